This design comes from an exercise in tuning for small area and a short achievable clock period on the open sky130 flow, not from production work. The RTL was checked by simulation tests, not by an equivalence proof against the original design. Order is by start time. A run may have started before the one above it ended, and the first run may already hold edits. The series may have gaps, and a smaller design here may also do less where the tests do not look. Power figures rest on the tool's default switching activity, not on a simulated workload.

==> flow/design.v <==
package elastic_memory_responder_pkg;
  localparam int DATA_WIDTH        = 16;
  localparam int ADDRESS_WIDTH     = 10;
  localparam int LOAD_CYCLE        = 3;
  localparam int DEFAULT_MEM_DEPTH = 256;
endpackage
module memory_array
#(
  parameter int DATA_WIDTH    = elastic_memory_responder_pkg::DATA_WIDTH,
  parameter int ADDRESS_WIDTH = elastic_memory_responder_pkg::ADDRESS_WIDTH,
  parameter int MEM_DEPTH     = elastic_memory_responder_pkg::DEFAULT_MEM_DEPTH
) (
  input  logic                     clk,
  input  logic                     i_we,
  input  logic [ADDRESS_WIDTH-1:0] i_waddr,
  input  logic [DATA_WIDTH-1:0]    i_wdata,
  input  logic [ADDRESS_WIDTH-1:0] i_raddr,
  output logic [DATA_WIDTH-1:0]    o_rdata
);
  localparam int IDX_W = (MEM_DEPTH > 1) ? $clog2(MEM_DEPTH) : 1;
  localparam logic [ADDRESS_WIDTH:0] DEPTH_L = (ADDRESS_WIDTH + 1)'(MEM_DEPTH);
  logic [DATA_WIDTH-1:0] r_mem [MEM_DEPTH];
  logic                  w_wr_ok;
  logic                  w_rd_ok;
  assign w_wr_ok = ({1'b0, i_waddr} < DEPTH_L);
  assign w_rd_ok = ({1'b0, i_raddr} < DEPTH_L);
  always_ff @(posedge clk) begin
    if (i_we && w_wr_ok) begin
      r_mem[i_waddr[IDX_W-1:0]] <= i_wdata;
    end
  end
  assign o_rdata = w_rd_ok ? r_mem[i_raddr[IDX_W-1:0]] : '0;
endmodule
module elastic_memory_responder
#(
  parameter int DATA_WIDTH    = elastic_memory_responder_pkg::DATA_WIDTH,
  parameter int ADDRESS_WIDTH = elastic_memory_responder_pkg::ADDRESS_WIDTH,
  parameter int MEM_DEPTH     = elastic_memory_responder_pkg::DEFAULT_MEM_DEPTH,
  parameter int READ_CYCLE    = elastic_memory_responder_pkg::LOAD_CYCLE
) (
  input  logic                     clk,
  input  logic                     reset,
  input  logic                     start_exec,
  input  logic                     init_write,
  input  logic [ADDRESS_WIDTH-1:0] init_address,
  input  logic [DATA_WIDTH-1:0]    init_data,
  input  logic                     req_valid,
  output logic                     req_stop,
  input  logic                     req_write,
  input  logic [ADDRESS_WIDTH-1:0] req_address,
  input  logic [DATA_WIDTH-1:0]    req_write_data,
  output logic                     resp_valid,
  input  logic                     resp_stop,
  output logic [DATA_WIDTH-1:0]    resp_data
);
  typedef enum logic [1:0] {
    ST_IDLE      = 2'd0,
    ST_READ_WAIT = 2'd1,
    ST_RESPOND   = 2'd2
  } state_t;
  localparam int CNT_W = (READ_CYCLE > 1) ? $clog2(READ_CYCLE) : 1;
  state_t                  r_state;
  state_t                  w_next_state;
  logic                    r_exec_en;
  logic [CNT_W-1:0]        r_cnt;
  logic [DATA_WIDTH-1:0]   r_rdata;
  logic                    w_req_stop;
  logic                    w_resp_valid;
  logic                    w_req_fire;
  logic                    w_resp_fire;
  logic                    w_rd_fire;
  logic                    w_wr_fire;
  logic                    w_init_we;
  logic                    w_mem_we;
  logic [ADDRESS_WIDTH-1:0] w_mem_waddr;
  logic [DATA_WIDTH-1:0]   w_mem_wdata;
  logic [DATA_WIDTH-1:0]   w_mem_rdata;
  assign w_req_fire  = req_valid & ~w_req_stop;
  assign w_resp_fire = w_resp_valid & ~resp_stop;
  assign w_rd_fire   = w_req_fire & ~req_write;
  assign w_wr_fire   = w_req_fire & req_write;
  always_ff @(posedge clk) begin
    if (reset) begin
      r_exec_en <= 1'b0;
    end else if (start_exec) begin
      r_exec_en <= 1'b1;
    end
  end
  always_ff @(posedge clk) begin
    if (reset) begin
      r_state <= ST_IDLE;
    end else begin
      r_state <= w_next_state;
    end
  end
  always_comb begin
    w_next_state = r_state;
    case (r_state)
      ST_IDLE: begin
        if (w_rd_fire) begin
          w_next_state = (READ_CYCLE == 1) ? ST_RESPOND : ST_READ_WAIT;
        end
      end
      ST_READ_WAIT: begin
        if (r_cnt == CNT_W'(1)) begin
          w_next_state = ST_RESPOND;
        end
      end
      ST_RESPOND: begin
        if (w_resp_fire) begin
          w_next_state = ST_IDLE;
        end
      end
      default: w_next_state = ST_IDLE;
    endcase
  end
  always_comb begin
    w_req_stop   = 1'b1;
    w_resp_valid = 1'b0;
    case (r_state)
      ST_IDLE:    w_req_stop   = ~r_exec_en;
      ST_RESPOND: w_resp_valid = 1'b1;
      default: begin
        w_req_stop   = 1'b1;
        w_resp_valid = 1'b0;
      end
    endcase
  end
  always_ff @(posedge clk) begin
    if (reset) begin
      r_cnt   <= '0;
      r_rdata <= '0;
    end else if (w_rd_fire) begin
      r_cnt   <= CNT_W'(READ_CYCLE - 1);
      r_rdata <= w_mem_rdata;
    end else if (r_state == ST_READ_WAIT && r_cnt != '0) begin
      r_cnt <= r_cnt - CNT_W'(1);
    end
  end
  assign w_init_we   = init_write & ~r_exec_en;
  assign w_mem_we    = w_init_we | w_wr_fire;
  assign w_mem_waddr = w_init_we ? init_address : req_address;
  assign w_mem_wdata = w_init_we ? init_data : req_write_data;
  memory_array #(
    .DATA_WIDTH    (DATA_WIDTH),
    .ADDRESS_WIDTH (ADDRESS_WIDTH),
    .MEM_DEPTH     (MEM_DEPTH)
  ) u_memory_array (
    .clk     (clk),
    .i_we    (w_mem_we),
    .i_waddr (w_mem_waddr),
    .i_wdata (w_mem_wdata),
    .i_raddr (req_address),
    .o_rdata (w_mem_rdata)
  );
  assign req_stop   = w_req_stop;
  assign resp_valid = w_resp_valid;
  assign resp_data  = r_rdata;
endmodule
==> flow/run.sh <==
#!/bin/bash
# synth_recipe.tcl (not shown) runs the flow's synth.tcl, then flattens the netlist and writes it again
# the make line also repeats each setting of config.mk as NAME=value (left out here)
make -C /OpenROAD-flow-scripts/flow DESIGN_CONFIG=/design/flow/config.mk WORK_HOME=/design/flow/orfs CLKGATE_MAP_FILE= SYNTH_SCRIPT=/design/flow/synth_recipe.tcl finish
==> flow/config.mk <==
export PLATFORM = sky130hd
export DESIGN_NAME = elastic_memory_responder
export DESIGN_NICKNAME = elastic_memory_responder
export VERILOG_FILES = /design/flow/design.v
export SDC_FILE = /design/flow/constraint.sdc
export NUM_CORES = 4
export LEC_CHECK = 0
export CAP_MARGIN = 20
export CORE_MARGIN = 2
export CORE_UTILIZATION = 40
export SLEW_MARGIN = 20
==> flow/constraint.sdc <==
create_clock -name core_clock -period 5.0 [get_ports {clk}]
set_input_delay 1.0000 -clock core_clock [delete_from_list [all_inputs] [get_ports {clk}]]
set_output_delay 1.0000 -clock core_clock [all_outputs]
set_load 0.01 [all_outputs]
==> key figures, run 1 <==
Run status
  – Status: finished clean

Synth
  – Mean Syn Cell Area: about 21 um^2
  – Yosys cell types: 54
  – Synth top area share: 0.775
  – Most area-hungry cell type in the Yosys netlist: edfxtp_1
  – Largest family of logic cells by synthesized area: multiplexers
  – Synth async-reset ratio: 0
  – Post-Syn Area: 0.159 mm^2
  – Synth warn: 2
  – Seq/Total Area, Yosys: 0.778
  – Seq cells post-synth: a little over 4,000
  – Syn nets: 7,555
  – Post-synthesis adder-cell area fraction: 0.000158
  – Area contributors post-synth: edfxtp_1 78%, mux4_2 11%, mux2i_1 3.8%
  – Syn Inst Count: around 7,500
  – Number of synthesized flops with an enable pin: roughly 4,100
  – Fraction of the mapped netlist area in simple logic gates: 0.0190
  – XOR/XNOR Fraction of Synth Area: 0.0000552
  – Post-synthesis compound-gate area fraction: 0.0371
  – Multiplexer share of the synthesized area: 0.150
  – Top_reg_cell synth: edfxtp_1

Pwr
  – Lkg Pwr: 0.0586 uW
  – Switching power: around 16,000 uW
  – Power density cells: 399 mW/mm^2
  – Combinational Power Share: 0.060
  – Switch share: 0.219
  – Internal power: roughly 57,000 uW
  – Clock network power share: 0.417
  – Peak supply drop: ~370 uV
  – Sequential power share: 0.523

Critical path
  – Reg2Reg Setup Slack: around 1500 ps
  – Crit Path Category: in -> reg
  – Critical Path End Type: flip-flop
  – CP required: around 5900 ps
  – Startpoint Class: input pin
  – Worst path arrival time: between 4000 and 5000 ps
  – CP Max Fanout: 36

CTS
  – Cts repair resizes: 0
  – Reg clk slew, reported paths: approximately 60 ps
  – Post-CTS Setup Inserts: 0
  – Maximum root-to-sink buffer count: 4
  – CTS tree: built
  – H-Tree Depth: 5
  – Clock sinks: about 4,100
  – Hold Buf Count CTS: 0
  – CTS root buffer: clkbuf_16
  – Clk latency of the worst-skew pair: a little under 1000 ps
  – TritonCTS buffer count: around 410

Route
  – DRT Pass-1 Iters: 6
  – WL/cell: around 32 um
  – Final wirelength: 443 mm
  – 1st-iter DRT viols: about 11,000
  – Wl on met1: between 150 and 200 mm
  – Via count: roughly 80,000
  – Routed Antenna Nets: 0
  – Top Metal Used: met5
  – Met2 routed WL: 212 mm
  – Drt drc: 0
  – Via density per instance: 5.89
  – Met3 wire len: roughly 35 mm

Timing
  – Max Clock Freq: around 260 MHz
  – RSZ-0062 raised after global routing: no
  – Layout Skew: about 62 ps
  – Pin slew with the least headroom to its limit: around 1300 ps
  – Final setup TNS: 0 ps
  – Crit share post-route: 0.777
  – Setup slack after layout: around 1100 ps
  – Final hold viol count: 0
  – Clock period minus final worst setup slack: slightly below 4000 ps
  – Slew Viols, Final: 0
  – Setup violators final: 0
  – Max transition margin: 0.157

Floorplan
  – Initial Utilization: 0.401
  – Die height: 634 um
  – DIE AREA: between 0.4 and 0.5 mm^2
  – Die Wd: around 630 um
  – Core area: about 0.4 mm^2
  – Rows: 231
  – Ports: 77

Layout
  – Most frequent cells in the layout: 4,096 x edfxtp_1, 778 x mux4_2, 608 x mux2i_1, 580 x buf_4, 417 x clkbuf_16
  – Non-Filler Instances: ~14,000
  – # fillers: 32,500
  – Utilization after layout: 0.465
  – Commonest non-fill, non-tap cell in the layout: edfxtp_1
  – Layout Nets: 8,287
  – Layout Area Growth over Synthesis: 15.9%
  – Layout cell share with drive strength beyond 1: 0.249
  – Register Area: about 0.12 mm^2
  – Area of the multi-input gates: ~0.033 mm^2

GRT
  – Vias in the first global route: 80,300
  – First-pass GRT wire length: approximately 620 mm
  – All-layer global routing usage: 0.217
  – Total gr overflow: 0
  – Largest net degree at the start of global routing: about 130
  – Initial antenna violation count: 29

Worst hold path
  – Hold Path Class: reg -> reg

Placement
  – Port Buffers: between 70 and 80
  – RePlAce Congestion: 0.924
  – Placed insts: roughly 13,000
  – Post-place setup slack: 210 ps
  – Post-detail-place hpwl: around 280 mm

Job
  – Max cap viols: 0
-- cell type report --
cell class / count / area share
multi-input cells: 2924 / 0.180
diodes: 14 / 0.000191
well taps: 5242 / 0.0357
clock inverters: 245 / 0.0135
clock buffers: 511 / 0.0588
flip-flops and latches: 4117 / 0.671
repair buffers: 767 / 0.0401
inverters: 5 / 0.000143
-- through the flow --
step / total power, uW / area [um^2] / hold slack [ps]
5_1_grt: 75300 / 184000 / 501
3_5_place_dp: 43500 / 170000 / 467
2_1_floorplan: 41600 / 159000 / 478
4_1_cts: 73800 / 184000 / 481
3_3_place_gp: 43500 / 170000 / 460
6_report: 73400 / 184000 / 476
-- critical path, stage by stage --
cell and delay [ps]:
buf_16 250, buf_12 300, buf_12 320, buf_4 320, nand2b_1 390, o221ai_1 190
o21ai_0 450, o21ai_0 140, nor4_1 500, buf_4 250, nor4_1 60, buf_4 180
a32o_1 260
-- state kept, by name, indices dropped and copies added (netlist names) --
| name | flops |
|---|---|
| r_cnt | 2 |
| u_memory_array.r_mem | 4096 |
| r_exec_en | 1 |
| r_state | 2 |
| r_rdata | 16 |
-- metal layers --
metal / track usage / vias to the layer above
met1: 0.300 / 43700
met4: 0.0775 / 8
met2: 0.351 / 3837
met3: 0.0332 / 701
li1: - / 33100
met5: 0 / -
-- synthesized netlist by cell type, types with 12 or more instances --
master     number
a211oi_1       62
a21oi_1       176
a221oi_1       12
a22o_1         20
a22oi_1        66
a31oi_1        12
buf_1          49
buf_2          79
buf_4          89
buf_6          37
clkbuf_1      190
dfxtp_1        21
edfxtp_1     4096
mux2_2         16
mux2i_1       608
mux4_2        778
nand2_1       139
nand3_1        38
nand3b_1       12
nor2_1        303
nor2b_1        24
nor3_1         70
nor4_1         34
o2111ai_1      15
o211ai_1       12
o21ai_0        69
o221ai_1      216
o22ai_1       154
or3_1          15
-- power groups by stage --
| stage | combinational (uW) | clock [uW] | sequential, uW |
|---|---|---|---|
| global route | 4600 | 32300 | 38400 |
| floorplan | 2240 | 0 | 39300 |
| detailed placement | 4420 | 0 | 39100 |
| global placement | 4340 | 0 | 39100 |
| CTS | 4430 | 31000 | 38400 |
| finish | 4410 | 30600 | 38400 |
-- worst paths after layout --
| path | start | endpoint | cells after the start |
|---|---|---|---|
| setup reg to reg | r_exec_en | u_memory_array.r_mem[16][12] | 7 |
| hold / removal | r_rdata[6] | r_rdata[6] | 1 |
| hold reg to reg | r_rdata[6] | r_rdata[6] | 1 |
| setup / recovery | req_address[0] | r_rdata[1] | 13 |
-- cell families (layout without fill, tap and decap cells) --
group,Yosys count,count (layout)
flip-flops,4117,4117
AND/OR/NAND/NOR,675,675
AO/OA/AOI/OAI,843,843
other,0,14
buffers and inverters,453,1528
adder cells (fa/ha/maj),2,2
XOR/XNOR,1,1
multiplexers,1403,1403
==> run 2: changes to the inputs <==
==> flow/design.v (replaced) <==
package elastic_memory_responder_pkg;
  localparam int DATA_WIDTH        = 16;
  localparam int ADDRESS_WIDTH     = 10;
  localparam int LOAD_CYCLE        = 3;
  localparam int DEFAULT_MEM_DEPTH = 256;
endpackage
module memory_array
#(
  parameter int DATA_WIDTH = elastic_memory_responder_pkg::DATA_WIDTH,
  parameter int ROWS       = 16,
  parameter int COLS       = 16,
  parameter int GROUP_ROWS = 4,
  parameter int GROUPS     = ROWS / GROUP_ROWS
) (
  input  logic                  clk,
  input  logic [ROWS-1:0]       i_row_wr,    
  input  logic [ROWS-1:0]       i_row_rd,    
  input  logic [COLS-1:0]       i_col,       
  input  logic [DATA_WIDTH-1:0] i_wdata,
  output logic [GROUPS-1:0][DATA_WIDTH-1:0] o_part
);
  logic [DATA_WIDTH-1:0] r_mem [ROWS*COLS];
  always_ff @(posedge clk) begin
    for (int r = 0; r < ROWS; r++) begin
      for (int c = 0; c < COLS; c++) begin
        if (i_row_wr[r] && i_col[c]) begin
          r_mem[r*COLS+c] <= i_wdata;
        end
      end
    end
  end
  logic [DATA_WIDTH-1:0] w_row_data [ROWS];
  always_comb begin
    for (int r = 0; r < ROWS; r++) begin
      w_row_data[r] = '0;
      for (int c = 0; c < COLS; c++) begin
        w_row_data[r] = w_row_data[r] | ({DATA_WIDTH{i_col[c]}} & r_mem[r*COLS+c]);
      end
    end
    for (int g = 0; g < GROUPS; g++) begin
      o_part[g] = '0;
      for (int rr = 0; rr < GROUP_ROWS; rr++) begin
        o_part[g] = o_part[g] | ({DATA_WIDTH{i_row_rd[g*GROUP_ROWS+rr]}} & w_row_data[g*GROUP_ROWS+rr]);
      end
    end
  end
endmodule
module elastic_memory_responder
#(
  parameter int DATA_WIDTH    = elastic_memory_responder_pkg::DATA_WIDTH,
  parameter int ADDRESS_WIDTH = elastic_memory_responder_pkg::ADDRESS_WIDTH,
  parameter int MEM_DEPTH     = elastic_memory_responder_pkg::DEFAULT_MEM_DEPTH,
  parameter int READ_CYCLE    = elastic_memory_responder_pkg::LOAD_CYCLE
) (
  input  logic                     clk,
  input  logic                     reset,
  input  logic                     start_exec,
  input  logic                     init_write,
  input  logic [ADDRESS_WIDTH-1:0] init_address,
  input  logic [DATA_WIDTH-1:0]    init_data,
  input  logic                     req_valid,
  output logic                     req_stop,
  input  logic                     req_write,
  input  logic [ADDRESS_WIDTH-1:0] req_address,
  input  logic [DATA_WIDTH-1:0]    req_write_data,
  output logic                     resp_valid,
  input  logic                     resp_stop,
  output logic [DATA_WIDTH-1:0]    resp_data
);
  localparam int COLS       = 16;
  localparam int ROWS       = MEM_DEPTH / COLS;
  localparam int GROUP_ROWS = 4;
  localparam int GROUPS     = ROWS / GROUP_ROWS;
  logic                    r_exec_en;
  logic                    r_req_stop;
  logic                    r_resp_valid;
  logic [READ_CYCLE-2:0]   r_rd_pipe;      
  logic [DATA_WIDTH-1:0]   r_rdata;
  logic [ROWS-1:0]         r_row_wr;
  logic [ROWS-1:0]         r_row_rd;
  logic [COLS-1:0]         r_col;
  logic [DATA_WIDTH-1:0]   r_wdata;
  logic [GROUPS-1:0][DATA_WIDTH-1:0] r_part;
  logic                    w_req_fire;
  logic                    w_rd_fire;
  logic                    w_exec_next;
  logic                    w_resp_hold;
  logic                    w_wr;
  logic [ADDRESS_WIDTH-1:0] w_addr;
  logic [ROWS-1:0]         w_row;
  logic [COLS-1:0]         w_col;
  logic [GROUPS-1:0][DATA_WIDTH-1:0] w_part;
  logic [DATA_WIDTH-1:0]   w_rdata;
  assign w_req_fire  = req_valid & ~r_req_stop;
  assign w_rd_fire   = w_req_fire & ~req_write;
  assign w_exec_next = ~reset & (r_exec_en | start_exec);
  assign w_resp_hold = r_resp_valid & resp_stop;
  always_ff @(posedge clk) begin
    if (reset) begin
      r_exec_en <= 1'b0;
    end else if (start_exec) begin
      r_exec_en <= 1'b1;
    end
  end
  always_ff @(posedge clk) begin
    if (reset) begin
      r_rd_pipe    <= '0;
      r_resp_valid <= 1'b0;
    end else begin
      r_rd_pipe    <= {r_rd_pipe[READ_CYCLE-3:0], w_rd_fire};
      r_resp_valid <= r_rd_pipe[READ_CYCLE-2] | w_resp_hold;
    end
  end
  always_ff @(posedge clk) begin
    r_req_stop <= ~w_exec_next | w_rd_fire | (|r_rd_pipe) | w_resp_hold;
  end
  assign w_addr = r_exec_en ? req_address : init_address;
  assign w_wr   = r_exec_en ? (req_valid & ~r_req_stop & req_write) : init_write;
  always_comb begin
    for (int r = 0; r < ROWS; r++) begin
      w_row[r] = ({1'b0, w_addr} >> 4) == (ADDRESS_WIDTH + 1)'(r);
    end
    for (int c = 0; c < COLS; c++) begin
      w_col[c] = w_addr[3:0] == 4'(c);
    end
  end
  always_ff @(posedge clk) begin
    r_row_wr <= w_row & {ROWS{w_wr}};
    r_row_rd <= w_row;
    r_col    <= w_col;
    r_wdata  <= r_exec_en ? req_write_data : init_data;
  end
  memory_array #(
    .DATA_WIDTH (DATA_WIDTH),
    .ROWS       (ROWS),
    .COLS       (COLS),
    .GROUP_ROWS (GROUP_ROWS)
  ) u_memory_array (
    .clk      (clk),
    .i_row_wr (r_row_wr),
    .i_row_rd (r_row_rd),
    .i_col    (r_col),
    .i_wdata  (r_wdata),
    .o_part   (w_part)
  );
  always_ff @(posedge clk) begin
    r_part <= w_part;
  end
  always_comb begin
    w_rdata = '0;
    for (int g = 0; g < GROUPS; g++) begin
      w_rdata = w_rdata | r_part[g];
    end
  end
  always_ff @(posedge clk) begin
    if (r_rd_pipe[1]) begin
      r_rdata <= w_rdata;
    end
  end
  assign req_stop   = r_req_stop;
  assign resp_valid = r_resp_valid;
  assign resp_data  = r_rdata;
endmodule
--- a/flow/config.mk
+++ b/flow/config.mk
@@ -7,5 +7,6 @@
 export LEC_CHECK = 0
 export CAP_MARGIN = 20
 export CORE_MARGIN = 2
-export CORE_UTILIZATION = 40
+export CORE_UTILIZATION = 55
+export SETUP_SLACK_MARGIN = 2.7
 export SLEW_MARGIN = 20
==> key figures, run 2 <==
Run status
  – Status: finished clean

Synth
  – Area contributors post-synth: edfxtp_1 81%, a221oi_1 4.1%, a22o_1 4.1%
  – Mean Syn Cell Area: 19.3 um^2 (-9.0%)
  – Top_reg_cell synth: edfxtp_1
  – Syn nets: 7,926 (+4.9%)
  – Seq/Total Area, Yosys: 0.832 (+0.0540)
  – Post-Syn Area: 0.152 mm^2 (-4.4%)
  – Fraction of the mapped netlist area in simple logic gates: 0.0301 (+0.0111)
  – Syn Inst Count: 7,867 (+5.0%)
  – Synth async-reset ratio: 0 (unchanged)
  – Largest family of logic cells by synthesized area: compound AO/OA/AOI/OAI gates
  – XOR/XNOR Fraction of Synth Area: 0 (-0.0000552)
  – Yosys cell types: 32 (-41%)
  – Seq cells post-synth: 4,245 (+3.1%)
  – Post-synth top cells: 4,112 x edfxtp_1, 704 x a221oi_1, 704 x a22o_1, 704 x a22oi_1, 332 x clkbuf_1
  – Number of synthesized flops with an enable pin: 4,112 (+0.39%)
  – Multiplexer share of the synthesized area: 0.00119 (-0.149)
  – Post-synthesis compound-gate area fraction: 0.121 (+0.0842)
  – Synth top area share: 0.814 (+0.0390)
  – Most area-hungry cell type in the Yosys netlist: edfxtp_1
  – Most frequent cell after synthesis: edfxtp_1
  – Synth warn: 4 (+2)
  – Post-synthesis adder-cell area fraction: 0 (-0.000158)

Critical path
  – Crit-path cells: buf_2
  – Startpoint Class: flip-flop
  – CP required: 4000 ps (-1860 ps)
  – Top delay family on crit path: flip-flops
  – Crit Path Category: reg -> out
  – Buf/Inv on CP: 1 (-5)
  – Largest stage delay, worst path: 590 ps (+90 ps)
  – Worst path arrival time: 1770 ps (-2980 ps)
  – Crit-path slowest cell: edfxtp_1
  – Critical Path End Type: output pin
  – CP Max Fanout: 1 (-97%)

Route
  – Routed Antenna Nets: 0 (unchanged)
  – Via count: 84,600 (+3.9%)
  – DRT Pass-1 Iters: 6 (unchanged)
  – Via density per instance: 6.95 (+18%)
  – WL/cell: 37.4 um (+17%)
  – Final wirelength: 455 mm (+2.6%)
  – 1st-iter DRT viols: 13,100 (+22%)
  – Drt drc: 0 (unchanged)

Pwr
  – Sequential power share: 0.534 (+0.011)
  – Peak supply drop: 316 uV (-15%)
  – Clock network power share: 0.417 (about the same)
  – Lkg Pwr: 0.0560 uW (-4.4%)
  – Internal power: 58,300 uW (+1.8%)
  – Power density cells: 420 mW/mm^2 (+5.2%)
  – Switch share: 0.216 (-0.00345)
  – Combinational Power Share: 0.049 (-0.011)
  – Switching power: 16,100 uW (-0.29%)

CTS
  – Clk latency of the worst-skew pair: 960 ps (-30 ps)
  – Reg clk slew, reported paths: 60 ps (about the same)
  – TritonCTS buffer count: 416 (+1.2%)
  – CTS root buffer: clkbuf_16
  – H-Tree Depth: 5 (unchanged)
  – Clock sinks: 4,245 (+3.1%)
  – Maximum root-to-sink buffer count: 4 (unchanged)
  – CTS tree: built

GRT
  – First-pass GRT wire length: 615 mm (-0.90%)
  – All-layer global routing usage: 0.313 (+0.0962)
  – Vias in the first global route: 79,400 (-1.1%)
  – Initial antenna violation count: 51 (+76%)
  – Total gr overflow: 0 (unchanged)
  – Largest net degree at the start of global routing: 174 (+36%)

Floorplan
  – DIE AREA: 0.280 mm^2 (-30%)
  – Rows: 192 (-17%)
  – Die height: 529 um (-17%)
  – Ports: 77 (unchanged)
  – Die Wd: 529 um (-17%)
  – Core area: 0.274 mm^2 (-31%)
  – Initial Utilization: 0.554 (+0.152)

Layout
  – Most frequent cells in the layout: 4,112 x edfxtp_1, 694 x a22o_1, 650 x a22oi_1, 441 x clkbuf_16, 421 x a221oi_1
  – Layout Area Growth over Synthesis: 16.7%
  – Layout cell share with drive strength beyond 1: 0.191 (-0.0578)
  – Layout Nets: 8,275 (-0.14%)
  – Number of flip-flops in the largest register: 4,096 (unchanged)
  – Utilization after layout: 0.646 (+0.181)
  – Commonest non-fill, non-tap cell in the layout: edfxtp_1

Job
  – Max cap viols: 0 (unchanged)

Placement
  – Port Buffers: 76 (unchanged)
  – RePlAce Congestion: 0.841 (-9.0%)
  – Post-detail-place hpwl: 235 mm (-16%)

Timing
  – Setup violators final: 0 (unchanged)
  – Pin slew with the least headroom to its limit: 1390 ps (+135 ps)
  – Final hold viol count: 0 (unchanged)
  – Final setup TNS: 0 ps (unchanged)
  – Slew Viols, Final: 0 (unchanged)
  – Max transition margin: 0.0751 (-0.0823)
  – Clock period minus final worst setup slack: 2770 ps (-1110 ps)
  – Layout Skew: 53.0 ps (-9.19 ps)
  – Max Clock Freq: 361 MHz (+40%)
  – RSZ-0062 raised after global routing: yes
  – Crit share post-route: 0.554 (-0.223)

Worst hold path
  – Hold Path Class: reg -> reg
## run 2: changes by cell type in the layout (fill, tap and decap cells not counted), sizes merged, moves of 219 or more
cell	delta
a221oi	+692
mux4	-779
and2	+249
buf	-331
a22oi	+638
nand3	+219
mux2i	-608
nor2	-242
a22o	+684
## run 2: worst paths after layout
| check | startpoint | depth (start not counted) | slack (ps) | to |
|---|---|---|---|---|
| worst max-delay path | r_rdata[3] | 1 | 2230 | resp_data[3] |
| worst min-delay path | r_rd_pipe[0] | 1 | 470 | r_rd_pipe[1] |
| worst max register to register | r_col[12] | 5 | 2420 | r_part[7] |
| worst min register to register | r_rd_pipe[0] | 1 | 470 | r_rd_pipe[1] |
## run 2: stage by stage
| step | total power (uW) | setup WS [ps] | hold slack (ps) | std cells | cell area (um^2) |
|---|---|---|---|---|---|
| 6_report | 74300 | 2230 | 471 | 12200 | 177000 |
| 5_1_grt | 75900 | 2230 | 483 | 12200 | 177000 |
| 4_1_cts | 74300 | 2210 | 474 | 12100 | 174000 |
| 3_5_place_dp | 43400 | 1680 | 463 | 11200 | 157000 |
| 3_3_place_gp | 43400 | 1590 | 451 | 11200 | 157000 |
| 2_1_floorplan | 41800 | 3210 | 436 | 7867 | 152000 |
## run 2: power by group through the flow
stage | sequential, uW | clock [uW] | combinational (uW)
6_report | 39700 | 31000 | 3620
5_1_grt | 39700 | 32500 | 3740
4_1_cts | 39700 | 31200 | 3370
3_5_place_dp | 40500 | 0 | 2900
3_3_place_gp | 40500 | 0 | 2850
2_1_floorplan | 40600 | 0 | 1160
## run 2: routing by layer
layer / up-vias / share of wire / global-route usage
li1: 34400 / - / -
met1: 44500 / 0.39 / 0.461
met2: 5045 / 0.46 / 0.479
met3: 649 / 0.11 / 0.0554
met4: 12 / 0.036 / 0.104
met5: - / 0.00020 / 0
## run 2: final cells by class
class                           count  area (um^2)
Sequential cell                  4245       126000
Fill cell                       18400        96900
Multi-Input combinational cell   3085        26400
Clock buffer                      573        11600
Timing Repair Buffer              457         6320
Tap cell                         3589         4490
Clock inverter                    201         1910
Inverter                           11         41.3
Antenna cell                       14         35.0
## run 2: cells by family (layout without fill, tap and decap cells)
group / Yosys count / in the layout
AND/OR/NAND/NOR: 809 / 809
buffers and inverters: 537 / 1242
flip-flops: 4245 / 4245
multiplexers: 16 / 16
AO/OA/AOI/OAI: 2260 / 2260
other: 0 / 14
## run 2: worst reg2reg max path: stages (launching register included)
cell      delay (ps)
dfxtp_4          390
buf_12           190
a221oi_4         850
nand4_1          540
a22oi_1          340
nand3_1          120
## run 2: repair_timing
action | 4_1_cts | 5_1_grt
endpoints found under the setup margin | 3367 | 1110
setup buffers | 112 | 57
hold buffers | 0 | 0
hold endpoints to repair | 0 | 0
pin swaps | 88 | 166
gates cloned | 25 | 16
resized for setup | 552 | 330
==> run 3: changes to the inputs <==
--- a/flow/design.v
+++ b/flow/design.v
@@ -126,7 +126,7 @@
   end
   always_ff @(posedge clk) begin
     r_row_wr <= w_row & {ROWS{w_wr}};
-    r_row_rd <= w_row;
+    r_row_rd <= w_row & {ROWS{w_rd_fire}};
     r_col    <= w_col;
     r_wdata  <= r_exec_en ? req_write_data : init_data;
   end
@@ -153,9 +153,7 @@
     end
   end
   always_ff @(posedge clk) begin
-    if (r_rd_pipe[1]) begin
-      r_rdata <= w_rdata;
-    end
+    r_rdata <= w_rdata | (r_rdata & {DATA_WIDTH{~r_rd_pipe[1]}});
   end
   assign req_stop   = r_req_stop;
   assign resp_valid = r_resp_valid;
--- a/flow/config.mk
+++ b/flow/config.mk
@@ -8,5 +8,7 @@
 export CAP_MARGIN = 20
 export CORE_MARGIN = 2
 export CORE_UTILIZATION = 55
-export SETUP_SLACK_MARGIN = 2.7
+export CTS_CLUSTER_DIAMETER = 100
+export CTS_CLUSTER_SIZE = 25
+export SETUP_SLACK_MARGIN = 2.5
 export SLEW_MARGIN = 20
==> key figures, run 3 <==
GRT
  – Total gr overflow: 0 (unchanged)
  – First-pass GRT wire length: 576 mm (-6.4%)
  – Largest net degree at the start of global routing: 165 (-5.2%)
  – Vias in the first global route: 75,500 (-5.0%)
  – All-layer global routing usage: 0.288 (-0.0251)
  – Initial antenna violation count: 25 (-51%)

Pwr
  – Peak supply drop: 321 uV (+1.5%)
  – Sequential power share: 0.650 (+0.116)
  – Switching power: 13,300 uW (-17%)
  – Combinational Power Share: 0.052 (+0.003)
  – Internal power: 47,800 uW (-18%)
  – Switch share: 0.217 (+0.00114)
  – Lkg Pwr: 0.0499 uW (-11%)
  – Power density cells: 372 mW/mm^2 (-12%)
  – Clock network power share: 0.298 (-0.119)
  – Total power: 61,100 uW (-18%)

Synth
  – Syn nets: 7,957 (+0.39%)
  – Seq/Total Area, Yosys: 0.827 (-0.00459)
  – Mean Syn Cell Area: 19.3 um^2 (about the same)
  – Synth async-reset ratio: 0 (unchanged)
  – Post-synth top cells: 4,096 x edfxtp_1, 704 x a22o_1, 704 x a22oi_1
  – Syn Inst Count: 7,898 (+0.39%)
  – Yosys cell types: 33 (+3.1%)
  – Post-Syn Area: 0.152 mm^2 (+0.43%)
  – Most area-hungry cell type in the Yosys netlist: edfxtp_1
  – Most frequent cell after synthesis: edfxtp_1
  – Top_reg_cell synth: edfxtp_1
  – Seq cells post-synth: 4,245 (unchanged)
  – Synth warn: 4 (unchanged)
  – Synth top area share: 0.808 (-0.00661)
  – Area contributors post-synth: edfxtp_1 81%, a22o_1 4.0%, a221oi_1 3.5%
  – Number of synthesized flops with an enable pin: 4,096 (-0.39%)

Floorplan
  – Core area: 0.276 mm^2 (+0.79%)
  – Rows: 193 (+0.52%)
  – Die Wd: 530 um (+0.21%)
  – Initial Utilization: 0.552 (-0.00197)
  – DIE AREA: 0.281 mm^2 (+0.42%)
  – Die height: 530 um (+0.21%)
  – Ports: 77 (unchanged)

Route
  – DRT Pass-1 Iters: 6 (unchanged)
  – Final wirelength: 412 mm (-9.4%)
  – Via density per instance: 6.78 (-2.5%)
  – Via count: 79,600 (-6.0%)
  – WL/cell: 35.1 um (-6.0%)
  – Routed Antenna Nets: 0 (unchanged)
  – 1st-iter DRT viols: 10,900 (-17%)
  – Drt drc: 0 (unchanged)

Placement
  – Placed instance area: 0.157 mm^2 (+0.45%)
  – Placed insts: 11,300 (+1.3%)
  – Post-detail-place hpwl: 236 mm (+0.27%)
  – RePlAce Congestion: 0.821 (-2.4%)
  – Port Buffers: 76 (unchanged)

CTS
  – CTS root buffer: clkbuf_16
  – Clk latency of the worst-skew pair: 920 ps (-40 ps)
  – H-Tree Depth: 4 (-1)
  – CTS tree: built
  – TritonCTS buffer count: 192 (-54%)
  – Reg clk slew, reported paths: 100 ps (+40 ps)
  – Hold Buf Count CTS: 0 (unchanged)
  – Maximum root-to-sink buffer count: 4 (unchanged)
  – Clock sinks: 4,245 (unchanged)

Layout
  – Layout Nets: 7,927 (-4.2%)
  – Layout Area Growth over Synthesis: 7.98%
  – Design Area, Final: 0.164 mm^2 (-7.1%)
  – Most frequent cells in the layout: 4,096 x edfxtp_1, 704 x a22o_1, 676 x a22oi_1, 545 x a221oi_1, 258 x nand3_1
  – Number of flip-flops in the largest register: 4,096 (unchanged)
  – Commonest non-fill, non-tap cell in the layout: edfxtp_1
  – Area of the multi-input gates: 0.0245 mm^2 (-7.1%)
  – # fillers: 19,800 (+7.8%)
  – Layout cell share with drive strength beyond 1: 0.0962 (-0.0952)
  – Register Area: 0.126 mm^2 (-0.11%)
  – Non-Filler Instances: 11,700 (-3.6%)

Critical path
  – CP Max Fanout: 80 (+79)
  – CP required: 5770 ps (+1770 ps)
  – Critical Path End Type: flip-flop
  – Worst path arrival time: 3350 ps (+1580 ps)
  – Crit Path Category: reg -> reg
  – Most frequent CP cell: nand3_1
  – Top delay family on crit path: compound AO/OA/AOI/OAI gates
  – Crit-path cells: buf_12, a22o_1, a221oi_2, nand3_1, o21ai_0, nand3_1
  – Crit-path slowest cell: o21ai_0
  – Buf/Inv on CP: 1 (unchanged)
  – Largest stage delay, worst path: 630 ps (+40 ps)
  – Startpoint Class: flip-flop

Timing
  – Final hold viol count: 0 (unchanged)
  – Final setup TNS: 0 ps (unchanged)
  – Crit share post-route: 0.517 (-0.0373)
  – Pin slew with the least headroom to its limit: 1210 ps (-177 ps)
  – Max Clock Freq: 387 MHz (+7.2%)
  – Clock period minus final worst setup slack: 2580 ps (-187 ps)
  – Slew Viols, Final: 0 (unchanged)
  – Layout Skew: 45.1 ps (-7.82 ps)
  – Max transition margin: 0.185 (+0.110)
  – RSZ-0062 raised after global routing: yes
  – Setup violators final: 0 (unchanged)

Job
  – Max cap viols: 0 (unchanged)

Worst hold path
  – Hold Path Class: reg -> reg

Run status
  – Status: finished clean
-- run 3: cell count changes after synthesis, moves of 5 or more --
cell | previous run | this run
o21ai_0 | 85 | 80
o21ai_1 | 45 | 66
a221oi_1 | 704 | 611
buf_6 | 26 | 33
or4_1 | 16 | 0
clkbuf_1 | 332 | 316
dfxtp_1 | 133 | 149
buf_2 | 97 | 139
nor4_1 | 0 | 16
a221oi_2 | 0 | 93
edfxtp_1 | 4112 | 4096
buf_1 | 69 | 35
inv_1 | 11 | 25
-- run 3: metal layers --
metal  vias up  wire [um]  track usage
met4        12      11300       0.0767
met1     42300     170000        0.423
met3       441      31200       0.0332
met5         -         83            0
met2      3427     199000        0.464
li1      33400          -            -
-- run 3: cells by family (layout without fill, tap and decap cells) --
| family | count (synthesis) | count (layout) | synth area share |
|---|---|---|---|
| other | 0 | 19 | 0 |
| AND/OR/NAND/NOR | 811 | 811 | 0.0299 |
| AO/OA/AOI/OAI | 2275 | 2275 | 0.125 |
| buffers and inverters | 551 | 671 | 0.0164 |
| multiplexers | 16 | 16 | 0.00118 |
| flip-flops | 4245 | 4245 | 0.827 |
-- run 3: worst register-to-register path, delay by kind of cell, from the launching register on --
family                 cells  cell delay, ps
buffers and inverters      1             260
AO/OA/AOI/OAI              3            1390
AND/OR/NAND/NOR            2             340
flip-flops                 1             450
-- run 3: power groups by stage --
stage               clock network [uW]  logic (uW)  registers (uW)
global route                     19500        3340           39700
detailed placement                   0        3030           40500
finish                           18200        3170           39700
CTS                              18400        3140           39700
floorplan                            0        1200           40700
global placement                     0        2950           40500
-- run 3: layout make-up --
type | instances | area share
well taps | 3705 | 0.0282
clock buffers | 336 | 0.0332
repair buffers | 302 | 0.0210
flip-flops and latches | 4245 | 0.767
inverters | 25 | 0.000571
multi-input cells | 3102 | 0.149
clock inverters | 8 | 0.000685
diodes | 19 | 0.000289
-- run 3: timing repair --
action,4_1_cts,5_1_grt
endpoints found under the hold margin,0,0
setup endpoints to repair,2300,333
gates cloned,0,0
resized for setup,212,66
pin swaps,8,13
setup buffers,43,11
-- run 3: stage by stage --
step | utilization | worst slack [ps] | hold WS (ps)
finish | 0.596 | 2420 | 449
global route | 0.596 | 2470 | 469
floorplan | - | 2520 | 399
CTS | 0.594 | 2330 | 454
global placement | 0.570 | 2040 | 438
detailed placement | 0.570 | 2080 | 441
-- run 3: final timing paths --
kind                   start         end  slack, ps  cells past startpoint
hold / removal    r_rdata[0]  r_rdata[0]        450                      2
hold reg to reg   r_rdata[0]  r_rdata[0]        450                      2
setup / recovery    r_col[9]  r_part[34]       2420                      6
setup reg to reg    r_col[9]  r_part[34]       2420                      6
==> run 4: changes to the inputs <==
--- a/flow/config.mk
+++ b/flow/config.mk
@@ -7,7 +7,7 @@
 export LEC_CHECK = 0
 export CAP_MARGIN = 20
 export CORE_MARGIN = 2
-export CORE_UTILIZATION = 55
+export CORE_UTILIZATION = 70
 export CTS_CLUSTER_DIAMETER = 100
 export CTS_CLUSTER_SIZE = 25
 export SETUP_SLACK_MARGIN = 2.5
==> key figures, run 4 <==
Run status
  – Status: finished clean

Route
  – DRT Pass-1 Iters: 6 (unchanged)
  – WL/cell: 36.5 um (+3.9%)
  – Via density per instance: 7.47 (+10%)
  – Final wirelength: 396 mm (-4.0%)
  – Drt drc: 0 (unchanged)
  – Routed Antenna Nets: 0 (unchanged)
  – 1st-iter DRT viols: 12,500 (+15%)
  – Via count: 81,100 (+1.9%)

Placement
  – Placed instance area: 0.156 mm^2 (-0.80%)
  – RePlAce Congestion: 0.862 (+5.0%)
  – Port Buffers: 76 (unchanged)
  – Post-detail-place hpwl: 219 mm (-7.3%)

Synth
  – Syn Inst Count: 7,898 (unchanged)
  – Number of synthesized flops with an enable pin: 4,096 (unchanged)
  – Mean Syn Cell Area: 19.3 um^2 (unchanged)
  – Yosys cell types: 33 (unchanged)
  – Seq cells post-synth: 4,245 (unchanged)
  – Synth top area share: 0.808 (unchanged)
  – Synth warn: 4 (unchanged)
  – Post-Syn Area: 0.152 mm^2 (unchanged)
  – Area contributors post-synth: edfxtp_1 81%, a22o_1 4.0%, a221oi_1 3.5%
  – Most frequent cell after synthesis: edfxtp_1
  – Seq/Total Area, Yosys: 0.827 (unchanged)
  – Top_reg_cell synth: edfxtp_1
  – Most area-hungry cell type in the Yosys netlist: edfxtp_1
  – Post-synth top cells: 4,096 x edfxtp_1, 704 x a22o_1, 704 x a22oi_1
  – Syn nets: 7,957 (unchanged)
  – Synth async-reset ratio: 0 (unchanged)

CTS
  – Maximum root-to-sink buffer count: 3 (-1)
  – TritonCTS buffer count: 187 (-2.6%)
  – CTS tree: built
  – Clock sinks: 4,245 (unchanged)
  – H-Tree Depth: 4 (unchanged)
  – Clk latency of the worst-skew pair: 890 ps (-30 ps)
  – Reg clk slew, reported paths: 100 ps (about the same)
  – CTS root buffer: clkbuf_16

Pwr
  – Switch share: 0.214 (-0.00313)
  – Total power: 60,600 uW (-0.73%)
  – Combinational Power Share: 0.053 (about the same)
  – Internal power: 47,700 uW (-0.33%)
  – Sequential power share: 0.654 (+0.004)
  – Power density cells: 372 mW/mm^2 (about the same)
  – Lkg Pwr: 0.0498 uW (-0.36%)
  – Peak supply drop: 436 uV (+36%)
  – Switching power: 13,000 uW (-2.2%)
  – Clock network power share: 0.293 (-0.005)

Floorplan
  – Ports: 77 (unchanged)
  – Rows: 171 (-11%)
  – Initial Utilization: 0.703 (+0.151)
  – Die Wd: 470 um (-11%)
  – Core area: 0.217 mm^2 (-21%)
  – Die height: 470 um (-11%)
  – DIE AREA: 0.221 mm^2 (-21%)

Layout
  – Layout Nets: 7,895 (-0.40%)
  – Number of flip-flops in the largest register: 4,096 (unchanged)
  – Design Area, Final: 0.163 mm^2 (-0.81%)
  – Most frequent cells in the layout: 4,096 x edfxtp_1, 704 x a22o_1, 688 x a22oi_1, 576 x a221oi_1, 256 x nand3_1
  – Layout cell share with drive strength beyond 1: 0.0882 (-0.00793)
  – Layout Area Growth over Synthesis: 7.11%
  – Commonest non-fill, non-tap cell in the layout: edfxtp_1

Timing
  – Max Clock Freq: 381 MHz (-1.6%)
  – Crit share post-route: 0.525 (+0.00864)
  – Pin slew with the least headroom to its limit: 1280 ps (+74.3 ps)
  – Setup violators final: 0 (unchanged)
  – Clock period minus final worst setup slack: 2630 ps (+43.2 ps)
  – Final setup TNS: 0 ps (unchanged)
  – Layout Skew: 38.1 ps (-7.07 ps)
  – Worst hold margin: 461 ps (+11.8 ps)
  – RSZ-0062 raised after global routing: yes
  – Final hold viol count: 0 (unchanged)
  – Slew Viols, Final: 0 (unchanged)
  – Max transition margin: 0.136 (-0.0500)

Critical path
  – CP required: 5720 ps (-50 ps)
  – Startpoint Class: flip-flop
  – Buf/Inv on CP: 1 (unchanged)
  – Crit-path slowest cell: dfxtp_4
  – Largest stage delay, worst path: 530 ps (-100 ps)
  – Crit Path Category: reg -> reg
  – FF-to-FF Start: r_col[0]
  – Critical Path End Type: flip-flop
  – Crit-path cells: buf_12, a22o_1, a221oi_2, nand4_1, a22oi_2, nand3_1
  – Top delay family on crit path: compound AO/OA/AOI/OAI gates
  – Worst path arrival time: 3350 ps (about the same)
  – Crit path from: r_col[0]
  – CP Max Fanout: 72 (-10%)

Job
  – Max cap viols: 0 (unchanged)

GRT
  – Total gr overflow: 0 (unchanged)
  – Initial antenna violation count: 17 (-32%)
  – All-layer global routing usage: 0.349 (+0.0609)
  – Vias in the first global route: 75,700 (+0.24%)
  – Largest net degree at the start of global routing: 177 (+7.3%)
  – First-pass GRT wire length: 552 mm (-4.3%)

Worst hold path
  – Hold Startpoint: r_part[0]
  – Hold Path Class: reg -> reg
-- run 4: per-stage QoR --
step,util,cells,setup slack (ps)
2_1_floorplan,-,7898,2520
3_3_place_gp,0.720,10400,2040
3_5_place_dp,0.720,10400,1990
4_1_cts,0.750,10800,2390
5_1_grt,0.752,10800,2400
6_report,0.752,10900,2370
-- run 4: power by group through the flow --
| stage | sequential (uW) | combinational, uW | clock, uW |
|---|---|---|---|
| 3_5_place_dp | 40500 | 2960 | 0 |
| 6_report | 39700 | 3200 | 17800 |
| 2_1_floorplan | 40700 | 1200 | 0 |
| 5_1_grt | 39700 | 3340 | 18900 |
| 3_3_place_gp | 40500 | 2880 | 0 |
| 4_1_cts | 39700 | 3050 | 17800 |
-- run 4: area by class of cell --
cell class	count	area (um^2)
clock buffer	336	5410
clock inverter	8	68.8
timing repair buffer	275	3500
antenna	5	12.5
tap	2854	3570
sequential	4245	126000
inverter	25	93.8
multi-input combinational	3102	24300
fill	12200	53600
-- run 4: timing repair --
| item | 4_1_cts | 5_1_grt |
|---|---|---|
| cloned | 2 | 3 |
| resized for setup | 194 | 51 |
| endpoints found under the setup margin | 2281 | 600 |
| hold buffers | 0 | 0 |
| setup buffers | 22 | 28 |
| pin swaps | 16 | 17 |
-- run 4: kinds of logic after synthesis --
| kind of cell | count (synthesis) | share of synthesized area |
|---|---|---|
| simple gates | 811 | 0.0299 |
| buf+inv | 551 | 0.0164 |
| compound gates | 2275 | 0.125 |
| mux | 16 | 0.00118 |
| flops | 4245 | 0.827 |
-- run 4: layer usage --
layer / GRT usage / share of wire / vias up
met3: 0.0604 / 0.11 / 547
met5: 0 / 0.00016 / -
li1: - / - / 33300
met2: 0.536 / 0.47 / 5101
met1: 0.532 / 0.39 / 42100
met4: 0.0964 / 0.030 / 8
-- run 4: worst reg2reg max path, cell delays in order, from the launching register on --
cell,delay (ps)
dfxtp_4,530
buf_12,330
a22o_1,480
a221oi_2,230
nand4_1,350
a22oi_2,400
nand3_1,160
-- run 4: worst paths after layout --
kind	to	slack, ps	cells past startpoint
setup / recovery	r_part[42]	2370	6
hold / removal	r_rdata[0]	460	2
setup reg to reg	r_part[42]	2370	6
hold reg to reg	r_rdata[0]	460	2
==> run 5: changes to the inputs <==
--- a/flow/config.mk
+++ b/flow/config.mk
@@ -10,5 +10,5 @@
 export CORE_UTILIZATION = 70
 export CTS_CLUSTER_DIAMETER = 100
 export CTS_CLUSTER_SIZE = 25
-export SETUP_SLACK_MARGIN = 2.5
+export SETUP_SLACK_MARGIN = 2.8
 export SLEW_MARGIN = 20
==> key figures, run 5 <==
Layout
  – Layout Nets: 8,023 (+1.6%)
  – Number of flip-flops in the largest register: 4,096 (unchanged)
  – Commonest non-fill, non-tap cell in the layout: edfxtp_1
  – Layout Area Growth over Synthesis: 10.5%
  – Layout cell share with drive strength beyond 1: 0.164 (+0.0754)
  – Register Area: 0.126 mm^2 (about the same)
  – # fillers: 11,400 (-7.1%)
  – Area of the multi-input gates: 0.0271 mm^2 (+12%)
  – Most frequent cells in the layout: 4,096 x edfxtp_1, 697 x a22o_1, 657 x a22oi_1, 339 x a221oi_1, 322 x a221oi_2

Critical path
  – Crit Path Category: reg -> reg
  – Top delay family on crit path: compound AO/OA/AOI/OAI gates
  – Levels on crit path: 8 (+2)
  – Most frequent CP cell: nand3_1
  – CP Max Fanout: 12 (-83%)
  – Crit-path slowest cell: o21ai_1
  – Buf/Inv on CP: 3 (+2)
  – Worst path arrival time: 3100 ps (-250 ps)
  – Critical Path End Type: flip-flop
  – Crit-path cells: buf_12, buf_4, clkbuf_16, a22o_1, a221oi_1, nand3_1, o21ai_1, nand3_1
  – R2R cell count: 8 (+2)
  – CP required: 5740 ps (+20 ps)
  – Startpoint Class: flip-flop
  – Largest stage delay, worst path: 440 ps (-90 ps)

Route
  – Via density per instance: 7.63 (+2.2%)
  – Drt drc: 0 (unchanged)
  – DRT Pass-1 Iters: 6 (unchanged)
  – Routed Antenna Nets: 0 (unchanged)
  – WL/cell: 38.9 um (+6.6%)
  – 1st-iter DRT viols: 14,000 (+12%)
  – Via count: 83,700 (+3.2%)
  – Final wirelength: 426 mm (+7.7%)

Timing
  – Max transition margin: 0.0474 (-0.0881)
  – Slew Viols, Final: 0 (unchanged)
  – Clock period minus final worst setup slack: 2360 ps (-263 ps)
  – Final setup TNS: 0 ps (unchanged)
  – Max Clock Freq: 423 MHz (+11%)
  – Layout Skew: 24.0 ps (-14.1 ps)
  – RSZ-0062 raised after global routing: yes
  – Crit share post-route: 0.473 (-0.0527)
  – Pin slew with the least headroom to its limit: 1430 ps (+142 ps)
  – Final hold viol count: 0 (unchanged)
  – Setup slack after layout: 2640 ps (+263 ps)
  – Setup violators final: 0 (unchanged)

Pwr
  – Internal power: 47,800 uW (+0.31%)
  – Switch share: 0.215 (+0.00143)
  – Clock network power share: 0.288 (-0.005)
  – Sequential power share: 0.651 (-0.003)
  – Lkg Pwr: 0.0518 uW (+4.1%)
  – Total power: 60,900 uW (+0.49%)
  – Power density cells: 362 mW/mm^2 (-2.6%)
  – Peak supply drop: 427 uV (-2.0%)
  – Combinational Power Share: 0.061 (+0.008)
  – Switching power: 13,100 uW (+1.2%)

Synth
  – Yosys cell types: 33 (unchanged)
  – Synth top area share: 0.808 (unchanged)
  – Post-Syn Area: 0.152 mm^2 (unchanged)
  – Synth async-reset ratio: 0 (unchanged)
  – Area contributors post-synth: edfxtp_1 81%, a22o_1 4.0%, a221oi_1 3.5%
  – Synth warn: 4 (unchanged)
  – Syn Inst Count: 7,898 (unchanged)
  – Post-synth top cells: 4,096 x edfxtp_1, 704 x a22o_1, 704 x a22oi_1
  – Top_reg_cell synth: edfxtp_1
  – Mean Syn Cell Area: 19.3 um^2 (unchanged)
  – Number of synthesized flops with an enable pin: 4,096 (unchanged)
  – Most area-hungry cell type in the Yosys netlist: edfxtp_1
  – Syn nets: 7,957 (unchanged)
  – Seq/Total Area, Yosys: 0.827 (unchanged)
  – Most frequent cell after synthesis: edfxtp_1
  – Seq cells post-synth: 4,245 (unchanged)

GRT
  – Total gr overflow: 0 (unchanged)
  – Vias in the first global route: 76,800 (+1.5%)
  – All-layer global routing usage: 0.365 (+0.0159)
  – First-pass GRT wire length: 571 mm (+3.5%)
  – Initial antenna violation count: 24 (+7)
  – Largest net degree at the start of global routing: 184 (+4.0%)

Floorplan
  – Die height: 470 um (unchanged)
  – Ports: 77 (unchanged)
  – Initial Utilization: 0.703 (unchanged)
  – Die Wd: 470 um (unchanged)
  – DIE AREA: 0.221 mm^2 (unchanged)
  – Rows: 171 (unchanged)
  – Core area: 0.217 mm^2 (unchanged)

CTS
  – Clock sinks: 4,245 (unchanged)
  – Clk latency of the worst-skew pair: 870 ps (-20 ps)
  – Reg clk slew, reported paths: 100 ps (about the same)
  – TritonCTS buffer count: 187 (unchanged)
  – CTS root buffer: clkbuf_16
  – Hold Buf Count CTS: 0 (unchanged)
  – H-Tree Depth: 4 (unchanged)
  – Maximum root-to-sink buffer count: 3 (unchanged)
  – CTS tree: built

Run status
  – Status: finished clean

Placement
  – Post-detail-place hpwl: 218 mm (-0.42%)
  – RePlAce Congestion: 0.848 (-1.7%)
  – Port Buffers: 76 (unchanged)
  – Post-place setup slack: 2110 ps (+120 ps)

Worst hold path
  – Hold Path Depth: 2 (unchanged)
  – Hold Path Class: reg -> reg

Job
  – Max cap viols: 0 (unchanged)
[run 5: cell counts after synthesis]
No cell type changed its count.
[run 5: worst paths after layout]
check | startpoint | endpoint | slack [ps]
worst min-delay path | r_rdata[9] | r_rdata[9] | 470
worst min register to register | r_rdata[9] | r_rdata[9] | 470
worst max register to register | r_col[0] | r_part[45] | 2640
worst max-delay path | r_col[0] | r_part[45] | 2640
[run 5: metal layers]
layer / global-route usage / routed length (um) / vias up
met4: 0.130 / 16300 / 12
li1: - / - / 33600
met2: 0.540 / 194000 / 6025
met1: 0.547 / 157000 / 43400
met5: 0 / 78 / -
met3: 0.0843 / 58400 / 685
[run 5: per-stage QoR]
stage                     instances  instance area (um^2)  hold slack [ps]   util
final                         11000                168000              472  0.776
after global routing          11000                168000              506  0.776
after CTS                     10900                165000              465  0.763
after detailed placement      10400                156000              447  0.720
after global placement        10400                156000              441  0.720
after floorplan                7898                152000              399      -
[run 5: cells by family (layout without fill, tap and decap cells)]
kind of cell,count (synthesis),in the layout,synth area share
AO/OA/AOI/OAI,2275,2275,0.125
buffers and inverters,551,752,0.0164
AND/OR/NAND/NOR,811,811,0.0299
multiplexers,16,16,0.00118
flip-flops,4245,4245,0.827
other,0,11,0
[run 5: layout make-up]
type | instances | share of cell area
timing repair buffer | 403 | 0.0359
sequential | 4245 | 0.750
antenna | 11 | 0.000164
tap | 2854 | 0.0212
multi-input combinational | 3102 | 0.161
clock inverter | 1 | 0.0000446
inverter | 25 | 0.000558
clock buffer | 323 | 0.0316
[run 5: what timing repair did]
item / CTS / global route
setup buffers: 96 / 43
pin swaps: 88 / 161
gates resized for setup: 641 / 310
endpoints found under the setup margin: 3793 / 927
gates cloned: 16 / 31
hold endpoints to repair: 0 / 0
[run 5: worst min-delay path: stages, from the launching register on]
cell,delay (ps)
dfxtp_2,340
inv_1,40
o21ai_0,60
[run 5: power groups by stage]
stage               logic [uW]  registers [uW]  clock network, uW
floorplan                 1200           40700                  0
detailed placement        2900           40500                  0
global placement          2820           40500                  0
CTS                       3320           39600              17500
finish                    3700           39700              17600
global route              3810           39700              18700
==> run 6: changes to the inputs <==
--- a/flow/config.mk
+++ b/flow/config.mk
@@ -7,7 +7,7 @@
 export LEC_CHECK = 0
 export CAP_MARGIN = 20
 export CORE_MARGIN = 2
-export CORE_UTILIZATION = 70
+export CORE_UTILIZATION = 80
 export CTS_CLUSTER_DIAMETER = 100
 export CTS_CLUSTER_SIZE = 25
 export SETUP_SLACK_MARGIN = 2.8
==> key figures, run 6 <==
Synth
  – Syn nets: 7,957 (unchanged)
  – Synth top area share: 0.808 (unchanged)
  – Most frequent cell after synthesis: edfxtp_1
  – Synth warn: 4 (unchanged)
  – Seq/Total Area, Yosys: 0.827 (unchanged)
  – Top_reg_cell synth: edfxtp_1
  – Mean Syn Cell Area: 19.3 um^2 (unchanged)
  – Most area-hungry cell type in the Yosys netlist: edfxtp_1
  – Post-Syn Area: 0.152 mm^2 (unchanged)
  – Number of synthesized flops with an enable pin: 4,096 (unchanged)
  – Yosys cell types: 33 (unchanged)
  – Synth async-reset ratio: 0 (unchanged)
  – Seq cells post-synth: 4,245 (unchanged)
  – Area contributors post-synth: edfxtp_1 81%, a22o_1 4.0%, a221oi_1 3.5%
  – Syn Inst Count: 7,898 (unchanged)
  – Post-synth top cells: 4,096 x edfxtp_1, 704 x a22o_1, 704 x a22oi_1

Layout
  – Non-Filler Instances: 10,700 (-2.2%)
  – Layout Nets: 8,109 (+1.1%)
  – Number of flip-flops in the largest register: 4,096 (unchanged)
  – Commonest non-fill, non-tap cell in the layout: edfxtp_1
  – Most frequent cells in the layout: 4,096 x edfxtp_1, 685 x a22o_1, 652 x a22oi_1, 339 x a221oi_2, 319 x a221oi_1
  – Layout cell share with drive strength beyond 1: 0.174 (+0.0108)
  – Layout Area Growth over Synthesis: 11.5%

Timing
  – Layout Skew: 56.0 ps (+32.1 ps)
  – Final hold viol count: 0 (unchanged)
  – RSZ-0062 raised after global routing: yes
  – Crit share post-route: 0.544 (+0.0715)
  – Max Clock Freq: 368 MHz (-13%)
  – Worst hold margin: 476 ps (+3.78 ps)
  – Final setup TNS: 0 ps (unchanged)
  – Slew Viols, Final: 0 (unchanged)
  – Setup violators final: 0 (unchanged)
  – Max transition margin: 0.0760 (+0.0287)
  – Setup slack after layout: 2280 ps (-358 ps)
  – Pin slew with the least headroom to its limit: 1380 ps (-42.9 ps)
  – Clock period minus final worst setup slack: 2720 ps (+358 ps)

Route
  – Drt drc: 0 (unchanged)
  – 1st-iter DRT viols: 20,100 (+43%)
  – Routed Antenna Nets: 0 (unchanged)
  – DRT Pass-1 Iters: 9 (+3)
  – Via density per instance: 8.63 (+13%)
  – WL/cell: 45.5 um (+17%)
  – Final wirelength: 488 mm (+14%)
  – Via count: 92,500 (+11%)

Floorplan
  – Die height: 440 um (-6.4%)
  – Die Wd: 440 um (-6.4%)
  – Ports: 77 (unchanged)
  – Core area: 0.190 mm^2 (-13%)
  – DIE AREA: 0.194 mm^2 (-12%)
  – Initial Utilization: 0.803 (+0.101)
  – Rows: 160 (-6.4%)

Critical path
  – Crit Path Category: reg -> reg
  – Largest stage delay, worst path: 570 ps (+130 ps)
  – Worst path arrival time: 3460 ps (+360 ps)
  – Top delay family on crit path: compound AO/OA/AOI/OAI gates
  – Startpoint Class: flip-flop
  – Buf/Inv on CP: 2 (-1)
  – CP required: 5740 ps (about the same)
  – CP Max Fanout: 10 (-2)
  – Crit-path cells: buf_12, buf_16, a22o_1, a221oi_2, nand4_1, a22oi_2, nand3_1
  – Crit-path slowest cell: a22oi_2
  – Critical Path End Type: flip-flop

CTS
  – Clock sinks: 4,245 (unchanged)
  – Hold Buf Count CTS: 0 (unchanged)
  – CTS root buffer: clkbuf_16
  – H-Tree Depth: 4 (unchanged)
  – Reg clk slew, reported paths: 120 ps (+20 ps)
  – CTS tree: built
  – Clk latency of the worst-skew pair: 930 ps (+60 ps)
  – Maximum root-to-sink buffer count: 3 (unchanged)
  – TritonCTS buffer count: 187 (unchanged)

GRT
  – Vias in the first global route: 81,200 (+5.8%)
  – First-pass GRT wire length: 591 mm (+3.6%)
  – All-layer global routing usage: 0.438 (+0.0727)
  – Total gr overflow: 0 (unchanged)
  – Initial antenna violation count: 24 (unchanged)
  – Largest net degree at the start of global routing: 225 (+22%)

Placement
  – RePlAce Congestion: 0.869 (+2.5%)
  – Port Buffers: 76 (unchanged)
  – Post-place setup slack: 2100 ps (-18.2 ps)
  – Placed insts: 10,100 (-3.3%)
  – Post-detail-place hpwl: 219 mm (+0.65%)

Pwr
  – Lkg Pwr: 0.0527 uW (+1.7%)
  – Power density cells: 364 mW/mm^2 (+0.43%)
  – Peak supply drop: 485 uV (+14%)
  – Total power: 61,700 uW (+1.3%)

Run status
  – Status: finished clean

Worst hold path
  – Hold Path Class: reg -> reg

Job
  – Max cap viols: 0 (unchanged)
run 6: cell counts after synthesis:
No cell type changed its count.
run 6: worst paths after layout:
| check | start | to | slack, ps | cells after the start |
|---|---|---|---|---|
| max | r_col[5] | r_part[17] | 2280 | 7 |
| min | r_rdata[6] | r_rdata[6] | 480 | 2 |
| max reg2reg | r_col[5] | r_part[17] | 2280 | 7 |
| min reg2reg | r_rdata[6] | r_rdata[6] | 480 | 2 |
run 6: cells by family (layout without fill, tap and decap cells):
family                 Yosys count  after routing  synth area share
AO/OA/AOI/OAI                 2275           2275             0.125
buffers and inverters          551            836            0.0164
flip-flops                    4245           4245             0.827
multiplexers                    16             16           0.00118
other                            0             26                 0
AND/OR/NAND/NOR                811            811            0.0299
run 6: through the flow:
| step | utilization | cell area, um^2 |
|---|---|---|
| floorplan | - | 152000 |
| global placement | 0.821 | 156000 |
| detailed placement | 0.821 | 156000 |
| CTS | 0.870 | 165000 |
| global route | 0.895 | 170000 |
| finish | 0.895 | 170000 |
run 6: layout make-up:
| class | count | area, um^2 |
|---|---|---|
| Fill cell | 6154 | 19900 |
| Sequential cell | 4245 | 126000 |
| Clock buffer | 314 | 5330 |
| Timing Repair Buffer | 489 | 7620 |
| Antenna cell | 26 | 65.1 |
| Tap cell | 2511 | 3140 |
| Clock inverter | 8 | 68.8 |
| Inverter | 25 | 93.8 |
| Multi-Input combinational cell | 3102 | 27300 |
run 6: tightest hold or removal path, cell delays in order, from the launching register on:
cell and delay (ps):
dfxtp_2 330, inv_1 50, o21ai_0 60
run 6: power breakdown:
| part | switching, uW | internal, uW |
|---|---|---|
| clock | 10600 | 7360 |
| combinational | 2860 | 1230 |
| sequential | 277 | 39400 |
| total | 13800 | 48000 |
run 6: routing by layer:
layer	share of wire	wire length [um]	GRT usage	up-vias
li1	-	-	-	33800
met2	0.44	215000	0.651	11500
met5	0.00049	240	0	-
met1	0.29	141000	0.607	45000
met4	0.085	41500	0.245	12
met3	0.18	90300	0.115	2317
run 6: what timing repair did:
item,in CTS,in global routing
pin swaps,91,193
endpoints found under the hold margin,0,0
resized for setup,619,386
setup endpoints to repair,3731,1040
cloned,20,62
setup buffers,89,100
==> run 7: changes to the inputs <==
--- a/flow/config.mk
+++ b/flow/config.mk
@@ -7,8 +7,8 @@
 export LEC_CHECK = 0
 export CAP_MARGIN = 20
 export CORE_MARGIN = 2
-export CORE_UTILIZATION = 80
+export CORE_UTILIZATION = 70
 export CTS_CLUSTER_DIAMETER = 100
 export CTS_CLUSTER_SIZE = 25
-export SETUP_SLACK_MARGIN = 2.8
+export SETUP_SLACK_MARGIN = 3.0
 export SLEW_MARGIN = 20
==> key figures, run 7 <==
Critical path
  – CP Max Fanout: 51 (+41)
  – Reg2Reg Setup Slack: 2600 ps (+320 ps)
  – Startpoint Class: flip-flop
  – R2R cell count: 6 (-1)
  – Worst path arrival time: 3140 ps (-320 ps)
  – Critical Path End Type: flip-flop
  – R2r endpoint: r_part[59]
  – Crit Path Category: reg -> reg
  – CP required: 5740 ps (about the same)
  – FF-to-FF Start: r_col[15]

Placement
  – Placed insts: 10,400 (+3.4%)
  – RePlAce Congestion: 0.848 (-2.5%)
  – Post-detail-place hpwl: 218 mm (-0.65%)
  – Port Buffers: 76 (unchanged)

Synth
  – Syn nets: 7,957 (unchanged)
  – Most area-hungry cell type in the Yosys netlist: edfxtp_1
  – Synth warn: 4 (unchanged)
  – Post-Syn Area: 0.152 mm^2 (unchanged)
  – Area contributors post-synth: edfxtp_1 81%, a22o_1 4.0%, a221oi_1 3.5%
  – Synth top area share: 0.808 (unchanged)
  – Number of synthesized flops with an enable pin: 4,096 (unchanged)
  – Seq cells post-synth: 4,245 (unchanged)
  – Synth async-reset ratio: 0 (unchanged)
  – Most frequent cell after synthesis: edfxtp_1
  – Mean Syn Cell Area: 19.3 um^2 (unchanged)
  – Top_reg_cell synth: edfxtp_1
  – Yosys cell types: 33 (unchanged)
  – Post-synth top cells: 4,096 x edfxtp_1, 704 x a22o_1, 704 x a22oi_1
  – Syn Inst Count: 7,898 (unchanged)
  – Seq/Total Area, Yosys: 0.827 (unchanged)

Route
  – DRT Pass-1 Iters: 6 (-3)
  – Via density per instance: 7.77 (-9.9%)
  – Routed Antenna Nets: 0 (unchanged)
  – Via count: 86,500 (-6.5%)
  – WL/cell: 41.2 um (-9.4%)
  – Drt drc: 0 (unchanged)
  – Final wirelength: 459 mm (-5.9%)
  – 1st-iter DRT viols: 15,200 (-24%)

GRT
  – Initial antenna violation count: 30 (+25%)
  – Largest net degree at the start of global routing: 184 (-18%)
  – All-layer global routing usage: 0.398 (-0.0398)
  – First-pass GRT wire length: 614 mm (+3.9%)
  – Total gr overflow: 0 (unchanged)
  – Vias in the first global route: 79,500 (-2.1%)

Timing
  – RSZ-0062 raised after global routing: yes
  – Layout Skew: 28.6 ps (-27.4 ps)
  – Clock period minus final worst setup slack: 2400 ps (-322 ps)
  – Max Clock Freq: 417 MHz (+13%)
  – Final hold viol count: 0 (unchanged)
  – Setup violators final: 0 (unchanged)
  – Slew Viols, Final: 0 (unchanged)
  – Crit share post-route: 0.480 (-0.0643)
  – Pin slew with the least headroom to its limit: 1390 ps (+1.25 ps)
  – Final setup TNS: 0 ps (unchanged)
  – Max transition margin: 0.0765 (+0.000431)

CTS
  – Clk latency of the worst-skew pair: 870 ps (-60 ps)
  – CTS tree: built
  – Clock sinks: 4,245 (unchanged)
  – Maximum root-to-sink buffer count: 3 (unchanged)
  – Reg clk slew, reported paths: 100 ps (-20 ps)
  – CTS root buffer: clkbuf_16
  – H-Tree Depth: 4 (unchanged)
  – TritonCTS buffer count: 187 (unchanged)
  – Hold Buf Count CTS: 0 (unchanged)

Job
  – Max cap viols: 0 (unchanged)

Worst hold path
  – Hold Path Depth: 2 (unchanged)
  – Hold Startpoint: r_rd_pipe[0]
  – Hold Path Class: reg -> reg
  – Worst hold endpoint: r_req_stop

Floorplan
  – Die height: 470 um (+6.8%)
  – Ports: 77 (unchanged)
  – Rows: 171 (+6.9%)
  – DIE AREA: 0.221 mm^2 (+14%)
  – Initial Utilization: 0.703 (-0.101)
  – Die Wd: 470 um (+6.8%)
  – Core area: 0.217 mm^2 (+14%)

Layout
  – Non-Filler Instances: 11,100 (+3.8%)
  – # fillers: 10,600 (+73%)
  – Most frequent cells in the layout: 4,096 x edfxtp_1, 692 x a22o_1, 641 x a22oi_1, 405 x a221oi_2, 229 x nand3_1
  – Layout cell share with drive strength beyond 1: 0.207 (+0.0328)
  – Commonest non-fill, non-tap cell in the layout: edfxtp_1
  – Number of flip-flops in the largest register: 4,096 (unchanged)
  – Layout Area Growth over Synthesis: 13.7%
  – Layout Nets: 8,190 (+1.0%)
  – Utilization after layout: 0.799 (-0.0964)

Run status
  – Status: finished clean

Pwr
  – Lkg Pwr: 0.0539 uW (+2.2%)
  – Power density cells: 355 mW/mm^2 (-2.3%)
  – Peak supply drop: 433 uV (-11%)
[run 7: cell count changes in the layout (fill, tap and decap cells not counted), moves of 15 or more]
cell / previous run / this run
a221oi_1: 319 / 228
a221oi_2: 339 / 405
a221oi_4: 46 / 71
and2_1: 73 / 2
and2_4: 3 / 89
buf_12: 98 / 114
buf_16: 53 / 106
buf_6: 58 / 79
clkbuf_16: 248 / 214
diode_2: 26 / 11
o21ai_1: 45 / 20
o21ai_4: 18 / 34
[run 7: kinds of logic (layout without fill, tap and decap cells)]
kind of cell / count (synthesis) / in the layout / share of synthesized area
buf+inv: 551 / 916 / 0.0164
simple gates: 811 / 814 / 0.0299
mux: 16 / 16 / 0.00118
other cells: 0 / 11 / 0
flops: 4245 / 4245 / 0.827
compound gates: 2275 / 2275 / 0.125
[run 7: timing repair]
action	CTS	global route
gates resized for setup	1200	279
setup buffers	174	73
endpoints found under the setup margin	4571	1405
pin swaps	254	232
gates cloned	82	24
[run 7: worst max-delay path by stage]
stage | startpoint | end | slack [ps] | cells past startpoint
final | r_col[15] | r_part[59] | 2600 | 6
after global routing | r_rdata[1] | resp_data[1] | 2620 | 1
after CTS | r_rdata[8] | resp_data[8] | 2610 | 1
after detailed placement | r_col[12] | u_memory_array.r_mem[60][15] | 2110 | 3
after global placement | r_col[9] | r_part[43] | 2100 | 7
after floorplan | init_address[8] | r_row_rd[0] | 3210 | 3
[run 7: cell type report]
cell class                 instances  area [um^2]  area share
inverter                          25         93.8    0.000542
clock buffer                     323         5320      0.0307
multi-input combinational       3105        28600       0.165
clock inverter                     1         7.51   0.0000434
sequential                      4245       126000       0.729
tap                             2854         3570      0.0206
timing repair buffer             567         9340      0.0540
antenna                           11         27.5    0.000159
[run 7: power breakdown]
group / leakage, uW / switching, uW / internal, uW
clock: 0.00253 / 10400 / 7290
combinational: 0.0133 / 2830 / 1370
sequential: 0.0380 / 251 / 39400
total: 0.0539 / 13500 / 48000
[run 7: layer usage]
metal / routed length, um / part of all wire / global-route usage / vias up
met5: 208 / 0.00045 / 0 / -
li1: - / - / - / 34000
met3: 70300 / 0.15 / 0.105 / 1069
met2: 204000 / 0.44 / 0.577 / 7039
met1: 161000 / 0.35 / 0.588 / 44400
met4: 23300 / 0.051 / 0.161 / 18
[run 7: stage by stage]
| step | cell area [um^2] | power (uW) | setup slack (ps) | hold WS (ps) |
|---|---|---|---|---|
| floorplan | 152000 | 41900 | 3210 | 399 |
| detailed placement | 156000 | 43400 | 2110 | 447 |
| global route | 173000 | 62600 | 2620 | 506 |
| CTS | 170000 | 60900 | 2610 | 465 |
| global placement | 156000 | 43300 | 2100 | 441 |
| finish | 173000 | 61500 | 2600 | 471 |
[run 7: critical path, stage by stage (launching register included)]
cell	delay, ps
dfxtp_4	400
buf_12	180
a22o_1	320
a221oi_1	260
nand4_1	340
a22oi_2	450
nand3_1	140
==> run 8: changes to the inputs <==
--- a/flow/config.mk
+++ b/flow/config.mk
@@ -7,8 +7,8 @@
 export LEC_CHECK = 0
 export CAP_MARGIN = 20
 export CORE_MARGIN = 2
-export CORE_UTILIZATION = 70
-export CTS_CLUSTER_DIAMETER = 100
-export CTS_CLUSTER_SIZE = 25
-export SETUP_SLACK_MARGIN = 3.0
+export CORE_UTILIZATION = 65
+export CTS_CLUSTER_DIAMETER = 80
+export CTS_CLUSTER_SIZE = 20
+export SETUP_SLACK_MARGIN = 2.8
 export SLEW_MARGIN = 20
==> key figures, run 8 <==
Layout
  – Number of flip-flops in the largest register: 4,096 (unchanged)
  – Utilization after layout: 0.733 (-0.0655)
  – Most frequent cells in the layout: 4,096 x edfxtp_1, 700 x a22o_1, 650 x a22oi_1, 349 x a221oi_2, 323 x a221oi_1
  – Layout cell share with drive strength beyond 1: 0.175 (-0.0319)
  – Layout Area Growth over Synthesis: 12.1%
  – # fillers: 13,500 (+27%)
  – Layout Nets: 8,115 (-0.92%)
  – Design Area, Final: 0.171 mm^2 (-1.4%)
  – Commonest non-fill, non-tap cell in the layout: edfxtp_1

Worst hold path
  – Hold Startpoint: r_rdata[0]
  – Worst hold endpoint: r_rdata[0]
  – Hold Path Depth: 2 (unchanged)
  – Hold Path Class: reg -> reg

Floorplan
  – Core area: 0.233 mm^2 (+7.4%)
  – Die height: 488 um (+3.7%)
  – Rows: 177 (+3.5%)
  – Die Wd: 488 um (+3.7%)
  – Ports: 77 (unchanged)
  – Initial Utilization: 0.654 (-0.0484)
  – DIE AREA: 0.238 mm^2 (+7.6%)

Critical path
  – Crit Path Category: reg -> reg
  – CP required: 5740 ps (about the same)
  – Largest stage delay, worst path: 440 ps (about the same)
  – Worst path arrival time: 3260 ps (+120 ps)
  – Crit-path cells: buf_12, a22o_1, a221oi_1, nand3_1, o21ai_2, nand3_1
  – CP Max Fanout: 79 (+55%)
  – Most frequent CP cell: nand3_1
  – Critical Path End Type: flip-flop
  – Startpoint Class: flip-flop
  – R2r endpoint: r_part[45]
  – Reg2Reg Setup Slack: 2480 ps (-130 ps)
  – Crit-path slowest cell: dfxtp_4
  – R2R cell count: 6 (unchanged)
  – FF-to-FF Start: r_col[12]

Timing
  – RSZ-0062 raised after global routing: yes
  – Clock period minus final worst setup slack: 2520 ps (+125 ps)
  – Max transition margin: 0.152 (+0.0755)
  – Slew Viols, Final: 0 (unchanged)
  – Max Clock Freq: 396 MHz (-5.0%)
  – Final hold viol count: 0 (unchanged)
  – Layout Skew: 38.5 ps (+9.94 ps)
  – Worst hold margin: 458 ps (-12.6 ps)
  – Setup violators final: 0 (unchanged)
  – Crit share post-route: 0.505 (+0.0250)
  – Final setup TNS: 0 ps (unchanged)
  – Pin slew with the least headroom to its limit: 1260 ps (-125 ps)

Run status
  – Status: finished clean

Pwr
  – Peak supply drop: 320 uV (-26%)
  – Switching power: 13,700 uW (+1.6%)
  – Lkg Pwr: 0.0529 uW (-1.9%)
  – Switch share: 0.217 (-0.00185)
  – Sequential power share: 0.629 (-0.015)
  – Power density cells: 370 mW/mm^2 (+4.0%)
  – Internal power: 49,400 uW (+2.8%)
  – Total power: 63,100 uW (+2.5%)
  – Combinational Power Share: 0.059 (-0.009)
  – Clock network power share: 0.311 (+0.023)

GRT
  – Vias in the first global route: 77,800 (-2.1%)
  – Total gr overflow: 0 (unchanged)
  – Largest net degree at the start of global routing: 173 (-6.0%)
  – First-pass GRT wire length: 589 mm (-4.1%)
  – Initial antenna violation count: 31 (+3.3%)
  – All-layer global routing usage: 0.352 (-0.0458)

Placement
  – Port Buffers: 76 (unchanged)
  – Placed instance area: 0.156 mm^2 (+0.27%)
  – Post-detail-place hpwl: 222 mm (+1.9%)
  – RePlAce Congestion: 0.857 (+1.0%)

Synth
  – Syn nets: 7,957 (unchanged)
  – Top_reg_cell synth: edfxtp_1
  – Mean Syn Cell Area: 19.3 um^2 (unchanged)
  – Synth warn: 4 (unchanged)
  – Number of synthesized flops with an enable pin: 4,096 (unchanged)
  – Yosys cell types: 33 (unchanged)
  – Seq cells post-synth: 4,245 (unchanged)
  – Most area-hungry cell type in the Yosys netlist: edfxtp_1
  – Area contributors post-synth: edfxtp_1 81%, a22o_1 4.0%, a221oi_1 3.5%
  – Seq/Total Area, Yosys: 0.827 (unchanged)
  – Post-synth top cells: 4,096 x edfxtp_1, 704 x a22o_1, 704 x a22oi_1
  – Synth async-reset ratio: 0 (unchanged)
  – Most frequent cell after synthesis: edfxtp_1
  – Post-Syn Area: 0.152 mm^2 (unchanged)
  – Synth top area share: 0.808 (unchanged)
  – Syn Inst Count: 7,898 (unchanged)

CTS
  – H-Tree Depth: 4 (unchanged)
  – Clock sinks: 4,245 (unchanged)
  – TritonCTS buffer count: 230 (+23%)
  – CTS tree: built
  – Reg clk slew, reported paths: 90 ps (about the same)
  – Clk latency of the worst-skew pair: 910 ps (+40 ps)
  – CTS root buffer: clkbuf_16
  – Maximum root-to-sink buffer count: 3 (unchanged)

Route
  – DRT Pass-1 Iters: 5 (-1)
  – 1st-iter DRT viols: 12,900 (-16%)
  – Final wirelength: 434 mm (-5.5%)
  – Via count: 83,700 (-3.3%)
  – Drt drc: 0 (unchanged)
  – Routed Antenna Nets: 0 (unchanged)
  – Via density per instance: 7.35 (-5.4%)
  – WL/cell: 38.1 um (-7.6%)

Job
  – Max cap viols: 0 (unchanged)
run 8: cells by family (layout without fill, tap and decap cells):
logic type,count (synthesis),in the layout,synth area share
compound gates,2275,2275,0.125
buf+inv,551,882,0.0164
flops,4245,4245,0.827
mux,16,16,0.00118
other cells,0,16,0
simple gates,811,811,0.0299
run 8: area by class of cell:
class,instances,area (um^2),area share
tap,3132,3920,0.0230
clock buffer,402,6510,0.0381
multi-input combinational,3102,27000,0.158
antenna,16,40.0,0.000235
sequential,4245,126000,0.739
inverter,25,93.8,0.000550
timing repair buffer,452,6920,0.0406
clock inverter,3,48.8,0.000286
run 8: how the worst max path moves through the flow:
| stage | endpoint | slack, ps | start |
|---|---|---|---|
| after floorplan | r_row_rd[0] | 3210 | init_address[8] |
| after global placement | r_row_rd[0] | 1660 | init_address[8] |
| after detailed placement | u_memory_array.r_mem[234][7] | 2010 | r_col[10] |
| after CTS | resp_data[11] | 2550 | r_rdata[11] |
| after global routing | resp_data[10] | 2560 | r_rdata[10] |
| final | r_part[45] | 2480 | r_col[12] |
run 8: repair_timing:
item,in CTS,in global routing
hold buffers,0,0
pin swaps,131,194
resized for setup,727,267
gates cloned,31,25
hold endpoints to repair,0,0
setup buffers,122,61
endpoints found under the setup margin,3843,831
run 8: metal layers:
| layer | vias to the layer above | track usage | routed length [um] |
|---|---|---|---|
| met5 | - | 0 | 118 |
| met4 | 18 | 0.109 | 15300 |
| li1 | 33900 | - | - |
| met2 | 5270 | 0.540 | 202000 |
| met3 | 665 | 0.0679 | 51400 |
| met1 | 43800 | 0.522 | 165000 |
run 8: power groups by stage:
stage	Combinational [uW]	Clock (uW)	Sequential, uW
4_1_cts	3450	19600	39700
2_1_floorplan	1200	0	40700
3_3_place_gp	2870	0	40500
3_5_place_dp	2950	0	40500
6_report	3750	19600	39700
5_1_grt	3880	20800	39700
run 8: metrics by stage:
| stage | instances | worst slack (ps) |
|---|---|---|
| after global routing | 11400 | 2560 |
| final | 11400 | 2480 |
| after floorplan | 7898 | 3210 |
| after CTS | 11300 | 2550 |
| after detailed placement | 10700 | 2010 |
| after global placement | 10700 | 1660 |
run 8: critical path: cells and delay by family, from the launching register on:
family                 cells  cell delay (ps)
and+or+nand+nor            2              400
AOI/OAI and AO/OA          3             1000
buffers and inverters      1              200
DFF                        1              440
==> run 9: changes to the inputs <==
--- a/flow/config.mk
+++ b/flow/config.mk
@@ -7,8 +7,8 @@
 export LEC_CHECK = 0
 export CAP_MARGIN = 20
 export CORE_MARGIN = 2
-export CORE_UTILIZATION = 65
-export CTS_CLUSTER_DIAMETER = 80
-export CTS_CLUSTER_SIZE = 20
-export SETUP_SLACK_MARGIN = 2.8
+export CORE_UTILIZATION = 70
+export CTS_CLUSTER_DIAMETER = 100
+export CTS_CLUSTER_SIZE = 25
+export SETUP_SLACK_MARGIN = 2.7
 export SLEW_MARGIN = 20
==> key figures, run 9 <==
Run status
  – Status: finished clean

Layout
  – # fillers: 11,800 (-12%)
  – Area of the multi-input gates: 0.0255 mm^2 (-5.4%)
  – Commonest non-fill, non-tap cell in the layout: edfxtp_1
  – Register Area: 0.126 mm^2 (about the same)
  – Layout Nets: 7,943 (-2.1%)
  – Layout Area Growth over Synthesis: 8.23%
  – Layout cell share with drive strength beyond 1: 0.126 (-0.0489)
  – Most frequent cells in the layout: 4,096 x edfxtp_1, 704 x a22o_1, 667 x a22oi_1, 461 x a221oi_1, 256 x nand3_1
  – Number of flip-flops in the largest register: 4,096 (unchanged)

Floorplan
  – DIE AREA: 0.221 mm^2 (-7.1%)
  – Initial Utilization: 0.703 (+0.0484)
  – Die Wd: 470 um (-3.6%)
  – Core area: 0.217 mm^2 (-6.9%)
  – Rows: 171 (-3.4%)
  – Ports: 77 (unchanged)
  – Die height: 470 um (-3.6%)

Pwr
  – Switching power: 12,900 uW (-6.2%)
  – Lkg Pwr: 0.0504 uW (-4.6%)
  – Internal power: 47,700 uW (-3.5%)
  – Combinational Power Share: 0.055 (-0.004)
  – Peak supply drop: 428 uV (+34%)
  – Clock network power share: 0.289 (-0.022)
  – Switch share: 0.213 (-0.00483)
  – Power density cells: 367 mW/mm^2 (-0.62%)
  – Sequential power share: 0.655 (+0.026)

Timing
  – Clock period minus final worst setup slack: 2500 ps (-21.1 ps)
  – RSZ-0062 raised after global routing: yes
  – Crit share post-route: 0.501 (-0.00422)
  – Final setup TNS: 0 ps (unchanged)
  – Setup violators final: 0 (unchanged)
  – Final hold viol count: 0 (unchanged)
  – Max transition margin: 0.0536 (-0.0984)
  – Slew Viols, Final: 0 (unchanged)
  – Pin slew with the least headroom to its limit: 1420 ps (+157 ps)
  – Layout Skew: 22.7 ps (-15.9 ps)
  – Max Clock Freq: 400 MHz (+0.84%)
  – Setup slack after layout: 2500 ps (+21.1 ps)

Synth
  – Synth async-reset ratio: 0 (unchanged)
  – Area contributors post-synth: edfxtp_1 81%, a22o_1 4.0%, a221oi_1 3.5%
  – Most area-hungry cell type in the Yosys netlist: edfxtp_1
  – Synth top area share: 0.808 (unchanged)
  – Synth warn: 4 (unchanged)
  – Post-synth top cells: 4,096 x edfxtp_1, 704 x a22o_1, 704 x a22oi_1
  – Post-Syn Area: 0.152 mm^2 (unchanged)
  – Top_reg_cell synth: edfxtp_1
  – Seq cells post-synth: 4,245 (unchanged)
  – Mean Syn Cell Area: 19.3 um^2 (unchanged)
  – Most frequent cell after synthesis: edfxtp_1
  – Number of synthesized flops with an enable pin: 4,096 (unchanged)
  – Yosys cell types: 33 (unchanged)
  – Seq/Total Area, Yosys: 0.827 (unchanged)
  – Syn Inst Count: 7,898 (unchanged)
  – Syn nets: 7,957 (unchanged)

Placement
  – RePlAce Congestion: 0.848 (-1.0%)
  – Post-detail-place hpwl: 218 mm (-1.9%)
  – Post-place setup slack: 2110 ps (+99.6 ps)
  – Port Buffers: 76 (unchanged)

Critical path
  – CP Max Fanout: 68 (-14%)
  – Startpoint Class: flip-flop
  – Critical Path End Type: flip-flop
  – Crit Path Category: reg -> reg
  – Worst path arrival time: 3220 ps (-40 ps)
  – R2R cell count: 5 (-1)
  – CP required: 5720 ps (-20 ps)

GRT
  – Total gr overflow: 0 (unchanged)
  – Vias in the first global route: 75,700 (-2.7%)
  – First-pass GRT wire length: 559 mm (-5.1%)
  – Initial antenna violation count: 16 (-48%)
  – All-layer global routing usage: 0.355 (+0.00256)
  – Largest net degree at the start of global routing: 184 (+6.4%)

Route
  – Routed Antenna Nets: 0 (unchanged)
  – Top Metal Used: met5
  – Final wirelength: 400 mm (-7.7%)
  – DRT Pass-1 Iters: 6 (+1)
  – Met2 routed WL: 185 mm (-8.4%)
  – Met3 wire len: 49.2 mm (-4.4%)
  – WL/cell: 36.8 um (-3.5%)
  – Via count: 81,500 (-2.6%)
  – Drt drc: 0 (unchanged)
  – Wl on met1: 153 mm (-7.1%)
  – 1st-iter DRT viols: 12,900 (+0.66%)
  – Via density per instance: 7.49 (+1.8%)

Job
  – Max cap viols: 0 (unchanged)

Worst hold path
  – Hold Path Class: reg -> reg
  – Hold Path Depth: 2 (unchanged)

CTS
  – CTS tree: built
  – Hold Buf Count CTS: 0 (unchanged)
  – Maximum root-to-sink buffer count: 3 (unchanged)
  – Reg clk slew, reported paths: 100 ps (about the same)
  – TritonCTS buffer count: 187 (-19%)
  – Clock sinks: 4,245 (unchanged)
  – Clk latency of the worst-skew pair: 860 ps (-50 ps)
  – CTS root buffer: clkbuf_16
  – H-Tree Depth: 4 (unchanged)
[run 9: area by class of cell]
| class | count | area share |
|---|---|---|
| sequential | 4245 | 0.765 |
| multi-input combinational | 3102 | 0.155 |
| clock buffer | 323 | 0.0323 |
| timing repair buffer | 323 | 0.0250 |
| tap | 2854 | 0.0217 |
| inverter | 25 | 0.000569 |
| antenna | 5 | 0.0000759 |
| clock inverter | 1 | 0.0000456 |
[run 9: per-layer routing]
layer  up-vias  track usage
met5         -            0
met1     42300        0.542
met4         4        0.103
met3       549       0.0708
li1      33400            -
met2      5194        0.533
[run 9: cells by family after synthesis]
group                  count (synthesis)  share of synthesized area
AO/OA/AOI/OAI                       2275                      0.125
AND/OR/NAND/NOR                      811                     0.0299
buffers and inverters                551                     0.0164
multiplexers                          16                    0.00118
flip-flops                          4245                      0.827
[run 9: power by group through the flow]
stage / Combinational [uW] / Clock (uW) / Sequential [uW]
after floorplan: 1200 / 0 / 40700
after global placement: 2820 / 0 / 40500
after detailed placement: 2900 / 0 / 40500
after CTS: 3170 / 17500 / 39700
after global routing: 3490 / 18700 / 39700
final: 3340 / 17500 / 39700
[run 9: repair_timing]
action                     in CTS  in global routing
setup endpoints to repair    3547               1013
setup buffers                  75                 20
cloned                          6                  5
pin swaps                      34                 68
resized for setup             440                155
[run 9: critical path: stages (launching register included)]
cell and delay (ps):
dfxtp_4 470, buf_12 240, a221oi_2 470, nand4_1 330, a22oi_2 430, nand3_1 130
[run 9: per-stage QoR]
stage	util	hold WS, ps	cell area, um^2	cells	power (uW)
after floorplan	-	399	152000	7898	41900
after global placement	0.720	441	156000	10400	43300
after detailed placement	0.720	447	156000	10400	43400
after CTS	0.755	465	164000	10800	60400
after global routing	0.760	506	165000	10900	61800
final	0.760	470	165000	10900	60500
[run 9: path summary, 6_finish.rpt]
path,start,endpoint,slack [ps]
max,r_col[2],r_part[21],2500
min,r_rdata[9],r_rdata[9],470
max reg2reg,r_col[2],r_part[21],2500
min reg2reg,r_rdata[9],r_rdata[9],470
==> run 10: changes to the inputs <==
--- a/flow/config.mk
+++ b/flow/config.mk
@@ -7,8 +7,8 @@
 export LEC_CHECK = 0
 export CAP_MARGIN = 20
 export CORE_MARGIN = 2
-export CORE_UTILIZATION = 70
+export CORE_UTILIZATION = 75
 export CTS_CLUSTER_DIAMETER = 100
 export CTS_CLUSTER_SIZE = 25
-export SETUP_SLACK_MARGIN = 2.7
+export SETUP_SLACK_MARGIN = 2.8
 export SLEW_MARGIN = 20
==> key figures, run 10 <==
CTS
  – Maximum root-to-sink buffer count: 3 (unchanged)
  – Clk latency of the worst-skew pair: 880 ps (+20 ps)
  – TritonCTS buffer count: 187 (unchanged)
  – Reg clk slew, reported paths: 100 ps (about the same)
  – Clock sinks: 4,245 (unchanged)
  – H-Tree Depth: 4 (unchanged)
  – CTS root buffer: clkbuf_16
  – CTS tree: built
  – Hold Buf Count CTS: 0 (unchanged)

Synth
  – Seq/Total Area, Yosys: 0.827 (unchanged)
  – Seq cells post-synth: 4,245 (unchanged)
  – Post-synth top cells: 4,096 x edfxtp_1, 704 x a22o_1, 704 x a22oi_1
  – Yosys cell types: 33 (unchanged)
  – Syn nets: 7,957 (unchanged)
  – Most frequent cell after synthesis: edfxtp_1
  – Post-Syn Area: 0.152 mm^2 (unchanged)
  – Number of synthesized flops with an enable pin: 4,096 (unchanged)
  – Mean Syn Cell Area: 19.3 um^2 (unchanged)
  – Synth async-reset ratio: 0 (unchanged)
  – Top_reg_cell synth: edfxtp_1
  – Area contributors post-synth: edfxtp_1 81%, a22o_1 4.0%, a221oi_1 3.5%
  – Synth warn: 4 (unchanged)
  – Syn Inst Count: 7,898 (unchanged)
  – Synth top area share: 0.808 (unchanged)
  – Most area-hungry cell type in the Yosys netlist: edfxtp_1

Floorplan
  – DIE AREA: 0.207 mm^2 (-6.6%)
  – Core area: 0.202 mm^2 (-6.8%)
  – Ports: 77 (unchanged)
  – Rows: 165 (-3.5%)
  – Initial Utilization: 0.754 (+0.0516)
  – Die height: 455 um (-3.4%)
  – Die Wd: 455 um (-3.4%)

Pwr
  – Power density cells: 365 mW/mm^2 (-0.54%)
  – Lkg Pwr: 0.0514 uW (+1.9%)
  – Total power: 61,000 uW (+0.84%)
  – Peak supply drop: 434 uV (+1.2%)

GRT
  – Met2 Use GR: 0.576 (+0.0433)
  – Vias in the first global route: 77,000 (+1.7%)
  – Initial antenna violation count: 17 (+1)
  – First-pass GRT wire length: 556 mm (-0.48%)
  – Met1 Resource Use GR: 0.556 (+0.0144)
  – All-layer global routing usage: 0.380 (+0.0254)
  – Largest net degree at the start of global routing: 174 (-5.4%)
  – Routing usage on met3: 0.0794 (+0.00860)
  – Total gr overflow: 0 (unchanged)
  – Global route hottest layer: met2

Placement
  – Post-detail-place hpwl: 213 mm (-2.4%)
  – RePlAce Congestion: 0.850 (+0.29%)
  – Port Buffers: 76 (unchanged)
  – Placed instance area: 0.156 mm^2 (-0.19%)

Critical path
  – Buf/Inv on CP: 4 (+3)
  – Crit-path slowest cell: dfxtp_4
  – Worst path arrival time: 3150 ps (-70 ps)
  – Crit Path Category: reg -> reg
  – Most frequent CP cell: buf_12
  – CP required: 5740 ps (+20 ps)
  – Startpoint Class: flip-flop
  – Critical Path End Type: flip-flop
  – Top delay family on crit path: compound AO/OA/AOI/OAI gates
  – Crit-path cells: buf_12, buf_12, buf_16, buf_12, a22o_1, a221oi_2, nand4_1, a22oi_2, nand3_1
  – Largest stage delay, worst path: 420 ps (-50 ps)
  – CP Max Fanout: 6 (-91%)

Worst hold path
  – Hold Path Class: reg -> reg

Layout
  – Commonest non-fill, non-tap cell in the layout: edfxtp_1
  – Most frequent cells in the layout: 4,096 x edfxtp_1, 701 x a22o_1, 652 x a22oi_1, 354 x a221oi_1, 319 x a221oi_2
  – Layout Area Growth over Synthesis: 9.74%
  – Layout cell share with drive strength beyond 1: 0.148 (+0.0220)
  – Design Area, Final: 0.167 mm^2 (+1.4%)
  – Layout Nets: 7,980 (+0.47%)
  – # fillers: 9,095 (-23%)
  – Number of flip-flops in the largest register: 4,096 (unchanged)

Route
  – Drt drc: 0 (unchanged)
  – WL/cell: 38.5 um (+4.6%)
  – Via density per instance: 7.83 (+4.5%)
  – Final wirelength: 415 mm (+3.6%)
  – Routed Antenna Nets: 0 (unchanged)
  – DRT Pass-1 Iters: 8 (+2)
  – Via count: 84,300 (+3.4%)
  – 1st-iter DRT viols: 15,000 (+16%)

Timing
  – RSZ-0062 raised after global routing: yes
  – Layout Skew: 41.7 ps (+19.0 ps)
  – Final hold viol count: 0 (unchanged)
  – Max transition margin: 0.118 (+0.0649)
  – Slew Viols, Final: 0 (unchanged)
  – Max Clock Freq: 414 MHz (+3.5%)
  – Pin slew with the least headroom to its limit: 1320 ps (-95.4 ps)
  – Crit share post-route: 0.483 (-0.0171)
  – Final setup TNS: 0 ps (unchanged)
  – Clock period minus final worst setup slack: 2420 ps (-85.4 ps)
  – Setup violators final: 0 (unchanged)

Run status
  – Status: finished clean

Job
  – Max cap viols: 0 (unchanged)
## run 10: cell counts after synthesis
Identical to the previous run, type by type.
## run 10: timing repair
action / 4_1_cts / 5_1_grt
setup buffers: 59 / 64
pin swaps: 66 / 124
endpoints found under the setup margin: 3587 / 1494
gates resized for setup: 507 / 300
cloned: 13 / 24
## run 10: final timing paths
path / startpoint / endpoint / slack, ps / depth (start not counted)
max reg2reg: r_col[3] / r_part[7] / 2580 / 9
max: r_col[3] / r_part[7] / 2580 / 9
min reg2reg: r_rdata[8] / r_rdata[8] / 460 / 2
min: r_rdata[8] / r_rdata[8] / 460 / 2
## run 10: kinds of logic (layout without fill, tap and decap cells)
family / after synthesis / after routing / share of synthesized area
DFF: 4245 / 4245 / 0.827
AOI/OAI and AO/OA: 2275 / 2275 / 0.125
and+or+nand+nor: 811 / 811 / 0.0299
buffers and inverters: 551 / 730 / 0.0164
muxes: 16 / 16 / 0.00118
other: 0 / 17 / 0
## run 10: per-stage QoR
| stage | std cells | utilization | hold slack (ps) | setup WS, ps |
|---|---|---|---|---|
| 6_report | 10800 | 0.828 | 464 | 2580 |
| 3_3_place_gp | 10200 | 0.771 | 438 | 2050 |
| 5_1_grt | 10800 | 0.827 | 486 | 2540 |
| 3_5_place_dp | 10200 | 0.771 | 446 | 2070 |
| 2_1_floorplan | 7898 | - | 399 | 3210 |
| 4_1_cts | 10700 | 0.813 | 469 | 2600 |
## run 10: tightest hold or removal path: stages, from the launching register on
cell     delay [ps]
dfxtp_2         340
inv_1            40
o21ai_0          50
## run 10: layout make-up
type | instances | area, um^2 | area share
repair buffers | 360 | 5480 | 0.0328
inverters | 25 | 93.8 | 0.000562
flip-flops and latches | 4245 | 126000 | 0.755
multi-input cells | 3102 | 26500 | 0.159
well taps | 2672 | 3340 | 0.0200
diodes | 17 | 42.5 | 0.000255
clock inverters | 7 | 67.6 | 0.000404
clock buffers | 338 | 5440 | 0.0325
## run 10: report_power, final
group	switching (uW)	internal, uW
sequential	293	39400
combinational	2470	1080
clock	10400	7450
total	13100	47900
## run 10: layer usage
metal / wire length (um) / up-vias / share of wire
li1: - / 33500 / -
met1: 144000 / 43100 / 0.35
met2: 193000 / 6786 / 0.47
met3: 58300 / 811 / 0.14
met4: 19000 / 12 / 0.046
met5: 78 / - / 0.00019
==> run 11: changes to the inputs <==
--- a/flow/design.v
+++ b/flow/design.v
@@ -67,9 +67,9 @@
   input  logic                     resp_stop,
   output logic [DATA_WIDTH-1:0]    resp_data
 );
-  localparam int COLS       = 16;
+  localparam int COLS       = 32;
   localparam int ROWS       = MEM_DEPTH / COLS;
-  localparam int GROUP_ROWS = 4;
+  localparam int GROUP_ROWS = 2;
   localparam int GROUPS     = ROWS / GROUP_ROWS;
   logic                    r_exec_en;
   logic                    r_req_stop;
@@ -118,10 +118,10 @@
   assign w_wr   = r_exec_en ? (req_valid & ~r_req_stop & req_write) : init_write;
   always_comb begin
     for (int r = 0; r < ROWS; r++) begin
-      w_row[r] = ({1'b0, w_addr} >> 4) == (ADDRESS_WIDTH + 1)'(r);
+      w_row[r] = ({1'b0, w_addr} >> 5) == (ADDRESS_WIDTH + 1)'(r);
     end
     for (int c = 0; c < COLS; c++) begin
-      w_col[c] = w_addr[3:0] == 4'(c);
+      w_col[c] = w_addr[5-1:0] == 5'(c);
     end
   end
   always_ff @(posedge clk) begin
--- a/flow/config.mk
+++ b/flow/config.mk
@@ -7,7 +7,7 @@
 export LEC_CHECK = 0
 export CAP_MARGIN = 20
 export CORE_MARGIN = 2
-export CORE_UTILIZATION = 75
+export CORE_UTILIZATION = 70
 export CTS_CLUSTER_DIAMETER = 100
 export CTS_CLUSTER_SIZE = 25
 export SETUP_SLACK_MARGIN = 2.8
==> key figures, run 11 <==
Run status
  – Status: finished clean

Placement
  – RePlAce Congestion: 0.847 (-0.39%)
  – Post-detail-place hpwl: 233 mm (+9.8%)
  – Port Buffers: 76 (unchanged)
  – Placed instance area: 0.155 mm^2 (-0.24%)

Timing
  – Clock period minus final worst setup slack: 2440 ps (+22.0 ps)
  – Layout Skew: 32.8 ps (-8.87 ps)
  – Worst hold margin: 462 ps (-2.38 ps)
  – Pin slew with the least headroom to its limit: 1320 ps (+2.22 ps)
  – Final hold viol count: 0 (unchanged)
  – RSZ-0062 raised after global routing: yes
  – Crit share post-route: 0.488 (+0.00439)
  – Max Clock Freq: 410 MHz (-0.90%)
  – Setup violators final: 0 (unchanged)
  – Max transition margin: 0.116 (-0.00269)
  – Final setup TNS: 0 ps (unchanged)
  – Slew Viols, Final: 0 (unchanged)

Synth
  – Top_reg_cell synth: edfxtp_1
  – Synth top area share: 0.810 (+0.00233)
  – Synth warn: 4 (unchanged)
  – Post-synth top cells: 4,096 x edfxtp_1, 1,780 x a22oi_1, 384 x nand4_1
  – Most area-hungry cell type in the Yosys netlist: edfxtp_1
  – Post-Syn Area: 0.152 mm^2 (-0.29%)
  – Synth async-reset ratio: 0 (unchanged)
  – Mean Syn Cell Area: 19.1 um^2 (-0.96%)
  – Number of synthesized flops with an enable pin: 4,096 (unchanged)
  – Most frequent cell after synthesis: edfxtp_1
  – Seq/Total Area, Yosys: 0.830 (+0.00239)
  – Syn Inst Count: 7,952 (+0.68%)
  – Yosys cell types: 34 (+3.0%)
  – Area contributors post-synth: edfxtp_1 81%, a22oi_1 8.8%, dfxtp_1 2.0%
  – Syn nets: 8,011 (+0.68%)
  – Seq cells post-synth: 4,245 (unchanged)

Critical path
  – CP Max Fanout: 8 (+2)
  – Largest stage delay, worst path: 450 ps (+30 ps)
  – CP required: 5710 ps (-30 ps)
  – Buf/Inv on CP: 3 (-1)
  – Critical Path End Type: flip-flop
  – Top delay family on crit path: compound AO/OA/AOI/OAI gates
  – Startpoint Class: flip-flop
  – Crit Path Category: reg -> reg
  – Worst path arrival time: 3150 ps (about the same)
  – Crit-path cells: buf_12, buf_16, buf_6, a22o_1, a221oi_1, nand3_2, o41ai_4, nand2_2
  – Crit-path slowest cell: o41ai_4

GRT
  – All-layer global routing usage: 0.399 (+0.0187)
  – Total gr overflow: 0 (unchanged)
  – Global route hottest layer: met2
  – Met2 Use GR: 0.604 (+0.0273)
  – Routing usage on met3: 0.0787 (-0.000719)
  – Vias in the first global route: 78,900 (+2.4%)
  – Largest net degree at the start of global routing: 169 (-2.9%)
  – Initial antenna violation count: 23 (+6)
  – Met1 Resource Use GR: 0.566 (+0.0103)
  – First-pass GRT wire length: 612 mm (+10%)

Pwr
  – Combinational Power Share: 0.048 (-0.010)
  – Internal power: 47,300 uW (-1.2%)
  – Clock network power share: 0.291 (about the same)
  – Peak supply drop: 438 uV (+1.0%)
  – Lkg Pwr: 0.0517 uW (+0.55%)
  – Power density cells: 359 mW/mm^2 (-1.8%)
  – Switching power: 12,800 uW (-2.5%)
  – Total power: 60,100 uW (-1.5%)
  – Switch share: 0.213 (-0.00213)
  – Sequential power share: 0.660 (+0.010)

Floorplan
  – Initial Utilization: 0.706 (-0.0481)
  – Ports: 77 (unchanged)
  – Rows: 170 (+3.0%)
  – DIE AREA: 0.221 mm^2 (+6.8%)
  – Die Wd: 470 um (+3.3%)
  – Core area: 0.215 mm^2 (+6.5%)
  – Die height: 470 um (+3.3%)

Layout
  – Design Area, Final: 0.168 mm^2 (+0.30%)
  – Commonest non-fill, non-tap cell in the layout: edfxtp_1
  – Layout Area Growth over Synthesis: 10.4%
  – Number of flip-flops in the largest register: 4,096 (unchanged)
  – Layout Nets: 8,156 (+2.2%)
  – Layout cell share with drive strength beyond 1: 0.142 (-0.00649)
  – Most frequent cells in the layout: 4,096 x edfxtp_1, 1,730 x a22oi_1, 384 x nand4_1, 212 x clkbuf_16, 156 x buf_4

Route
  – Final wirelength: 461 mm (+11%)
  – WL/cell: 41.6 um (+8.1%)
  – Drt drc: 0 (unchanged)
  – Via count: 86,000 (+2.0%)
  – 1st-iter DRT viols: 16,100 (+7.4%)
  – DRT Pass-1 Iters: 8 (unchanged)
  – Via density per instance: 7.76 (-0.88%)
  – Routed Antenna Nets: 0 (unchanged)

CTS
  – CTS tree: built
  – H-Tree Depth: 4 (unchanged)
  – Maximum root-to-sink buffer count: 3 (unchanged)
  – Hold Buf Count CTS: 0 (unchanged)
  – Reg clk slew, reported paths: 110 ps (about the same)
  – CTS root buffer: clkbuf_16
  – Clock sinks: 4,245 (unchanged)
  – Clk latency of the worst-skew pair: 880 ps (about the same)
  – TritonCTS buffer count: 187 (unchanged)

Worst hold path
  – Hold Path Class: reg -> reg

Job
  – Max cap viols: 0 (unchanged)
-- run 11: cell count changes after synthesis, moves of 66 or more --
cell,delta
a221oi_1,-538
a22o_1,-570
a22oi_1,+1076
clkbuf_1,-91
nand3_1,-132
nand4_1,+192
o21ai_1,-66
o41ai_1,+116
-- run 11: worst register-to-register path, cell delays in order, from the launching register on --
cell and delay [ps]:
dfxtp_4 380, buf_12 150, buf_16 160, buf_6 180
a22o_1 200, a221oi_1 260, nand3_2 240, o41ai_4 450
nand2_2 250
-- run 11: final timing paths --
check,endpoint,slack [ps],cells past startpoint,from
worst max-delay path,r_part[20],2560,8,r_col[7]
worst min-delay path,r_rdata[15],460,2,r_rdata[15]
worst max register to register,r_part[20],2560,8,r_col[7]
worst min register to register,r_rdata[15],460,2,r_rdata[15]
-- run 11: routing by layer --
layer  share of wire  up-vias
met2            0.46     7215
li1                -    33700
met1            0.34    44000
met5         0.00013        -
met3            0.14     1049
met4           0.063       10
-- run 11: kinds of logic after synthesis --
kind of cell | after synthesis | share of synthesized area
flip-flops | 4245 | 0.830
AO/OA/AOI/OAI | 2207 | 0.115
multiplexers | 20 | 0.00147
buffers and inverters | 547 | 0.0186
AND/OR/NAND/NOR | 933 | 0.0351
-- run 11: metrics by stage --
stage / util / std cells / setup WS, ps
floorplan: - / 7952 / 3140
global placement: 0.722 / 10500 / 1530
detailed placement: 0.723 / 10500 / 1670
CTS: 0.769 / 11000 / 2570
global route: 0.779 / 11100 / 2530
finish: 0.779 / 11100 / 2560
-- run 11: final cells by class --
cell class	instances	area [um^2]
clock buffer	311	5230
sequential	4245	126000
clock inverter	2	16.3
fill	11300	47500
multi-input combinational	3160	25300
tap	2838	3550
antenna	24	60.1
timing repair buffer	481	7100
inverter	22	82.6
-- run 11: power by group through the flow --
stage | logic, uW | clock network, uW | registers (uW)
final | 2910 | 17500 | 39700
after global routing | 2960 | 18600 | 39700
after CTS | 2670 | 17400 | 39700
after detailed placement | 2260 | 0 | 40600
after global placement | 2190 | 0 | 40500
after floorplan | 761 | 0 | 40700
-- run 11: repair_timing --
action,4_1_cts,5_1_grt
resized for setup,501,176
setup buffers,144,67
hold endpoints to repair,0,0
endpoints found under the setup margin,3409,677
cloned,22,25
pin swaps,139,138

[separate check: timing with driven ports]
The results above use ideal ports. As a check the final layouts listed here were re-extracted and re-timed, cells and wires unchanged. Step 1, drivers: a clkbuf_16 drives clk and a buf_2 each remaining input, both assumed. Step 2 moves the port delays by t, midway between the first and last clock arrival at a register: inputs arrive t later, outputs are due t later. That takes back most of the time a late clock gives input paths. Three values: no drivers, after step 1, after step 2; two values: the first two.
| run | t, ns | setup slack, ns | slew at the worst register clock pin (ns) | worst data-port slew with drivers (ns) |
|---|---|---|---|---|
| run 1 | 1.064 | 1.117 / 1.137 / 0.073 | 0.07 / 0.07 | 0.24 |
| run 2 | 1.038 | 2.231 / 2.123 / 2.231 | 0.07 / 0.07 | 0.04 |
| run 3 | 1.002 | 2.417 / 2.417 / 2.110 | 0.10 / 0.10 | 0.45 |
| run 4 | 0.961 | 2.374 / 2.374 / 1.960 | 0.11 / 0.11 | 0.05 |
| run 5 | 0.947 | 2.637 / 2.565 / 1.952 | 0.10 / 0.10 | 0.06 |
| run 6 | 1.000 | 2.280 / 2.280 / 2.144 | 0.12 / 0.12 | 0.05 |
| run 7 | 0.953 | 2.601 / 2.557 / 2.049 | 0.11 / 0.11 | 0.06 |
| run 8 | 0.986 | 2.476 / 2.476 / 2.195 | 0.09 / 0.09 | 0.22 |
| run 9 | 0.940 | 2.497 / 2.497 / 2.068 | 0.10 / 0.10 | 0.06 |
| run 10 | 0.953 | 2.583 / 2.583 / 2.019 | 0.11 / 0.11 | 0.22 |
| run 11 | 0.954 | 2.561 / 2.518 / 2.071 | 0.11 / 0.11 | 0.06 |
After both steps every run listed still meets setup and hold. The setup slack of run 1, which loses most, moves by +0.020 ns with the drivers and by -1.044 ns with both steps.
